This is an optimization exercise on Yosys and OpenROAD, whose aim is small area, not a production implementation.
In this exercise RTL edits were held to simulation tests only and were not proved equivalent to the original.
The runs stand in the order in which they began. Some may have run side by side, so a run need not build on the results above it, and the first need not be the original design.
Some runs may be left out. An edit can pass the tests and still lose a function that they never use.
Power and IR drop assume default switching activity.

`design/flow/run.sh`:
```
#!/bin/bash
# synth_recipe.tcl (not shown) runs the flow's synth.tcl, then flattens the netlist and writes it again
# the make line also repeats each setting of config.mk as NAME=value (left out here)
make -C /OpenROAD-flow-scripts/flow DESIGN_CONFIG=/design/flow/config.mk WORK_HOME=/design/flow/orfs CLKGATE_MAP_FILE= SYNTH_SCRIPT=/design/flow/synth_recipe.tcl finish
```
`design/flow/config.mk`:
```
export PLATFORM = sky130hd
export DESIGN_NAME = riscvCore
export DESIGN_NICKNAME = riscvCore
export VERILOG_FILES = /design/flow/design.v
export SDC_FILE = /design/flow/constraint.sdc
export NUM_CORES = 4
export LEC_CHECK = 0
export CAP_MARGIN = 20
export CORE_MARGIN = 2
export CORE_UTILIZATION = 40
export SETUP_SLACK_MARGIN = 0.5
export SLEW_MARGIN = 20
```
`design/flow/constraint.sdc`:
```
create_clock -name core_clock -period 12.0 [get_ports {CLK}]
set_input_delay 2.4000 -clock core_clock [delete_from_list [all_inputs] [get_ports {CLK}]]
set_output_delay 2.4000 -clock core_clock [all_outputs]
set_load 0.01 [all_outputs]
```
`design/flow/design.v`:
```
package rvIsaPkg;
	localparam logic [6:0] opLoad   = 7'b0000011;
	localparam logic [6:0] opStore  = 7'b0100011;
	localparam logic [6:0] opBranch = 7'b1100011;
	localparam logic [6:0] opJal    = 7'b1101111;
	localparam logic [6:0] opJalr   = 7'b1100111;
	localparam logic [6:0] opOpImm  = 7'b0010011;
	localparam logic [6:0] opOp     = 7'b0110011;
	localparam logic [6:0] opLui    = 7'b0110111;
	localparam logic [6:0] opAuipc  = 7'b0010111;
	typedef enum logic [3:0] {
		aluAdd, aluSub, aluSll, aluSlt, aluSltu, aluXor, aluSrl, aluSra,
		aluOr, aluAnd, aluEq, aluNe, aluLt, aluGe, aluLtu, aluGeu
	} aluOpT;
	typedef struct packed {
		logic [6:0] funct7;
		logic [4:0] rs2;
		logic [4:0] rs1;
		logic [2:0] funct3;
		logic [4:0] rd;
		logic [6:0] opcode;
	} rTypeT;
	typedef struct packed {
		logic [11:0] imm;
		logic [4:0]  rs1;
		logic [2:0]  funct3;
		logic [4:0]  rd;
		logic [6:0]  opcode;
	} iTypeT;
	typedef struct packed {
		logic [6:0] immHi;
		logic [4:0] rs2;
		logic [4:0] rs1;
		logic [2:0] funct3;
		logic [4:0] immLo;
		logic [6:0] opcode;
	} sTypeT;
	typedef struct packed {
		logic       imm12;
		logic [5:0] imm10to5;
		logic [4:0] rs2;
		logic [4:0] rs1;
		logic [2:0] funct3;
		logic [3:0] imm4to1;
		logic       imm11;
		logic [6:0] opcode;
	} bTypeT;
	typedef struct packed {
		logic [19:0] imm;
		logic [4:0]  rd;
		logic [6:0]  opcode;
	} uTypeT;
	typedef struct packed {
		logic       imm20;
		logic [9:0] imm10to1;
		logic       imm11;
		logic [7:0] imm19to12;
		logic [4:0] rd;
		logic [6:0] opcode;
	} jTypeT;
	typedef union packed {
		rTypeT rType;
		iTypeT iType;
		sTypeT sType;
		bTypeT bType;
		uTypeT uType;
		jTypeT jType;
	} instrWordT;
endpackage
package rvMemPkg;
	typedef enum logic [2:0] {
		memByte  = 3'b000,
		memHalf  = 3'b001,
		memWord  = 3'b010,
		memByteU = 3'b100,
		memHalfU = 3'b101
	} memWidthT;
	localparam logic [3:0] beByte = 4'b0001;
	localparam logic [3:0] beHalf = 4'b0011;
	localparam logic [3:0] beWord = 4'b1111;
	localparam logic [31:0] haltInstrFirst  = 32'h00c00093;  
	localparam logic [31:0] haltInstrSecond = 32'h00008067;  
endpackage
`timescale 1ns/1ns
module fetchUnit #(
	parameter int memAddrWidth = 12
) (
	input  logic                    CLK,
	input  logic                    RSTn,
	input  logic [31:0]             iMemDi,
	input  logic [31:0]             imm,
	input  logic [31:0]             aluResult,
	input  logic                    cmpTrue,
	input  logic                    isBranch,
	input  logic                    isJal,
	input  logic                    isJalr,
	output logic [31:0]             pc,
	output logic [31:0]             pcPlus4,
	output logic [memAddrWidth-1:0] iMemAddr,
	output logic                    iMemCsn,
	output logic                    halt,
	output logic [31:0]             numInst
);
	logic [31:0] nextPc;
	logic [31:0] pcPlusImm;
	logic        lastWasFirst;  
	logic        halted;
	assign pcPlus4   = pc + 32'd4;
	assign pcPlusImm = pc + imm;
	assign iMemAddr  = pc[memAddrWidth-1:0];  
	assign iMemCsn   = RSTn;
	assign halt      = halted | (lastWasFirst & (iMemDi == rvMemPkg::haltInstrSecond));
	always_comb begin
		if (isJalr)
			nextPc = {aluResult[31:1], 1'b0};  
		else if (isJal || (isBranch && cmpTrue))
			nextPc = pcPlusImm;
		else
			nextPc = pcPlus4;
	end
	always_ff @(posedge CLK) begin
		if (RSTn) begin
			pc           <= '0;
			numInst      <= '0;
			lastWasFirst <= 1'b0;
			halted       <= 1'b0;
		end else begin
			halted <= halt;  
			if (!halt) begin
				pc           <= nextPc;
				numInst      <= numInst + 32'd1;
				lastWasFirst <= (iMemDi == rvMemPkg::haltInstrFirst);
			end
		end
	end
endmodule
`timescale 1ns/1ns
module instrDecoder (
	input  logic [31:0]        instr,
	input  logic               RSTn,
	output logic [4:0]         rfRa1,
	output logic [4:0]         rfRa2,
	output logic [4:0]         rfWa1,
	output logic [31:0]        imm,
	output rvIsaPkg::aluOpT    aluOp,
	output logic               useImm,
	output logic               zeroSrc1,
	output logic               isLoad,
	output logic               isStore,
	output logic               isBranch,
	output logic               isJal,
	output logic               isJalr,
	output logic               isAuipc,
	output rvMemPkg::memWidthT memWidth,
	output logic               rfWe
);
	rvIsaPkg::instrWordT iw;
	logic [31:0] immI;
	logic [31:0] immS;
	logic [31:0] immB;
	logic [31:0] immU;
	logic [31:0] immJ;
	logic        writesRd;
	function automatic rvIsaPkg::aluOpT arithOp(input logic [2:0] f3, input logic alt);
		rvIsaPkg::aluOpT op;
		case (f3)
			3'b000:  op = alt ? rvIsaPkg::aluSub : rvIsaPkg::aluAdd;
			3'b001:  op = rvIsaPkg::aluSll;
			3'b010:  op = rvIsaPkg::aluSlt;
			3'b011:  op = rvIsaPkg::aluSltu;
			3'b100:  op = rvIsaPkg::aluXor;
			3'b101:  op = alt ? rvIsaPkg::aluSra : rvIsaPkg::aluSrl;
			3'b110:  op = rvIsaPkg::aluOr;
			default: op = rvIsaPkg::aluAnd;
		endcase
		arithOp = op;
	endfunction
	assign iw    = instr;
	assign rfRa1 = iw.rType.rs1;
	assign rfRa2 = iw.rType.rs2;
	assign rfWa1 = iw.rType.rd;
	assign immI = {{20{iw.iType.imm[11]}}, iw.iType.imm};
	assign immS = {{20{iw.sType.immHi[6]}}, iw.sType.immHi, iw.sType.immLo};
	assign immB = {{19{iw.bType.imm12}}, iw.bType.imm12, iw.bType.imm11,
		iw.bType.imm10to5, iw.bType.imm4to1, 1'b0};
	assign immU = {iw.uType.imm, 12'h000};
	assign immJ = {{11{iw.jType.imm20}}, iw.jType.imm20, iw.jType.imm19to12,
		iw.jType.imm11, iw.jType.imm10to1, 1'b0};
	assign memWidth = rvMemPkg::memWidthT'(iw.iType.funct3);
	assign rfWe     = writesRd & ~RSTn;
	always_comb begin
		imm      = '0;
		aluOp    = rvIsaPkg::aluAdd;
		useImm   = 1'b0;
		zeroSrc1 = 1'b0;
		isLoad   = 1'b0;
		isStore  = 1'b0;
		isBranch = 1'b0;
		isJal    = 1'b0;
		isJalr   = 1'b0;
		isAuipc  = 1'b0;
		writesRd = 1'b0;
		case (iw.rType.opcode)
			rvIsaPkg::opLoad: begin
				imm      = immI;
				useImm   = 1'b1;
				isLoad   = 1'b1;
				writesRd = 1'b1;
			end
			rvIsaPkg::opStore: begin
				imm     = immS;
				useImm  = 1'b1;
				isStore = 1'b1;
			end
			rvIsaPkg::opBranch: begin
				imm      = immB;
				isBranch = 1'b1;
				case (iw.bType.funct3)
					3'b000:  aluOp = rvIsaPkg::aluEq;
					3'b001:  aluOp = rvIsaPkg::aluNe;
					3'b100:  aluOp = rvIsaPkg::aluLt;
					3'b101:  aluOp = rvIsaPkg::aluGe;
					3'b110:  aluOp = rvIsaPkg::aluLtu;
					default: aluOp = rvIsaPkg::aluGeu;
				endcase
			end
			rvIsaPkg::opJal: begin
				imm      = immJ;
				isJal    = 1'b1;
				writesRd = 1'b1;
			end
			rvIsaPkg::opJalr: begin
				imm      = immI;
				useImm   = 1'b1;
				isJalr   = 1'b1;
				writesRd = 1'b1;
			end
			rvIsaPkg::opOpImm: begin
				imm      = immI;
				useImm   = 1'b1;
				writesRd = 1'b1;
				aluOp    = arithOp(iw.iType.funct3,
					(iw.iType.funct3 == 3'b101) & iw.rType.funct7[5]);
			end
			rvIsaPkg::opOp: begin
				writesRd = 1'b1;
				aluOp    = arithOp(iw.rType.funct3, iw.rType.funct7[5]);
			end
			rvIsaPkg::opLui: begin
				imm      = immU;
				useImm   = 1'b1;
				zeroSrc1 = 1'b1;  
				writesRd = 1'b1;
			end
			rvIsaPkg::opAuipc: begin
				imm      = immU;
				useImm   = 1'b1;
				isAuipc  = 1'b1;
				writesRd = 1'b1;
			end
			default: ;
		endcase
	end
endmodule
`timescale 1ns/1ns
module aluUnit (
	input  logic [31:0]     rfRd1,
	input  logic [31:0]     rfRd2,
	input  logic [31:0]     imm,
	input  logic            useImm,
	input  logic            zeroSrc1,
	input  rvIsaPkg::aluOpT aluOp,
	output logic [31:0]     aluResult,
	output logic            cmpTrue
);
	logic [31:0] srcA;
	logic [31:0] srcB;
	logic [4:0]  shamt;
	assign srcA  = zeroSrc1 ? 32'h0 : rfRd1;
	assign srcB  = useImm ? imm : rfRd2;
	assign shamt = srcB[4:0];
	always_comb begin
		cmpTrue = 1'b0;
		case (aluOp)
			rvIsaPkg::aluEq:  cmpTrue = (srcA == srcB);
			rvIsaPkg::aluNe:  cmpTrue = (srcA != srcB);
			rvIsaPkg::aluLt:  cmpTrue = ($signed(srcA) < $signed(srcB));
			rvIsaPkg::aluGe:  cmpTrue = ($signed(srcA) >= $signed(srcB));
			rvIsaPkg::aluLtu: cmpTrue = (srcA < srcB);
			rvIsaPkg::aluGeu: cmpTrue = (srcA >= srcB);
			default: ;
		endcase
	end
	always_comb begin
		case (aluOp)
			rvIsaPkg::aluAdd:  aluResult = srcA + srcB;
			rvIsaPkg::aluSub:  aluResult = srcA - srcB;
			rvIsaPkg::aluSll:  aluResult = srcA << shamt;
			rvIsaPkg::aluSlt:  aluResult = {31'b0, $signed(srcA) < $signed(srcB)};
			rvIsaPkg::aluSltu: aluResult = {31'b0, srcA < srcB};
			rvIsaPkg::aluXor:  aluResult = srcA ^ srcB;
			rvIsaPkg::aluSrl:  aluResult = srcA >> shamt;
			rvIsaPkg::aluSra:  aluResult = $unsigned($signed(srcA) >>> shamt);
			rvIsaPkg::aluOr:   aluResult = srcA | srcB;
			rvIsaPkg::aluAnd:  aluResult = srcA & srcB;
			default:           aluResult = {31'b0, cmpTrue};  
		endcase
	end
endmodule
`timescale 1ns/1ns
module memAccessUnit #(
	parameter int memAddrWidth = 12
) (
	input  logic                    RSTn,
	input  logic [31:0]             aluResult,
	input  logic [31:0]             rfRd2,
	input  logic [31:0]             dMemDi,
	input  logic [31:0]             pc,
	input  logic [31:0]             pcPlus4,
	input  logic [31:0]             imm,
	input  logic                    isLoad,
	input  logic                    isStore,
	input  logic                    isJal,
	input  logic                    isJalr,
	input  logic                    isAuipc,
	input  logic                    isBranch,
	input  logic                    cmpTrue,
	input  rvMemPkg::memWidthT      memWidth,
	output logic [memAddrWidth-1:0] dMemAddr,
	output logic [31:0]             dMemDout,
	output logic [3:0]              dMemBe,
	output logic                    dMemWen,
	output logic                    dMemCsn,
	output logic [31:0]             rfWd,
	output logic [31:0]             outputPort
);
	logic [1:0]  byteOff;
	logic [3:0]  laneMask;
	logic [31:0] laneWord;  
	logic [31:0] loadData;
	logic        halfAccess;
	logic        wordAccess;
	assign byteOff  = aluResult[1:0];
	assign dMemAddr = aluResult[memAddrWidth+1:2];  
	assign dMemDout = rfRd2 << {byteOff, 3'b000};
	assign dMemBe   = (isLoad | isStore) ? laneMask : 4'b0000;
	assign dMemWen  = ~(isStore & ~RSTn);  
	assign dMemCsn  = RSTn;
	assign laneWord = dMemDi >> {byteOff, 3'b000};
	assign halfAccess = (memWidth == rvMemPkg::memHalf) || (memWidth == rvMemPkg::memHalfU);
	assign wordAccess = (memWidth == rvMemPkg::memWord);
	always_comb begin
		if (wordAccess)
			laneMask = rvMemPkg::beWord;
		else if (halfAccess)
			laneMask = rvMemPkg::beHalf << byteOff;
		else
			laneMask = rvMemPkg::beByte << byteOff;
	end
	always_comb begin
		case (memWidth)
			rvMemPkg::memByte:  loadData = {{24{laneWord[7]}}, laneWord[7:0]};
			rvMemPkg::memByteU: loadData = {24'h0, laneWord[7:0]};
			rvMemPkg::memHalf:  loadData = {{16{laneWord[15]}}, laneWord[15:0]};
			rvMemPkg::memHalfU: loadData = {16'h0, laneWord[15:0]};
			default:            loadData = dMemDi;
		endcase
	end
	always_comb begin
		if (isJal || isJalr)
			rfWd = pcPlus4;  
		else if (isAuipc)
			rfWd = pc + imm;
		else if (isLoad)
			rfWd = loadData;
		else
			rfWd = aluResult;
	end
	assign outputPort = isBranch ? {31'b0, cmpTrue} : rfWd;
endmodule
`timescale 1ns/1ns
module riscvCore #(
	parameter int memAddrWidth = 12
) (
	input  logic                    CLK,
	input  logic                    RSTn,
	input  logic [31:0]             iMemDi,
	input  logic [31:0]             dMemDi,
	input  logic [31:0]             rfRd1,
	input  logic [31:0]             rfRd2,
	output logic                    iMemCsn,
	output logic [memAddrWidth-1:0] iMemAddr,
	output logic                    dMemCsn,
	output logic [31:0]             dMemDout,
	output logic [memAddrWidth-1:0] dMemAddr,
	output logic                    dMemWen,
	output logic [3:0]              dMemBe,
	output logic                    rfWe,
	output logic [4:0]              rfRa1,
	output logic [4:0]              rfRa2,
	output logic [4:0]              rfWa1,
	output logic [31:0]             rfWd,
	output logic                    halt,
	output logic [31:0]             numInst,
	output logic [31:0]             outputPort
);
	logic [31:0]        pc;
	logic [31:0]        pcPlus4;
	logic [31:0]        imm;
	logic [31:0]        aluResult;
	rvIsaPkg::aluOpT    aluOp;
	rvMemPkg::memWidthT memWidth;
	logic               useImm;
	logic               zeroSrc1;
	logic               isLoad;
	logic               isStore;
	logic               isBranch;
	logic               isJal;
	logic               isJalr;
	logic               isAuipc;
	logic               cmpTrue;
	fetchUnit #(.memAddrWidth(memAddrWidth)) fetch (
		.CLK(CLK), .RSTn(RSTn), .iMemDi(iMemDi), .imm(imm), .aluResult(aluResult),
		.cmpTrue(cmpTrue), .isBranch(isBranch), .isJal(isJal), .isJalr(isJalr),
		.pc(pc), .pcPlus4(pcPlus4), .iMemAddr(iMemAddr), .iMemCsn(iMemCsn),
		.halt(halt), .numInst(numInst)
	);
	instrDecoder decode (
		.instr(iMemDi), .RSTn(RSTn), .rfRa1(rfRa1), .rfRa2(rfRa2), .rfWa1(rfWa1),
		.imm(imm), .aluOp(aluOp), .useImm(useImm), .zeroSrc1(zeroSrc1),
		.isLoad(isLoad), .isStore(isStore), .isBranch(isBranch), .isJal(isJal),
		.isJalr(isJalr), .isAuipc(isAuipc), .memWidth(memWidth), .rfWe(rfWe)
	);
	aluUnit alu (
		.rfRd1(rfRd1), .rfRd2(rfRd2), .imm(imm), .useImm(useImm), .zeroSrc1(zeroSrc1),
		.aluOp(aluOp), .aluResult(aluResult), .cmpTrue(cmpTrue)
	);
	memAccessUnit #(.memAddrWidth(memAddrWidth)) memAccess (
		.RSTn(RSTn), .aluResult(aluResult), .rfRd2(rfRd2), .dMemDi(dMemDi),
		.pc(pc), .pcPlus4(pcPlus4), .imm(imm), .isLoad(isLoad), .isStore(isStore),
		.isJal(isJal), .isJalr(isJalr), .isAuipc(isAuipc), .isBranch(isBranch),
		.cmpTrue(cmpTrue), .memWidth(memWidth), .dMemAddr(dMemAddr),
		.dMemDout(dMemDout), .dMemBe(dMemBe), .dMemWen(dMemWen), .dMemCsn(dMemCsn),
		.rfWd(rfWd), .outputPort(outputPort)
	);
endmodule
```
==> run notes, run 1 <==
Synth area leaders - ha_1 9.0%, dfxtp_1 7.3%, a21oi_1 7.2%, nand2_1 6.3%, o21ai_0 5.8%
DRT iter0 DRCs - 3959
Worst Setup End Kind - output pin
CTS tree - done
Power, Total - 1.66 mW
flip-flop and latch area - 0.00132 mm²
Area Growth Syn to Fin - 25.5%
global-route wire length before repair - 152 mm
Synth Warn # - 4
Placer Congestion - 1.07
Hold Crit Class - register to register
clock slew at reported path FFs - 60 ps
Clk pwr share - 16.3%
Longest Clk Path Bufs - 2
post-synthesis sequential area ratio - 7.35%
Cell Int Power - 833 µW
Wirelength per Cell - 29.6 µm
switching share of power - 49.7%
Compound-Gate Fraction of Synth Area - 36.4%
count of different cell masters after synthesis - 98
Worst Hold End - fetch.lastWasFirst
Worst Path Buf+Inv - 6
CP Max Fanout - 10
post-synthesis simple-gate area fraction - 25.3%
power per cell area - 73.5 mW/mm²
crit path launch type - input port
io pins - 306
Psw - 824 µW
relative slew slack - 22.6%
CP peak stage delay - 630 ps
commonest non-fill, non-tap cells in the layout - 301 x clkdlybuf4s50_1, 295 x nand2_1, 250 x a21oi_1, 230 x nor2_1, 196 x o21ai_0
Final setup viols - 0
Initial Util - 40.6%
Non-Filler Cell Area, Final - 0.0226 mm²
Crit path max-delay family - compound AO/OA/AOI/OAI gates
Die Wd - 216 µm
most used cell along the critical path - buf_4
largest family of logic cells by synthesized area - compound AO/OA/AOI/OAI gates
drt via density - 6.87
row cnt - 77
Slew Viols, Final - 0
setup TNS - 0 ps
ys flop type - dfxtp_1
DP Area - 0.0221 mm²
CP Data Required Time - 9600 ps
Leak - 9.59 nW
Slew @ Worst Pin - 1160 ps
mux cell area share after synthesis - 7.83%
total track usage - 43.4%
EDFF count, synth - 0
post-route ant nets - 0
routed wire length - 107 mm
post-synthesis cell area - 0.0180 mm²
WP data arrival - 9070 ps
RSZ-0062 raised after global routing - no
grt total ovfl - 0
largest net degree at the start of global routing - 60
Critical R2R Capture - fetch.pc[22]
status - complete, no violations
root buffer cell - clkbuf_16
IO buf count - 305
DIE AREA - 0.0467 mm²
hold slack - 468 ps
fraction of registers with async set/reset - 0%
crit path from - iMemDi[5]
Crit-path slowest cell - clkdlybuf4s50_1
area share of fa/ha/maj cells after synthesis - 9.44%
First-pass DRT Iterations - 8
DIE HEIGHT - 216 µm
Hold Path Depth - 2
H-tree levels - 3
clock latency on the worst-skew pair - 370 ps
#FFs+latches synth - 66
Nets - 3263
average size of a mapped cell - 6.55 µm²
Max Freq - 87.2 MHz
Post-Syn Instances - 2746
hpwl dp - 84.2 mm
Reg power frac - 13.6%
total core area - 0.0443 mm²
post-synth top area cell - ha_1
Residual DRC - 0
hold path start - fetch.lastWasFirst
combinational power share - 70.1%
CTS sink cnt - 66
Register-to-Register Path Depth - 15
vias in the first global route - 22300
xor and xnor area share after synthesis - 4.97%
commonest non-fill, non-tap cell in the layout - clkdlybuf4s50_1
MaxCap Viol Count - 0
multi-input logic area - 0.0153 mm²
ratio of cells with drive above 1 in the final layout - 10.1%
Post-Syn Nets - 3009
FF-to-FF setup slack - 7970 ps
total CTS buffers - 9
final number of hold-violating endpoints - 0
fin crit share - 95.6%
worst vdd ir - 0.0621 mV
Vias - 24700
crit path kind - input port to output pin
post-layout min period - 11470 ps
initial antenna violation count - 7
Clock Skew - 11.8 ps
worst flop-to-flop path startpoint - fetch.pc[0]
post-synth top area share - 9.05%
fill count - 4583
-- worst min-delay path: cells and delay by family (launching register included) --
family	cells	cell delay, ps
flip-flops	1	310
AND/OR/NAND/NOR	1	60
AO/OA/AOI/OAI	1	50
-- synthesized netlist by cell type, types with 53 or more instances --
cell	number
nand2_1	301
a21oi_1	257
nor2_1	235
o21ai_0	210
clkbuf_1	140
inv_1	139
ha_1	130
nand3_1	117
mux2i_1	90
dfxtp_1	66
xor2_1	58
nor3_1	55
a211oi_1	53
-- sequential cells by signal, indices dropped and copies added (netlist names) --
signal,count
fetch.halted,1
fetch.pc,32
fetch.lastWasFirst,1
fetch.numInst,32
-- how the worst max path moves through the flow --
stage / end / slack (ps) / cells after the start
2_1_floorplan: outputPort[24] / 1090 / 29
3_3_place_gp: rfWd[29] / 150 / 25
3_5_place_dp: rfWd[27] / 80 / 26
4_1_cts: rfWd[29] / 500 / 24
5_1_grt: rfWd[29] / 470 / 27
6_report: rfWd[29] / 530 / 25
-- cells by family (layout without fill, tap and decap cells) --
family	Yosys count	in the layout
DFF	66	66
AOI/OAI and AO/OA	998	998
muxes	120	120
buffers and inverters	372	631
xor gates and xnor gates	102	102
and+or+nand+nor	954	954
other	0	4
adders and majority gates	134	134
-- routing by layer --
layer	GRT usage [%]	part of all wire (%)
met1	61.5	41
met2	60.7	39
met3	11.7	14
met4	19.0	5.5
met5	0	0.046
-- power by group through the flow --
stage          Clock, mW  Sequential, mW  Combinational, mW
3_5_place_dp           0           0.230               1.10
4_1_cts            0.268           0.226               1.11
3_3_place_gp           0           0.230               1.10
6_report           0.270           0.226               1.16
5_1_grt            0.279           0.226               1.20
2_1_floorplan          0           0.230              0.563
-- cell type report --
cell class | count | area share, %
well taps | 592 | 3.28
diodes | 4 | 0.0444
clock buffers | 9 | 0.998
inverters | 147 | 2.45
clock inverters | 7 | 0.261
multi-input cells | 2308 | 68.0
repair buffers | 468 | 19.1
flip-flops and latches | 66 | 5.86
-- timing repair --
action / 4_1_cts / 5_1_grt
resized for setup: 20 / 39
hold buffers: 0 / 0
setup buffers: 0 / 3
endpoints found under the setup margin: 76 / 85
pin swaps: 0 / 3
-- stage by stage --
| step | utilization [%] | setup WS (ps) | cells |
|---|---|---|---|
| global placement | 49.8 | 155 | 3578 |
| floorplan | - | 1090 | 2746 |
| finish | 50.9 | 527 | 3601 |
| CTS | 50.5 | 500 | 3594 |
| detailed placement | 49.8 | 83.9 | 3578 |
| global route | 50.9 | 469 | 3597 |
==> run 2, diff against run 1 <==
==> design/flow/design.v (replaced) <==
package rvIsaPkg;
	localparam logic [6:0] opLoad   = 7'b0000011;
	localparam logic [6:0] opStore  = 7'b0100011;
	localparam logic [6:0] opBranch = 7'b1100011;
	localparam logic [6:0] opJal    = 7'b1101111;
	localparam logic [6:0] opJalr   = 7'b1100111;
	localparam logic [6:0] opOpImm  = 7'b0010011;
	localparam logic [6:0] opOp     = 7'b0110011;
	localparam logic [6:0] opLui    = 7'b0110111;
	localparam logic [6:0] opAuipc  = 7'b0010111;
	typedef enum logic [3:0] {
		aluAdd, aluSub, aluSll, aluSlt, aluSltu, aluXor, aluSrl, aluSra,
		aluOr, aluAnd, aluEq, aluNe, aluLt, aluGe, aluLtu, aluGeu
	} aluOpT;
	typedef struct packed {
		logic [6:0] funct7;
		logic [4:0] rs2;
		logic [4:0] rs1;
		logic [2:0] funct3;
		logic [4:0] rd;
		logic [6:0] opcode;
	} rTypeT;
	typedef struct packed {
		logic [11:0] imm;
		logic [4:0]  rs1;
		logic [2:0]  funct3;
		logic [4:0]  rd;
		logic [6:0]  opcode;
	} iTypeT;
	typedef struct packed {
		logic [6:0] immHi;
		logic [4:0] rs2;
		logic [4:0] rs1;
		logic [2:0] funct3;
		logic [4:0] immLo;
		logic [6:0] opcode;
	} sTypeT;
	typedef struct packed {
		logic       imm12;
		logic [5:0] imm10to5;
		logic [4:0] rs2;
		logic [4:0] rs1;
		logic [2:0] funct3;
		logic [3:0] imm4to1;
		logic       imm11;
		logic [6:0] opcode;
	} bTypeT;
	typedef struct packed {
		logic [19:0] imm;
		logic [4:0]  rd;
		logic [6:0]  opcode;
	} uTypeT;
	typedef struct packed {
		logic       imm20;
		logic [9:0] imm10to1;
		logic       imm11;
		logic [7:0] imm19to12;
		logic [4:0] rd;
		logic [6:0] opcode;
	} jTypeT;
	typedef union packed {
		rTypeT rType;
		iTypeT iType;
		sTypeT sType;
		bTypeT bType;
		uTypeT uType;
		jTypeT jType;
	} instrWordT;
endpackage
package rvMemPkg;
	typedef enum logic [2:0] {
		memByte  = 3'b000,
		memHalf  = 3'b001,
		memWord  = 3'b010,
		memByteU = 3'b100,
		memHalfU = 3'b101
	} memWidthT;
	localparam logic [3:0] beByte = 4'b0001;
	localparam logic [3:0] beHalf = 4'b0011;
	localparam logic [3:0] beWord = 4'b1111;
	localparam logic [31:0] haltInstrFirst  = 32'h00c00093;  
	localparam logic [31:0] haltInstrSecond = 32'h00008067;  
endpackage
`timescale 1ns/1ns
module bkAdd #(parameter int N = 32) (
	input  logic [N-1:0] a,
	input  logic [N-1:0] b,
	input  logic         ci,
	output logic [N:0]   s
);
	localparam int M = N + 1;  
	logic [M-1:0] G [0:12];
	logic [M-1:0] P [0:12];
	always_comb begin
		G[0] = {a & b, ci};
		P[0] = {a ^ b, 1'b0};
		for (int l = 0; l < 6; l++) begin
			G[l+1] = G[l]; P[l+1] = P[l];
			for (int i = 0; i < M; i++)
				if (((i + 1) % (2 << l)) == 0) begin
					G[l+1][i] = G[l][i] | (P[l][i] & G[l][i - (1 << l)]);
					P[l+1][i] = P[l][i] & P[l][i - (1 << l)];
				end
		end
		for (int l = 5; l >= 0; l--) begin
			G[12-l] = G[11-l]; P[12-l] = P[11-l];
			for (int i = 0; i < M; i++)
				if (((i + 1) % (2 << l)) == (1 << l) && i >= (2 << l)) begin
					G[12-l][i] = G[11-l][i] | (P[11-l][i] & G[11-l][i - (1 << l)]);
					P[12-l][i] = P[11-l][i] & P[11-l][i - (1 << l)];
				end
		end
	end
	assign s = {G[12][N], P[0][N:1] ^ G[12][N-1:0]};
endmodule
module riscvCore #(
	parameter int memAddrWidth = 12
) (
	input  logic                    CLK,
	input  logic                    RSTn,
	input  logic [31:0]             iMemDi,
	input  logic [31:0]             dMemDi,
	input  logic [31:0]             rfRd1,
	input  logic [31:0]             rfRd2,
	output logic                    iMemCsn,
	output logic [memAddrWidth-1:0] iMemAddr,
	output logic                    dMemCsn,
	output logic [31:0]             dMemDout,
	output logic [memAddrWidth-1:0] dMemAddr,
	output logic                    dMemWen,
	output logic [3:0]              dMemBe,
	output logic                    rfWe,
	output logic [4:0]              rfRa1,
	output logic [4:0]              rfRa2,
	output logic [4:0]              rfWa1,
	output logic [31:0]             rfWd,
	output logic                    halt,
	output logic [31:0]             numInst,
	output logic [31:0]             outputPort
);
	logic [31:0] iw;
	logic [6:0]  op;
	logic [2:0]  f3;
	assign iw = iMemDi;
	assign op = iw[6:0];
	assign f3 = iw[14:12];
	logic isLoad, isStore, isBranch, isJal, isJalr, isOpImm, isOp, isLui, isAuipc;
	assign isLoad   = (op == 7'b0000011);
	assign isStore  = (op == 7'b0100011);
	assign isBranch = (op == 7'b1100011);
	assign isJal    = (op == 7'b1101111);
	assign isJalr   = (op == 7'b1100111);
	assign isOpImm  = (op == 7'b0010011);
	assign isOp     = (op == 7'b0110011);
	assign isLui    = (op == 7'b0110111);
	assign isAuipc  = (op == 7'b0010111);
	assign rfRa1 = iw[19:15];
	assign rfRa2 = iw[24:20];
	assign rfWa1 = iw[11:7];
	assign rfWe  = (isLoad | isJal | isJalr | isOpImm | isOp | isLui | isAuipc) & ~RSTn;
	assign dMemWen = ~(isStore & ~RSTn);
	assign iMemCsn = RSTn;
	assign dMemCsn = RSTn;
	logic [31:0] immI, immS, immB, immU, immJ;
	assign immI = {{20{iw[31]}}, iw[31:20]};
	assign immS = {{20{iw[31]}}, iw[31:25], iw[11:7]};
	assign immB = {{20{iw[31]}}, iw[7], iw[30:25], iw[11:8], 1'b0};
	assign immU = {iw[31:12], 12'h000};
	assign immJ = {{12{iw[31]}}, iw[19:12], iw[20], iw[30:21], 1'b0};
	logic selI;
	assign selI = isLoad | isJalr | isOpImm;
	logic [31:0] srcA, srcB;
	assign srcA = isLui ? 32'h0 : rfRd1;
	assign srcB = selI ? immI : isStore ? immS : (isLui | isAuipc) ? immU : rfRd2;
	logic isArith, alt;
	assign isArith = isOp | isOpImm;
	assign alt     = iw[30] & (isOp | (f3 == 3'b101));
	logic opSub, opSll, opSlt, opSltu, opXor, opSr, opSra, opOr, opAnd, opAdd;
	assign opSub  = isArith & (f3 == 3'b000) & alt & isOp;
	assign opSll  = isArith & (f3 == 3'b001);
	assign opSlt  = isArith & (f3 == 3'b010);
	assign opSltu = isArith & (f3 == 3'b011);
	assign opXor  = isArith & (f3 == 3'b100);
	assign opSr   = isArith & (f3 == 3'b101);
	assign opSra  = opSr & alt;
	assign opOr   = isArith & (f3 == 3'b110);
	assign opAnd  = isArith & (f3 == 3'b111);
	assign opAdd  = ~isBranch & ~(isArith & (f3 != 3'b000)) & ~opSub;
	logic        doSub;
	assign doSub = opSub | opSlt | opSltu | isBranch;
	logic [31:0] bx;
	logic [32:0] sumFull;
	assign bx = srcB ^ {32{doSub}};
	logic [31:0] gA, pA;
	assign gA = srcA & bx;
	assign pA = srcA ^ bx;
	bkAdd #(.N(32)) aluAdd (.a(srcA), .b(bx), .ci(doSub), .s(sumFull));
	logic ltu, lt, eq;
	assign ltu = ~sumFull[32];
	assign lt  = (srcA[31] ^ srcB[31]) ? srcA[31] : ltu;
	assign eq  = &pA;  
	logic cmpTrue;
	always_comb begin
		case (f3)
			3'b000:  cmpTrue = eq;
			3'b001:  cmpTrue = ~eq;
			3'b100:  cmpTrue = lt;
			3'b101:  cmpTrue = ~lt;
			3'b110:  cmpTrue = ltu;
			default: cmpTrue = ~ltu;
		endcase
		cmpTrue = cmpTrue & isBranch;
	end
	logic [4:0]  shamt;
	logic [31:0] shIn, y0, y1, y2, y3, shOut;
	logic        fill;
	assign shamt = srcB[4:0];
	always_comb for (int i = 0; i < 32; i++) shIn[i] = opSll ? rfRd1[31-i] : rfRd1[i];
	assign fill = opSra & rfRd1[31];
	always_comb begin
		for (int i = 0; i < 32; i++) y0[i] = shamt[0] ? ((i + 1 < 32) ? shIn[i+1] : fill) : shIn[i];
		for (int i = 0; i < 32; i++) y1[i] = shamt[1] ? ((i + 2 < 32) ? y0[i+2] : fill) : y0[i];
		for (int i = 0; i < 32; i++) y2[i] = shamt[2] ? ((i + 4 < 32) ? y1[i+4] : fill) : y1[i];
		for (int i = 0; i < 32; i++) y3[i] = shamt[3] ? ((i + 8 < 32) ? y2[i+8] : fill) : y2[i];
		for (int i = 0; i < 32; i++) shOut[i] = shamt[4] ? ((i + 16 < 32) ? y3[i+16] : fill) : y3[i];
	end
	logic enSum, enP, enG, cmpBit;
	assign enSum = opAdd | opSub;
	assign enP   = opXor | opOr;
	assign enG   = opAnd | opOr;
	assign cmpBit = (opSlt & lt) | (opSltu & ltu) | cmpTrue;
	logic [31:0] aluResult;
	always_comb begin
		for (int i = 0; i < 32; i++)
			aluResult[i] = (enSum & sumFull[i]) | (opSr & shOut[i]) | (opSll & shOut[31-i]) |
				(enP & pA[i]) | (enG & gA[i]);
		aluResult[0] = aluResult[0] | cmpBit;
	end
	logic [1:0] byteOff;
	assign byteOff  = aluResult[1:0];
	assign dMemAddr = aluResult[memAddrWidth+1:2];
		assign dMemDout = rfRd2 << {byteOff, 3'b000};
	logic [3:0] laneMask;
	always_comb begin
		if (f3 == 3'b010) laneMask = 4'b1111;
		else if (f3[1:0] == 2'b01) laneMask = 4'b0011 << byteOff;
		else laneMask = 4'b0001 << byteOff;
	end
	assign dMemBe = (isLoad | isStore) ? laneMask : 4'b0000;
	logic [31:0] laneWord, loadData;
		assign laneWord = dMemDi >> {byteOff, 3'b000};
	always_comb begin
		case (f3)
			3'b000:  loadData = {{24{laneWord[7]}}, laneWord[7:0]};
			3'b100:  loadData = {24'h0, laneWord[7:0]};
			3'b001:  loadData = {{16{laneWord[15]}}, laneWord[15:0]};
			3'b101:  loadData = {16'h0, laneWord[15:0]};
			default: loadData = dMemDi;
		endcase
	end
	logic [31:1] pcq;
	logic [31:0] pc, pcPlus4, pcPlusImm, pcImm, nextPc;
	assign pc = {pcq, 1'b0};
	assign iMemAddr = pc[memAddrWidth-1:0];
	logic [30:0] ic;
	assign ic[0] = 1'b1;
	always_comb for (int i = 0; i < 30; i++) ic[i+1] = ic[i] & pc[i+2];
	assign pcPlus4 = {pc[31:2] ^ ic[29:0], pc[1:0]};
	assign pcImm = isJal ? immJ : isBranch ? immB : immU;
	logic [31:0] pcSum;
	bkAdd #(.N(31)) pcAdd (.a(pc[31:1]), .b(pcImm[31:1]), .ci(1'b0), .s(pcSum));
	assign pcPlusImm = {pcSum[30:0], 1'b0};
	always_comb begin
		if (isJal | isJalr)
			rfWd = pcPlus4;
		else if (isAuipc)
			rfWd = pcPlusImm;
		else if (isLoad)
			rfWd = loadData;
		else
			rfWd = aluResult;
	end
	assign outputPort = rfWd;  
	always_comb begin
		if (isJalr)
			nextPc = {aluResult[31:1], 1'b0};
		else if (isJal | cmpTrue)
			nextPc = pcPlusImm;
		else
			nextPc = pcPlus4;
	end
	logic lastWasFirst, halted;
	logic [32:0] nc;
	assign nc[0] = ~halt;
	always_comb for (int i = 0; i < 32; i++) nc[i+1] = nc[i] & numInst[i];
	assign halt = halted | (lastWasFirst & (iw == 32'h00008067));
	always_ff @(posedge CLK) begin
		if (RSTn) begin
			pcq          <= '0;
			numInst      <= '0;
			lastWasFirst <= 1'b0;
			halted       <= 1'b0;
		end else begin
			halted  <= halt;
			numInst <= numInst ^ nc[31:0];
			if (!halt) begin
				pcq          <= nextPc[31:1];
				lastWasFirst <= (iw == 32'h00c00093);
			end
		end
	end
endmodule
==> design/flow/flow/run.sh (new file) <==
#!/bin/bash
# Standard ORFS layout, with two changes to how it is made:
#  - synthesis maps with an area-oriented ABC script (amap) and without the
#    full-adder extraction step;
#  - port buffers use the smallest buffer cell.
set -euo pipefail
W=$PWD
rm -rf scripts_local
cp -r "$FLOW_HOME/scripts" scripts_local
cp flow/abc_area.script scripts_local/abc_area.script
bash standard.sh SCRIPTS_DIR="$W/scripts_local" ADDER_MAP_FILE= \
	"BUFFER_PORTS_ARGS=-buffer_cell sky130_fd_sc_hd__buf_1" finish > flow_make.log 2>&1
==> design/flow/flow/abc_area.script (new file) <==
strash
dch
amap
topo
stime -c
buffer -c
upsize -c -D 6000
dnsize -c -D 6000
==> design/flow/standard.sh (new file) <==
#!/bin/bash
# synth_recipe.tcl (not shown) runs the flow's synth.tcl, then flattens the netlist and writes it again
# the make line also repeats each setting of config.mk as NAME=value (left out here)
make -C /OpenROAD-flow-scripts/flow DESIGN_CONFIG=/design/flow/config.mk WORK_HOME=/design/flow/orfs CLKGATE_MAP_FILE= SYNTH_SCRIPT=/design/flow/synth_recipe.tcl "${@:-finish}"
==> design/flow/config.mk (replaced) <==
export PLATFORM = sky130hd
export DESIGN_NAME = riscvCore
export DESIGN_NICKNAME = riscvCore
export VERILOG_FILES = /design/flow/design.v
export SDC_FILE = /design/flow/constraint.sdc
export NUM_CORES = 4
export LEC_CHECK = 0
export ABC_AREA = 1
export CAP_MARGIN = 20
export CORE_MARGIN = 2
export CORE_UTILIZATION = 50
export SETUP_SLACK_MARGIN = 0.2
export SLEW_MARGIN = 20
removed: design/flow/run.sh
==> run notes, run 2 <==
combinational power share - 57.9% (was 70.1%)
worst vdd ir - 0.0652 mV (was 0.0621 mV)
Final WS setup - -51.3 ps (was 527 ps)
#FFs+latches synth - 65 (was 66)
initial antenna violation count - 0 (was 7)
final cell count without fillers - 2511 (was 3601)
Nets - 2317 (was 3263)
Wirelength per Cell - 23.1 µm (was 29.6 µm)
fin crit share - 100% (was 95.6%)
vias in the first global route - 14500 (was 22300)
CTS sink cnt - 65 (was 66)
setup TNS - -288 ps (was 0 ps)
Reg power frac - 18.4% (was 13.6%)
root buffer cell - clkbuf_16 (unchanged)
DRT iter0 DRCs - 2681 (was 3959)
Hold Crit Class - register to register (unchanged)
Clk pwr share - 23.7% (was 16.3%)
Final setup viols - 13 (was 0)
CP Data Required Time - 9600 ps (about the same)
DIE HEIGHT - 158 µm (was 216 µm)
power per cell area - 86.0 mW/mm² (was 73.5 mW/mm²)
Post-Syn Instances - 1960 (was 2746)
most frequent cells after synthesis - 356 x nor2_1, 183 x o21ai_0, 142 x a21oi_1 (was 301 x nand2_1, 257 x a21oi_1, 235 x nor2_1)
routed wire length - 57.9 mm (was 107 mm)
total CTS buffers - 9 (unchanged)
average size of a mapped cell - 6.03 µm² (was 6.55 µm²)
Synth area leaders - nor2_1 11%, dfxtp_1 11%, o22a_1 9.0%, o21ai_0 7.7%, o22ai_1 7.0% (was ha_1 9.0%, dfxtp_1 7.3%, a21oi_1 7.2%, nand2_1 6.3%, o21ai_0 5.8%)
count of different cell masters after synthesis - 68 (was 98)
IO buf count - 304 (was 305)
post-synthesis cell area - 0.0118 mm² (was 0.0180 mm²)
fraction of registers with async set/reset - 0% (unchanged)
ratio of cells with drive above 1 in the final layout - 13.3% (was 10.1%)
io pins - 306 (unchanged)
commonest non-fill, non-tap cell in the layout - nor2_1 (was clkdlybuf4s50_1)
top flop regs - numInst (32), pcq (31) (was fetch.numInst (32), fetch.pc (32))
First-pass DRT Iterations - 9 (was 8)
WP data arrival - 9650 ps (was 9070 ps)
Post-Syn Nets - 2090 (was 3009)
total track usage - 43.9% (was 43.4%)
hpwl dp - 43.2 mm (was 84.2 mm)
hold slack - 472 ps (was 468 ps)
post-synth top area cell - nor2_1 (was ha_1)
CP Max Fanout - 28 (was 10)
DIE AREA - 0.0249 mm² (was 0.0467 mm²)
Reg with most FFs - numInst
placed insts - 2455 (was 3578)
EDFF count, synth - 0 (unchanged)
final number of hold-violating endpoints - 0 (unchanged)
RSZ-0062 raised after global routing - yes (was no)
crit path kind - input port to output pin (unchanged)
Cell Int Power - 636 µW (was 833 µW)
Vias - 17000 (was 24700)
most frequent cell after synthesis - nor2_1 (was nand2_1)
clock slew at reported path FFs - 60 ps (about the same)
Initial Util - 50.7% (was 40.6%)
Synth Warn # - 7 (was 4)
post-synth top area share - 11.3% (was 9.05%)
H-tree levels - 3 (unchanged)
Crit-path slowest cell - a21oi_1 (was clkdlybuf4s50_1)
Worst Setup End Kind - output pin (unchanged)
Area Growth Syn to Fin - 18.5% (was 25.5%)
switching share of power - 47.2% (was 49.7%)
commonest non-fill, non-tap cells in the layout - 347 x nor2_1, 274 x buf_1, 178 x o21ai_0, 135 x inv_1, 134 x a21oi_1 (was 301 x clkdlybuf4s50_1, 295 x nand2_1, 250 x a21oi_1, 230 x nor2_1, 196 x o21ai_0)
relative slew slack - 20.5% (was 22.6%)
worst slack, placed - 15.2 ps (was 83.9 ps)
CTS tree - done (unchanged)
Post-CTS Hold Buffers - 0 (unchanged)
post-synthesis sequential area ratio - 11.0% (was 7.35%)
Residual DRC - 0 (unchanged)
largest net degree at the start of global routing - 57 (was 60)
Slew Viols, Final - 0 (unchanged)
grt total ovfl - 0 (unchanged)
Worst Path Buf+Inv - 12 (was 6)
flip-flop count of the largest register after layout - 32
Slew @ Worst Pin - 1190 ps (was 1160 ps)
Power, Total - 1.20 mW (was 1.66 mW)
Critical Path Stages - 38 (was 25)
crit path launch type - input port (unchanged)
# diodes - 0 (was 4)
Max Freq - 83.0 MHz (was 87.2 MHz)
total core area - 0.0233 mm² (was 0.0443 mm²)
layout check faults - setup timing
Longest Clk Path Bufs - 2 (unchanged)
Crit path max-delay family - compound AO/OA/AOI/OAI gates (unchanged)
status - finished with violations (was complete, no violations)
Hold Path Depth - 1 (was 2)
Leak - 5.07 nW (was 9.59 nW)
drt via density - 6.77 (was 6.87)
post-layout min period - 12050 ps (was 11470 ps)
clock latency on the worst-skew pair - 350 ps (was 370 ps)
CP peak stage delay - 470 ps (was 630 ps)
global-route wire length before repair - 83.9 mm (was 152 mm)
MaxCap Viol Count - 0 (unchanged)
ys flop type - dfxtp_1 (unchanged)
Psw - 569 µW (was 824 µW)
Register-to-Register Path Depth - 39 (was 15)
Clock Skew - 5.23 ps (was 11.8 ps)
row cnt - 56 (was 77)
post-route ant nets - 0 (unchanged)
Die Wd - 158 µm (was 216 µm)
Placer Congestion - 1.06 (was 1.07)
## run 2: changes by cell type after synthesis, moves of 35 or more
| cell | previous run | this run |
|---|---|---|
| nor2_1 | 235 | 356 |
| nand2_1 | 301 | 133 |
| a21oi_1 | 257 | 142 |
| o22ai_1 | 43 | 132 |
| o211ai_1 | 49 | 1 |
| o221ai_1 | 18 | 58 |
| a21o_1 | 41 | 6 |
| mux2i_1 | 90 | 0 |
| nor3_1 | 55 | 90 |
| xnor2_1 | 44 | 1 |
| xor2_1 | 58 | 1 |
| ha_1 | 130 | 0 |
| nand3_1 | 117 | 7 |
| o22a_1 | 2 | 121 |
## run 2: area by class of cell
type,instances,area (µm²)
Fill cell,2415,9330
Sequential cell,65,1300
Timing Repair Buffer,420,2070
Inverter,159,602
Tap cell,319,399
Clock inverter,7,83.8
Multi-Input combinational cell,1532,9320
Clock buffer,9,225
## run 2: worst paths after layout
kind / from / end / slack (ps)
max: iMemDi[3] / rfWd[5] / -50
min reg2reg: numInst[31] / numInst[31] / 470
min: numInst[31] / numInst[31] / 470
max reg2reg: pcq[2] / pcq[31] / 5670
## run 2: timing repair
item / in CTS / in global routing
setup endpoints to repair: 56 / 64
gates resized for setup: 15 / 96
setup buffers: 20 / 20
pin swaps: 2 / 21
endpoints found under the hold margin: 0 / 0
## run 2: per-stage QoR
| stage | utilization [%] | cell area [µm²] |
|---|---|---|
| 2_1_floorplan | - | 11800 |
| 3_3_place_gp | 55.8 | 13000 |
| 3_5_place_dp | 55.8 | 13000 |
| 4_1_cts | 58.0 | 13500 |
| 5_1_grt | 60.0 | 14000 |
| 6_report | 60.0 | 14000 |
## run 2: worst register-to-register path, delay by kind of cell, from the launching register on
family          cells  cell delay [ps]
compound gates      4              710
simple gates       29             4510
buf+inv             6              510
flops               1              470
## run 2: kinds of logic (layout without fill, tap and decap cells)
family                 count (synthesis)  after routing  share of synthesized area (%)
AO/OA/AOI/OAI                        845            845                           49.7
XOR/XNOR                               2              2                          0.148
buffers and inverters                363            595                           13.7
flip-flops                            65             65                           11.0
other                                  1              1                         0.0317
AND/OR/NAND/NOR                      684            684                           25.4
## run 2: layer usage
metal  share of wire [%]  vias up  GRT usage (%)
li1                    -     7682              -
met1                  38     7642           55.0
met2                  42     1356           67.7
met3                  12      317           10.6
met4                 7.9        0           27.1
met5                   0        -              0
## run 2: power by group through the flow
stage                     Clock [mW]  Combinational, mW  Sequential, mW
after floorplan                    0              0.431           0.226
after global placement             0              0.618           0.227
after detailed placement           0              0.621           0.227
after CTS                      0.287              0.638           0.222
after global routing           0.294              0.740           0.222
final                          0.285              0.697           0.222
==> run 3, diff against run 2 <==
--- a/design/flow/design.v
+++ b/design/flow/design.v
@@ -170,7 +170,7 @@
 	logic selI;
 	assign selI = isLoad | isJalr | isOpImm;
 	logic [31:0] srcA, srcB;
-	assign srcA = isLui ? 32'h0 : rfRd1;
+	assign srcA = rfRd1;  
 	assign srcB = selI ? immI : isStore ? immS : (isLui | isAuipc) ? immU : rfRd2;
 	logic isArith, alt;
 	assign isArith = isOp | isOpImm;
@@ -225,7 +225,7 @@
 		for (int i = 0; i < 32; i++) shOut[i] = shamt[4] ? ((i + 16 < 32) ? y3[i+16] : fill) : y3[i];
 	end
 	logic enSum, enP, enG, cmpBit;
-	assign enSum = opAdd | opSub;
+	assign enSum = (opAdd & ~isLui) | opSub;
 	assign enP   = opXor | opOr;
 	assign enG   = opAnd | opOr;
 	assign cmpBit = (opSlt & lt) | (opSltu & ltu) | cmpTrue;
@@ -233,7 +233,7 @@
 	always_comb begin
 		for (int i = 0; i < 32; i++)
 			aluResult[i] = (enSum & sumFull[i]) | (opSr & shOut[i]) | (opSll & shOut[31-i]) |
-				(enP & pA[i]) | (enG & gA[i]);
+				(enP & pA[i]) | (enG & gA[i]) | (isLui & immU[i]);
 		aluResult[0] = aluResult[0] | cmpBit;
 	end
 	logic [1:0] byteOff;
@@ -247,16 +247,21 @@
 		else laneMask = 4'b0001 << byteOff;
 	end
 	assign dMemBe = (isLoad | isStore) ? laneMask : 4'b0000;
-	logic [31:0] laneWord, loadData;
-		assign laneWord = dMemDi >> {byteOff, 3'b000};
-	always_comb begin
-		case (f3)
-			3'b000:  loadData = {{24{laneWord[7]}}, laneWord[7:0]};
-			3'b100:  loadData = {24'h0, laneWord[7:0]};
-			3'b001:  loadData = {{16{laneWord[15]}}, laneWord[15:0]};
-			3'b101:  loadData = {16'h0, laneWord[15:0]};
-			default: loadData = dMemDi;
+	logic [7:0]  ldB0, ldB1;
+	logic [31:0] loadData;
+	logic        ldSign;
+	always_comb begin
+		case (byteOff)
+			2'd0:    begin ldB0 = dMemDi[7:0];   ldB1 = dMemDi[15:8];  end
+			2'd1:    begin ldB0 = dMemDi[15:8];  ldB1 = dMemDi[23:16]; end
+			2'd2:    begin ldB0 = dMemDi[23:16]; ldB1 = dMemDi[31:24]; end
+			default: begin ldB0 = dMemDi[31:24]; ldB1 = 8'h00;         end
 		endcase
+		ldSign = ~f3[2] & (f3[0] ? ldB1[7] : ldB0[7]);
+		if (f3[1])
+			loadData = dMemDi;
+		else
+			loadData = {{16{ldSign}}, f3[0] ? ldB1 : {8{ldSign}}, ldB0};
 	end
 	logic [31:1] pcq;
 	logic [31:0] pc, pcPlus4, pcPlusImm, pcImm, nextPc;
@@ -266,7 +271,7 @@
 	assign ic[0] = 1'b1;
 	always_comb for (int i = 0; i < 30; i++) ic[i+1] = ic[i] & pc[i+2];
 	assign pcPlus4 = {pc[31:2] ^ ic[29:0], pc[1:0]};
-	assign pcImm = isJal ? immJ : isBranch ? immB : immU;
+	assign pcImm = op[3] ? immJ : op[2] ? immU : immB;  
 	logic [31:0] pcSum;
 	bkAdd #(.N(31)) pcAdd (.a(pc[31:1]), .b(pcImm[31:1]), .ci(1'b0), .s(pcSum));
 	assign pcPlusImm = {pcSum[30:0], 1'b0};
@@ -283,7 +288,7 @@
 	assign outputPort = rfWd;  
 	always_comb begin
 		if (isJalr)
-			nextPc = {aluResult[31:1], 1'b0};
+			nextPc = {sumFull[31:1], 1'b0};  
 		else if (isJal | cmpTrue)
 			nextPc = pcPlusImm;
 		else
@@ -291,7 +296,7 @@
 	end
 	logic lastWasFirst, halted;
 	logic [32:0] nc;
-	assign nc[0] = ~halt;
+	assign nc[0] = 1'b1;
 	always_comb for (int i = 0; i < 32; i++) nc[i+1] = nc[i] & numInst[i];
 	assign halt = halted | (lastWasFirst & (iw == 32'h00008067));
 	always_ff @(posedge CLK) begin
@@ -302,7 +307,7 @@
 			halted       <= 1'b0;
 		end else begin
 			halted  <= halt;
-			numInst <= numInst ^ nc[31:0];
+			numInst <= numInst ^ (nc[31:0] & {32{~halt}});
 			if (!halt) begin
 				pcq          <= nextPc[31:1];
 				lastWasFirst <= (iw == 32'h00c00093);
==> design/flow/flow/abc_area.script (replaced) <==
strash
dch -f
amap
topo
stime -c
buffer -c
upsize -c -D 6000
dnsize -c -D 6000
--- a/design/flow/config.mk
+++ b/design/flow/config.mk
@@ -9,5 +9,5 @@
 export CAP_MARGIN = 20
 export CORE_MARGIN = 2
 export CORE_UTILIZATION = 50
-export SETUP_SLACK_MARGIN = 0.2
+export SETUP_SLACK_MARGIN = 0.8
 export SLEW_MARGIN = 20
==> run notes, run 3 <==
worst slack, placed - 22.6 ps (was 15.2 ps)
Wirelength per Cell - 25.9 µm (was 23.1 µm)
clock latency on the worst-skew pair - 350 ps (about the same)
flip-flop count of the largest register after layout - 32 (unchanged)
H-tree levels - 3 (unchanged)
Max Freq - 87.8 MHz (was 83.0 MHz)
Crit-path slowest cell - a222oi_1 (was a21oi_1)
Final WS setup - 610 ps (was -51.3 ps)
setup TNS - 0 ps (was -288 ps)
crit path launch type - input port (unchanged)
post-synth top area cell - dfxtp_1 (was nor2_1)
commonest non-fill, non-tap cells in the layout - 286 x nor2_1, 265 x buf_1, 224 x o21ai_0, 161 x nand2_1, 147 x o22ai_1 (was 347 x nor2_1, 274 x buf_1, 178 x o21ai_0, 135 x inv_1, 134 x a21oi_1)
Placer Congestion - 1.11 (was 1.06)
Hold Crit Class - register to register (unchanged)
Worst Setup End Kind - output pin (unchanged)
Register-to-Register Path Depth - 41 (was 39)
Post-Syn Instances - 1892 (was 1960)
post-route ant nets - 0 (unchanged)
post-layout min period - 11390 ps (was 12050 ps)
hold slack - 466 ps (was 472 ps)
Power, Total - 1.23 mW (was 1.20 mW)
root buffer cell - clkbuf_16 (unchanged)
average size of a mapped cell - 5.91 µm² (was 6.03 µm²)
crit path from - iMemDi[4] (was iMemDi[3])
count of different cell masters after synthesis - 60 (was 68)
power per cell area - 86.6 mW/mm² (was 86.0 mW/mm²)
Slew @ Worst Pin - 1260 ps (was 1190 ps)
total track usage - 49.3% (was 43.9%)
grt total ovfl - 0 (unchanged)
WP data arrival - 8990 ps (was 9650 ps)
#FFs+latches synth - 65 (unchanged)
Reg with most FFs - numInst (unchanged)
row cnt - 54 (was 56)
mux cell area share after synthesis - 0% (unchanged)
CP Max Fanout - 24 (was 28)
area share of fa/ha/maj cells after synthesis - 0% (unchanged)
IO buf count - 304 (unchanged)
crit path kind - input port to output pin (unchanged)
xor and xnor area share after synthesis - 0.0783% (was 0.148%)
Die Wd - 154 µm (was 158 µm)
DIE AREA - 0.0236 mm² (was 0.0249 mm²)
MaxCap Viol Count - 0 (unchanged)
Area Growth Syn to Fin - 26.8% (was 18.5%)
CP Data Required Time - 9600 ps (about the same)
relative slew slack - 15.2% (was 20.5%)
total core area - 0.0219 mm² (was 0.0233 mm²)
most frequent cells after synthesis - 300 x nor2_1, 245 x o21ai_0, 174 x o22ai_1 (was 356 x nor2_1, 183 x o21ai_0, 142 x a21oi_1)
final number of hold-violating endpoints - 0 (unchanged)
EDFF count, synth - 0 (unchanged)
commonest non-fill, non-tap cell in the layout - nor2_1 (unchanged)
CP peak stage delay - 440 ps (was 470 ps)
RSZ-0062 raised after global routing - yes (unchanged)
Synth area leaders - dfxtp_1 12%, o21ai_0 11%, nor2_1 10%, o22ai_1 9.7%, o22a_1 6.9% (was nor2_1 11%, dfxtp_1 11%, o22a_1 9.0%, o21ai_0 7.7%, o22ai_1 7.0%)
Compound-Gate Fraction of Synth Area - 50.3% (was 49.7%)
status - complete, no violations (was finished with violations)
initial antenna violation count - 4 (was 0)
First-pass DRT Iterations - 11 (was 9)
Initial Util - 51.1% (was 50.7%)
Residual DRC - 0 (unchanged)
ratio of cells with drive above 1 in the final layout - 17.6% (was 13.3%)
FF-to-FF setup slack - 5840 ps (was 5670 ps)
DRT iter0 DRCs - 3667 (was 2681)
io pins - 306 (unchanged)
Post-Syn Nets - 2022 (was 2090)
Leak - 5.26 nW (was 5.07 nW)
Synth Warn # - 7 (unchanged)
routed wire length - 63.7 mm (was 57.9 mm)
DIE HEIGHT - 154 µm (was 158 µm)
largest net degree at the start of global routing - 45 (was 57)
top flop regs - numInst (32), pcq (31) (unchanged)
fin crit share - 94.9% (was 100%)
ys flop type - dfxtp_1 (unchanged)
Post-CTS Hold Buffers - 0 (unchanged)
most frequent cell after synthesis - nor2_1 (unchanged)
Final setup viols - 0 (was 13)
post-synthesis simple-gate area fraction - 24.3% (was 25.4%)
CTS sink cnt - 65 (unchanged)
Clock Skew - 8.88 ps (was 5.23 ps)
vias in the first global route - 15300 (was 14500)
post-synthesis cell area - 0.0112 mm² (was 0.0118 mm²)
hpwl dp - 46.4 mm (was 43.2 mm)
CTS tree - done (unchanged)
post-synthesis sequential area ratio - 11.6% (was 11.0%)
global-route wire length before repair - 90.6 mm (was 83.9 mm)
Longest Clk Path Bufs - 2 (unchanged)
Slew Viols, Final - 0 (unchanged)
total CTS buffers - 9 (unchanged)
post-synth top area share - 11.6% (was 11.3%)
Nets - 2301 (was 2317)
drt via density - 7.18 (was 6.77)
clock slew at reported path FFs - 60 ps (about the same)
worst vdd ir - 0.0628 mV (was 0.0652 mV)
Setup crit end - outputPort[11] (was rfWd[5])
largest family of logic cells by synthesized area - compound AO/OA/AOI/OAI gates (unchanged)
Vias - 17600 (was 17000)
worst flop-to-flop path startpoint - pcq[2] (unchanged)
Critical R2R Capture - pcq[31] (unchanged)
fraction of registers with async set/reset - 0% (unchanged)
==> run 3: cell types whose count changed in the layout (fill, tap and decap cells not counted), sizes merged, moves of 33 or more <==
cell   delta
buf      +42
nand2    +36
nor2     -56
nor3     -42
o21ai    +69
o22a     -33
o22ai    +41
==> run 3: per-stage QoR <==
step	area, µm²	instances	util (%)
final	14200	2457	64.8
after global routing	14200	2456	64.8
after CTS	13400	2428	61.3
after detailed placement	12300	2358	56.2
after global placement	12300	2358	56.2
after floorplan	11200	1892	-
==> run 3: how the worst min path moves through the flow <==
| stage | startpoint | end | slack (ps) | cells past startpoint |
|---|---|---|---|---|
| 2_1_floorplan | lastWasFirst | lastWasFirst | 440 | 1 |
| 3_3_place_gp | lastWasFirst | lastWasFirst | 450 | 1 |
| 3_5_place_dp | numInst[31] | numInst[31] | 460 | 1 |
| 4_1_cts | numInst[31] | numInst[31] | 470 | 1 |
| 5_1_grt | lastWasFirst | lastWasFirst | 510 | 1 |
| 6_report | numInst[31] | numInst[31] | 470 | 1 |
==> run 3: cells by family after synthesis <==
logic type	after synthesis
xor gates and xnor gates	1
DFF	65
and+or+nand+nor	626
buffers and inverters	340
AOI/OAI and AO/OA	859
other	1
==> run 3: routing by layer <==
metal	vias to the layer above	global-route usage, %	wire [µm]
li1	7612	-	-
met1	7848	60.4	22300
met2	1714	73.4	25600
met3	456	17.3	10000
met4	2	31.7	5720
met5	-	0	17
==> run 3: cell type report <==
type	instances	area, µm²
multi-input combinational	1487	9190
fill	2066	7710
timing repair buffer	456	2420
sequential	65	1300
inverter	150	601
tap	280	350
clock buffer	9	225
clock inverter	7	77.6
timing repair inverter	2	15.0
antenna	1	2.50
==> run 3: report_power, final <==
part           switching (mW)  total, mW  internal, mW
logic                   0.477      0.728         0.251
clock network           0.114      0.277         0.163
registers             0.00364      0.222         0.219
total                   0.595       1.23         0.632
==> run 3: critical path: cells and delay by family <==
kind	cells	cell delay, ps
compound gates	17	2950
buf+inv	9	1270
simple gates	14	2330
==> run 3: timing repair <==
item / CTS / global route
setup buffers: 51 / 28
pin swaps: 39 / 56
gates resized for setup: 109 / 156
endpoints found under the setup margin: 65 / 64
gates cloned: 3 / 0
==> run 4, diff against run 3 <==
--- a/design/flow/config.mk
+++ b/design/flow/config.mk
@@ -8,6 +8,6 @@
 export ABC_AREA = 1
 export CAP_MARGIN = 20
 export CORE_MARGIN = 2
-export CORE_UTILIZATION = 50
-export SETUP_SLACK_MARGIN = 0.8
+export CORE_UTILIZATION = 55
+export SETUP_SLACK_MARGIN = 0.5
 export SLEW_MARGIN = 20
==> run notes, run 4 <==
hpwl dp - 43.6 mm (was 46.4 mm)
Initial Util - 55.6% (was 51.1%)
combinational power share - 57.4% (was 59.3%)
placed insts - 2344 (was 2358)
CTS tree - done (unchanged)
Final WS setup - 595 ps (was 610 ps)
Post-Syn Nets - 2022 (unchanged)
worst flop-to-flop path startpoint - pcq[2] (unchanged)
final cell count without fillers - 2408 (was 2457)
Critical R2R Capture - pcq[31] (unchanged)
First-pass DRT Iterations - 16 (was 11)
IO buf count - 304 (unchanged)
DIE HEIGHT - 147 µm (was 154 µm)
Wirelength per Cell - 24.3 µm (was 25.9 µm)
average size of a mapped cell - 5.91 µm² (unchanged)
Reg power frac - 18.9% (was 18.1%)
initial antenna violation count - 2 (was 4)
global-route wire length before repair - 84.4 mm (was 90.6 mm)
Final setup viols - 0 (unchanged)
Slew @ Worst Pin - 1220 ps (was 1260 ps)
post-synth top area share - 11.6% (unchanged)
clock latency on the worst-skew pair - 340 ps (was 350 ps)
Post-Syn Instances - 1892 (unchanged)
ratio of cells with drive above 1 in the final layout - 13.6% (was 17.6%)
status - complete, no violations (unchanged)
most frequent cell after synthesis - nor2_1 (unchanged)
commonest non-fill, non-tap cells in the layout - 292 x buf_1, 287 x nor2_1, 222 x o21ai_0, 163 x nand2_1, 161 x o22ai_1 (was 286 x nor2_1, 265 x buf_1, 224 x o21ai_0, 161 x nand2_1, 147 x o22ai_1)
Reg with most FFs - numInst (unchanged)
Cell Int Power - 607 µW (was 632 µW)
Slew Viols, Final - 0 (unchanged)
total core area - 0.0201 mm² (was 0.0219 mm²)
Die Wd - 147 µm (was 154 µm)
DP Area - 0.0123 mm² (about the same)
hold path start - numInst[31] (unchanged)
grt total ovfl - 0 (unchanged)
Clock Skew - 8.72 ps (was 8.88 ps)
Leak - 4.95 nW (was 5.26 nW)
vias in the first global route - 14800 (was 15300)
fin crit share - 95.0% (was 94.9%)
Residual DRC - 0 (unchanged)
fill count - 1942 (was 2066)
commonest non-fill, non-tap cell in the layout - buf_1 (was nor2_1)
drt via density - 7.15 (was 7.18)
Clk pwr share - 23.7% (was 22.6%)
ys flop type - dfxtp_1 (unchanged)
post-route ant nets - 0 (unchanged)
CP Data Required Time - 9600 ps (about the same)
post-synth top area cell - dfxtp_1 (unchanged)
post-synthesis cell area - 0.0112 mm² (unchanged)
Max Freq - 87.7 MHz (was 87.8 MHz)
io pins - 306 (unchanged)
crit path kind - input port to output pin (unchanged)
row cnt - 52 (was 54)
Non-Filler Cell Area, Final - 0.0136 mm² (was 0.0142 mm²)
most used cell along the critical path - nor2_4
flip-flop count of the largest register after layout - 32 (unchanged)
MaxCap Viol Count - 0 (unchanged)
Register-to-Register Path Depth - 41 (unchanged)
most frequent cells after synthesis - 300 x nor2_1, 245 x o21ai_0, 174 x o22ai_1 (unchanged)
worst vdd ir - 0.0668 mV (was 0.0628 mV)
Power, Total - 1.18 mW (was 1.23 mW)
multi-input logic area - 0.00894 mm² (was 0.00919 mm²)
final number of hold-violating endpoints - 0 (unchanged)
WP data arrival - 9000 ps (was 8990 ps)
Worst Hold End - numInst[31] (unchanged)
relative slew slack - 18.7% (was 15.2%)
Hold Path Depth - 1 (unchanged)
Vias - 17200 (was 17600)
count of different cell masters after synthesis - 60 (unchanged)
Nets - 2262 (was 2301)
post-synthesis sequential area ratio - 11.6% (unchanged)
worst slack, placed - -195 ps (was 22.6 ps)
routed wire length - 58.5 mm (was 63.7 mm)
EDFF count, synth - 0 (unchanged)
total track usage - 50.2% (was 49.3%)
Psw - 568 µW (was 595 µW)
total CTS buffers - 9 (unchanged)
flip-flop and latch area - 0.00130 mm² (unchanged)
CTS sink cnt - 65 (unchanged)
Crit path max-delay family - compound AO/OA/AOI/OAI gates (unchanged)
Area Growth Syn to Fin - 21.9% (was 26.8%)
RSZ-0062 raised after global routing - no (was yes)
CP Max Fanout - 12 (was 24)
Longest Clk Path Bufs - 2 (unchanged)
post-layout min period - 11400 ps (was 11390 ps)
CP peak stage delay - 400 ps (was 440 ps)
crit path launch type - input port (unchanged)
Crit-path slowest cell - a21oi_1 (was a222oi_1)
Synth area leaders - dfxtp_1 12%, o21ai_0 11%, nor2_1 10%, o22ai_1 9.7%, o22a_1 6.9% (unchanged)
#FFs+latches synth - 65 (unchanged)
largest net degree at the start of global routing - 45 (unchanged)
FF-to-FF setup slack - 5960 ps (was 5840 ps)
power per cell area - 86.2 mW/mm² (was 86.6 mW/mm²)
fin util - 67.8% (was 64.8%)
Synth Warn # - 7 (unchanged)
top flop regs - numInst (32), pcq (31) (unchanged)
clock slew at reported path FFs - 60 ps (about the same)
H-tree levels - 3 (unchanged)
fraction of registers with async set/reset - 0% (unchanged)
DRT iter0 DRCs - 3270 (was 3667)
DIE AREA - 0.0215 mm² (was 0.0236 mm²)
root buffer cell - clkbuf_16 (unchanged)
switching share of power - 48.3% (was 48.5%)
Placer Congestion - 1.17 (was 1.11)
Worst Path Buf+Inv - 9 (unchanged)
Worst Setup End Kind - output pin (unchanged)
Hold Crit Class - register to register (unchanged)
[run 4: power groups by stage]
| stage | clock (mW) | sequential [mW] | combinational [mW] |
|---|---|---|---|
| 2_1_floorplan | 0 | 0.226 | 0.401 |
| 3_3_place_gp | 0 | 0.227 | 0.583 |
| 3_5_place_dp | 0 | 0.227 | 0.587 |
| 4_1_cts | 0.277 | 0.222 | 0.602 |
| 5_1_grt | 0.287 | 0.222 | 0.704 |
| 6_report | 0.278 | 0.222 | 0.675 |
[run 4: how the worst max path moves through the flow]
stage	from	end	slack [ps]	cells after the start
after floorplan	iMemDi[2]	rfWd[0]	1180	30
after global placement	iMemDi[2]	outputPort[21]	-5	41
after detailed placement	iMemDi[2]	outputPort[21]	-190	41
after CTS	iMemDi[3]	outputPort[14]	500	42
after global routing	iMemDi[2]	outputPort[11]	360	42
final	iMemDi[2]	rfWd[20]	600	40
[run 4: routing by layer]
| metal | wire, µm | track usage (%) | share of wire (%) | vias up |
|---|---|---|---|---|
| met5 | 30 | 0 | 0.051 | - |
| met4 | 5240 | 33.4 | 9.0 | 4 |
| met3 | 9860 | 17.7 | 17 | 413 |
| met2 | 23400 | 73.1 | 40 | 1678 |
| met1 | 20000 | 62.3 | 34 | 7587 |
| li1 | - | - | - | 7528 |
[run 4: final cells by class]
class | instances | share of cell area (%)
Multi-Input combinational cell | 1488 | 65.6
Timing Repair Buffer | 418 | 15.9
Sequential cell | 65 | 9.55
Inverter | 150 | 4.21
Tap cell | 270 | 2.48
Clock buffer | 9 | 1.65
Clock inverter | 7 | 0.569
Antenna cell | 1 | 0.0184
[run 4: cell families (layout without fill, tap and decap cells)]
| group | after synthesis | after routing | synth area share, % |
|---|---|---|---|
| compound gates | 859 | 859 | 50.3 |
| flops | 65 | 65 | 11.6 |
| buf+inv | 340 | 584 | 13.6 |
| other cells | 1 | 2 | 0.0335 |
| xor+xnor | 1 | 1 | 0.0783 |
| simple gates | 626 | 627 | 24.3 |
[run 4: repair_timing]
item | CTS | global route
setup endpoints to repair | 64 | 64
pin swaps | 11 | 38
cloned | 2 | 2
hold endpoints to repair | 0 | 0
setup buffers | 12 | 30
gates resized for setup | 42 | 133
hold buffers | 0 | 0
[run 4: per-stage QoR]
stage / setup TNS (ps) / hold slack (ps)
2_1_floorplan: 0 / 439
3_3_place_gp: -10.2 / 448
3_5_place_dp: -6130 / 455
4_1_cts: 0 / 471
5_1_grt: 0 / 485
6_report: 0 / 466
[run 4: worst register-to-register path, delay by kind of cell (launching register included)]
kind            cells  cell delay [ps]
compound gates      3              380
simple gates       29             4330
buf+inv             9              690
flops               1              450
==> run 5, diff against run 4 <==
--- a/design/flow/config.mk
+++ b/design/flow/config.mk
@@ -8,6 +8,6 @@
 export ABC_AREA = 1
 export CAP_MARGIN = 20
 export CORE_MARGIN = 2
-export CORE_UTILIZATION = 55
-export SETUP_SLACK_MARGIN = 0.5
+export CORE_UTILIZATION = 58
+export SETUP_SLACK_MARGIN = 0.2
 export SLEW_MARGIN = 20
==> run notes, run 5 <==
commonest non-fill, non-tap cell in the layout - buf_1 (unchanged)
clock slew at reported path FFs - 60 ps (about the same)
count of different cell masters after synthesis - 60 (unchanged)
switching share of power - 49.0% (was 48.3%)
DRT iter0 DRCs - 3729 (was 3270)
post-layout min period - 11710 ps (was 11400 ps)
Initial Util - 59.4% (was 55.6%)
CTS sink cnt - 65 (unchanged)
crit path kind - input port to output pin (unchanged)
ys flop type - dfxtp_1 (unchanged)
power per cell area - 88.1 mW/mm² (was 86.2 mW/mm²)
clock latency on the worst-skew pair - 350 ps (was 340 ps)
Longest Clk Path Bufs - 2 (unchanged)
final number of hold-violating endpoints - 0 (unchanged)
Synth area leaders - dfxtp_1 12%, o21ai_0 11%, nor2_1 10%, o22ai_1 9.7%, o22a_1 6.9% (unchanged)
crit path launch type - input port (unchanged)
flip-flop count of the largest register after layout - 32 (unchanged)
Clk pwr share - 23.9% (was 23.7%)
post-synthesis sequential area ratio - 11.6% (unchanged)
Die Wd - 143 µm (was 147 µm)
#FFs+latches synth - 65 (unchanged)
combinational power share - 56.9% (was 57.4%)
Final setup viols - 0 (unchanged)
Synth Warn # - 7 (unchanged)
post-synthesis cell area - 0.0112 mm² (unchanged)
placed insts - 2326 (was 2344)
CTS tree - done (unchanged)
fraction of registers with async set/reset - 0% (unchanged)
post-route ant nets - 0 (unchanged)
First-pass DRT Iterations - 17 (was 16)
Slew @ Worst Pin - 1150 ps (was 1220 ps)
most frequent cells after synthesis - 300 x nor2_1, 245 x o21ai_0, 174 x o22ai_1 (unchanged)
Leak - 4.71 nW (was 4.95 nW)
WP data arrival - 9310 ps (was 9000 ps)
Area Growth Syn to Fin - 17.5% (was 21.9%)
commonest non-fill, non-tap cells in the layout - 299 x buf_1, 288 x nor2_1, 231 x o21ai_0, 167 x nand2_1, 162 x o22ai_1 (was 292 x buf_1, 287 x nor2_1, 222 x o21ai_0, 163 x nand2_1, 161 x o22ai_1)
fin crit share - 97.6% (was 95.0%)
Residual DRC - 0 (unchanged)
Post-CTS Hold Buffers - 0 (unchanged)
Nets - 2232 (was 2262)
H-tree levels - 3 (unchanged)
total core area - 0.0188 mm² (was 0.0201 mm²)
worst flop-to-flop path startpoint - pcq[2] (unchanged)
Hold Crit Class - register to register (unchanged)
Cell Int Power - 590 µW (was 607 µW)
root buffer cell - clkbuf_16 (unchanged)
Psw - 568 µW (about the same)
Critical R2R Capture - pcq[31] (unchanged)
RSZ-0062 raised after global routing - no (unchanged)
status - complete, no violations (unchanged)
global-route wire length before repair - 83.4 mm (was 84.4 mm)
routed wire length - 59.3 mm (was 58.5 mm)
MaxCap Viol Count - 0 (unchanged)
Reg power frac - 19.2% (was 18.9%)
total CTS buffers - 9 (unchanged)
relative slew slack - 22.3% (was 18.7%)
worst vdd ir - 0.0669 mV (was 0.0668 mV)
FF-to-FF setup slack - 5670 ps (was 5960 ps)
Worst Hold End - numInst[31] (unchanged)
vias in the first global route - 14300 (was 14800)
final cell count without fillers - 2369 (was 2408)
post-synth top area share - 11.6% (unchanged)
grt total ovfl - 0 (unchanged)
DIE AREA - 0.0204 mm² (was 0.0215 mm²)
post-synth top area cell - dfxtp_1 (unchanged)
Max Freq - 85.4 MHz (was 87.7 MHz)
crit path from - iMemDi[6] (was iMemDi[2])
Vias - 17300 (was 17200)
most frequent cell after synthesis - nor2_1 (unchanged)
top flop regs - numInst (32), pcq (31) (unchanged)
initial antenna violation count - 3 (was 2)
DIE HEIGHT - 143 µm (was 147 µm)
Post-Syn Nets - 2022 (unchanged)
Reg with most FFs - numInst (unchanged)
io pins - 306 (unchanged)
hold path start - numInst[31] (unchanged)
CP Max Fanout - 13 (was 12)
Clock Skew - 10.8 ps (was 8.72 ps)
CP peak stage delay - 450 ps (was 400 ps)
EDFF count, synth - 0 (unchanged)
Power, Total - 1.16 mW (was 1.18 mW)
hpwl dp - 43.7 mm (was 43.6 mm)
CP Data Required Time - 9600 ps (about the same)
drt via density - 7.29 (was 7.15)
total track usage - 53.4% (was 50.2%)
Slew Viols, Final - 0 (unchanged)
Register-to-Register Path Depth - 41 (unchanged)
IO buf count - 304 (unchanged)
Placer Congestion - 1.17 (about the same)
largest net degree at the start of global routing - 45 (unchanged)
ratio of cells with drive above 1 in the final layout - 10.3% (was 13.6%)
Crit-path slowest cell - or3_1 (was a21oi_1)
Post-Syn Instances - 1892 (unchanged)
Worst Setup End Kind - output pin (unchanged)
Wirelength per Cell - 25.0 µm (was 24.3 µm)
average size of a mapped cell - 5.91 µm² (unchanged)
Hold Path Depth - 1 (unchanged)
row cnt - 50 (was 52)
## run 5: power by group through the flow
stage	Combinational [mW]	Clock, mW	Sequential, mW
5_1_grt	0.685	0.284	0.222
2_1_floorplan	0.401	0	0.226
4_1_cts	0.589	0.273	0.222
3_5_place_dp	0.585	0	0.227
3_3_place_gp	0.583	0	0.227
6_report	0.659	0.277	0.222
## run 5: metal layers
layer	track usage [%]	routed length, µm	up-vias	part of all wire [%]
met4	35.5	5990	2	10
met1	65.1	20000	7526	34
met2	75.6	22500	1755	38
met3	23.5	10700	519	18
li1	-	-	7478	-
met5	0	13	-	0.022
## run 5: cells by family (layout without fill, tap and decap cells)
logic type,count (synthesis),in the layout,share of synthesized area (%)
DFF,65,65,11.6
other,1,3,0.0335
AOI/OAI and AO/OA,859,859,50.3
buffers and inverters,340,554,13.6
xor gates and xnor gates,1,1,0.0783
and+or+nand+nor,626,627,24.3
## run 5: cell type report
cell class | instances | area (µm²)
Clock buffer | 10 | 229
Clock inverter | 6 | 67.6
Antenna cell | 2 | 5.00
Tap cell | 260 | 325
Inverter | 150 | 599
Timing Repair inverter | 1 | 5.00
Fill cell | 1793 | 5690
Multi-Input combinational cell | 1488 | 8750
Timing Repair Buffer | 387 | 1860
Sequential cell | 65 | 1300
## run 5: metrics by stage
step	TNS, ps	hold WS [ps]	area [µm²]	util (%)	setup WS [ps]
detailed placement	-4910	461	12200	64.8	-184
CTS	0	473	12500	66.5	209
global placement	-6.52	446	12200	64.8	-4.34
global route	0	487	13100	69.8	49.7
floorplan	0	439	11200	-	1180
finish	0	467	13100	69.8	288
## run 5: repair_timing
item / CTS / global route
setup buffers: 0 / 20
gates resized for setup: 9 / 95
pin swaps: 1 / 13
cloned: 0 / 3
endpoints found under the setup margin: 60 / 65
## run 5: worst max-delay path by stage
stage                    end  slack (ps)  cells after the start
6_report            rfWd[25]         290                     37
5_1_grt             rfWd[11]          50                     39
4_1_cts             rfWd[31]         210                     36
3_5_place_dp         rfWd[8]        -180                     39
3_3_place_gp   outputPort[0]          -4                     30
2_1_floorplan        rfWd[0]        1180                     30
## run 5: critical path: cells and delay by family
family,cells,cell delay [ps]
AO/OA/AOI/OAI,13,2310
buffers and inverters,8,1400
AND/OR/NAND/NOR,16,3160
==> run 6, diff against run 5 <==
--- a/design/flow/config.mk
+++ b/design/flow/config.mk
@@ -8,6 +8,6 @@
 export ABC_AREA = 1
 export CAP_MARGIN = 20
 export CORE_MARGIN = 2
-export CORE_UTILIZATION = 58
-export SETUP_SLACK_MARGIN = 0.2
+export CORE_UTILIZATION = 60
+export SETUP_SLACK_MARGIN = 0.12
 export SLEW_MARGIN = 20
==> run notes, run 6 <==
post-synth top area share - 11.6% (unchanged)
multi-input logic area - 0.00860 mm² (was 0.00875 mm²)
Slew @ Worst Pin - 1100 ps (was 1150 ps)
worst vdd ir - 0.0741 mV (was 0.0669 mV)
post-synth top area cell - dfxtp_1 (unchanged)
Post-Syn Nets - 2022 (unchanged)
Initial Util - 61.6% (was 59.4%)
Nets - 2257 (was 2232)
IO buf count - 304 (unchanged)
crit path kind - input port to output pin (unchanged)
switching share of power - 48.0% (was 49.0%)
global-route wire length before repair - 85.6 mm (was 83.4 mm)
average size of a mapped cell - 5.91 µm² (unchanged)
status - complete, no violations (unchanged)
Cell Int Power - 618 µW (was 590 µW)
MaxCap Viol Count - 0 (unchanged)
fin crit share - 98.0% (was 97.6%)
Post-CTS Hold Buffers - 0 (unchanged)
EDFF count, synth - 0 (unchanged)
Psw - 570 µW (was 568 µW)
Die Wd - 141 µm (was 143 µm)
Crit-path slowest cell - a21oi_1 (was or3_1)
Residual DRC - 0 (unchanged)
post-synthesis sequential area ratio - 11.6% (unchanged)
initial antenna violation count - 4 (was 3)
hold slack - 467 ps (about the same)
Reg with most FFs - numInst (unchanged)
flip-flop count of the largest register after layout - 32 (unchanged)
total CTS buffers - 9 (unchanged)
Final setup viols - 0 (unchanged)
Clk pwr share - 25.4% (was 23.9%)
CP Data Required Time - 9600 ps (about the same)
ys flop type - dfxtp_1 (unchanged)
post-synthesis cell area - 0.0112 mm² (unchanged)
Post-Syn Instances - 1892 (unchanged)
CP Max Fanout - 22 (was 13)
commonest non-fill, non-tap cell in the layout - buf_1 (unchanged)
Final WS setup - 239 ps (was 288 ps)
placed insts - 2322 (was 2326)
WP data arrival - 9360 ps (was 9310 ps)
fill count - 1636 (was 1793)
final cell count without fillers - 2364 (was 2369)
hpwl dp - 43.7 mm (about the same)
ratio of cells with drive above 1 in the final layout - 10.2% (was 10.3%)
power per cell area - 90.7 mW/mm² (was 88.1 mW/mm²)
most used cell along the critical path - nor2_1
fraction of registers with async set/reset - 0% (unchanged)
Longest Clk Path Bufs - 2 (unchanged)
crit path launch type - input port (unchanged)
total core area - 0.0181 mm² (was 0.0188 mm²)
commonest non-fill, non-tap cells in the layout - 301 x buf_1, 293 x nor2_1, 236 x o21ai_0, 170 x nand2_1, 164 x o22ai_1 (was 299 x buf_1, 288 x nor2_1, 231 x o21ai_0, 167 x nand2_1, 162 x o22ai_1)
Worst Setup End Kind - output pin (unchanged)
count of different cell masters after synthesis - 60 (unchanged)
Area Growth Syn to Fin - 17.1% (was 17.5%)
most frequent cells after synthesis - 300 x nor2_1, 245 x o21ai_0, 174 x o22ai_1 (unchanged)
#FFs+latches synth - 65 (unchanged)
worst slack, placed - -685 ps (was -184 ps)
io pins - 306 (unchanged)
CTS sink cnt - 65 (unchanged)
largest net degree at the start of global routing - 45 (unchanged)
Placer Congestion - 1.22 (was 1.17)
root buffer cell - clkbuf_16 (unchanged)
DIE HEIGHT - 141 µm (was 143 µm)
post-route ant nets - 0 (unchanged)
combinational power share - 55.8% (was 56.9%)
First-pass DRT Iterations - 23 (was 17)
Max Freq - 85.0 MHz (was 85.4 MHz)
grt total ovfl - 0 (unchanged)
Clock Skew - 7.69 ps (was 10.8 ps)
RSZ-0062 raised after global routing - yes (was no)
relative slew slack - 26.6% (was 22.3%)
row cnt - 49 (was 50)
vias in the first global route - 14900 (was 14300)
CTS tree - done (unchanged)
CP peak stage delay - 430 ps (was 450 ps)
total track usage - 55.9% (was 53.4%)
Vias - 17500 (was 17300)
clock slew at reported path FFs - 60 ps (about the same)
top flop regs - numInst (32), pcq (31) (unchanged)
flip-flop and latch area - 0.00130 mm² (unchanged)
H-tree levels - 3 (unchanged)
post-layout min period - 11760 ps (was 11710 ps)
clock latency on the worst-skew pair - 350 ps (about the same)
Synth Warn # - 7 (unchanged)
Hold Crit Class - register to register (unchanged)
Slew Viols, Final - 0 (unchanged)
DIE AREA - 0.0197 mm² (was 0.0204 mm²)
drt via density - 7.41 (was 7.29)
most frequent cell after synthesis - nor2_1 (unchanged)
Leak - 4.80 nW (was 4.71 nW)
Synth area leaders - dfxtp_1 12%, o21ai_0 11%, nor2_1 10%, o22ai_1 9.7%, o22a_1 6.9% (unchanged)
Reg power frac - 18.7% (was 19.2%)
final number of hold-violating endpoints - 0 (unchanged)
Wirelength per Cell - 25.0 µm (about the same)
DRT iter0 DRCs - 4071 (was 3729)
routed wire length - 59.0 mm (was 59.3 mm)
-- run 6: cell counts after synthesis --
Identical to the previous run, type by type.
-- run 6: power by group through the flow --
stage | clock network [mW] | logic (mW) | registers (mW)
floorplan | 0 | 0.401 | 0.226
global placement | 0 | 0.593 | 0.227
detailed placement | 0 | 0.596 | 0.227
CTS | 0.299 | 0.601 | 0.222
global route | 0.310 | 0.687 | 0.223
finish | 0.302 | 0.663 | 0.223
-- run 6: repair_timing --
| action | in CTS | in global routing |
|---|---|---|
| setup buffers | 1 | 18 |
| gates cloned | 0 | 1 |
| setup endpoints to repair | 50 | 60 |
| pin swaps | 2 | 16 |
| endpoints found under the hold margin | 0 | 0 |
| resized for setup | 4 | 49 |
-- run 6: per-layer routing --
layer	vias up	GRT usage, %	routed length (µm)
li1	7520	-	-
met1	7515	66.7	19000
met5	-	0	0
met2	1924	79.5	22400
met4	0	38.5	6100
met3	568	25.7	11500
-- run 6: logic make-up after synthesis --
family | after synthesis | share of synthesized area [%]
AO/OA/AOI/OAI | 859 | 50.3
XOR/XNOR | 1 | 0.0783
buffers and inverters | 340 | 13.6
flip-flops | 65 | 11.6
other | 1 | 0.0335
AND/OR/NAND/NOR | 626 | 24.3
-- run 6: layout make-up --
| class | count | share of cell area (%) |
|---|---|---|
| diodes | 3 | 0.0573 |
| clock buffers | 9 | 1.72 |
| clock inverters | 7 | 0.783 |
| inverters | 150 | 4.35 |
| multi-input cells | 1488 | 65.7 |
| flip-flops and latches | 65 | 9.93 |
| well taps | 229 | 2.19 |
| repair buffers | 413 | 15.3 |
-- run 6: stage by stage --
step | area (µm²) | setup TNS, ps | total power, mW | util (%)
after detailed placement | 12400 | -15990 | 0.823 | 68.2
after CTS | 12700 | 0 | 1.12 | 70.1
after floorplan | 11200 | 0 | 0.627 | -
after global placement | 12400 | -4090 | 0.820 | 68.1
after global routing | 13100 | -34.5 | 1.22 | 72.2
final | 13100 | 0 | 1.19 | 72.2
-- run 6: worst max-delay path: cells and delay by family --
family                 cells  cell delay, ps
buffers and inverters      8            1180
AOI/OAI and AO/OA         17            3110
and+or+nand+nor           14            2650
-- run 6: worst paths after layout --
path | startpoint | end | cells after the start | slack, ps
hold reg to reg | numInst[31] | numInst[31] | 1 | 470
setup reg to reg | pcq[2] | pcq[31] | 41 | 5320
setup / recovery | iMemDi[6] | rfWd[11] | 39 | 240
hold / removal | numInst[31] | numInst[31] | 1 | 470
==> run 7, diff against run 6 <==
--- a/design/flow/config.mk
+++ b/design/flow/config.mk
@@ -8,6 +8,6 @@
 export ABC_AREA = 1
 export CAP_MARGIN = 20
 export CORE_MARGIN = 2
-export CORE_UTILIZATION = 60
-export SETUP_SLACK_MARGIN = 0.12
+export CORE_UTILIZATION = 55
+export SETUP_SLACK_MARGIN = 0.1
 export SLEW_MARGIN = 20
==> run notes, run 7 <==
status - complete, no violations (unchanged)
CP Data Required Time - 9600 ps (about the same)
drt via density - 7.16 (was 7.41)
commonest non-fill, non-tap cell in the layout - buf_1 (unchanged)
DRT iter0 DRCs - 3236 (was 4071)
post-synth top area share - 11.6% (unchanged)
top flop regs - numInst (32), pcq (31) (unchanged)
hpwl dp - 43.6 mm (was 43.7 mm)
grt total ovfl - 0 (unchanged)
CTS sink cnt - 65 (unchanged)
H-tree levels - 3 (unchanged)
total CTS buffers - 9 (unchanged)
ys flop type - dfxtp_1 (unchanged)
total track usage - 49.3% (was 55.9%)
most used cell along the critical path - nor2_4 (was nor2_1)
fill count - 1973 (was 1636)
Power, Total - 1.16 mW (was 1.19 mW)
clock latency on the worst-skew pair - 340 ps (was 350 ps)
hold slack - 467 ps (about the same)
post-synth top area cell - dfxtp_1 (unchanged)
Hold Crit Class - register to register (unchanged)
row cnt - 52 (was 49)
#FFs+latches synth - 65 (unchanged)
Wirelength per Cell - 24.3 µm (was 25.0 µm)
Clock Skew - 9.91 ps (was 7.69 ps)
Slew @ Worst Pin - 1400 ps (was 1100 ps)
count of different cell masters after synthesis - 60 (unchanged)
root buffer cell - clkbuf_16 (unchanged)
crit path launch type - input port (unchanged)
Slew Viols, Final - 0 (unchanged)
IO buf count - 304 (unchanged)
Longest Clk Path Bufs - 2 (unchanged)
met2 Track Usage GR - 71.9% (was 79.5%)
relative slew slack - 4.54% (was 26.6%)
Worst Setup End Kind - output pin (unchanged)
average size of a mapped cell - 5.91 µm² (unchanged)
most frequent cell after synthesis - nor2_1 (unchanged)
Nets - 2255 (was 2257)
Leak - 4.85 nW (was 4.80 nW)
setup TNS - 0 ps (unchanged)
crit path kind - input port to output pin (unchanged)
WP data arrival - 9350 ps (was 9360 ps)
vias in the first global route - 14500 (was 14900)
fin crit share - 98.0% (about the same)
post-layout min period - 11750 ps (was 11760 ps)
FF-to-FF setup slack - 5900 ps (was 5320 ps)
post-route ant nets - 0 (unchanged)
largest net degree at the start of global routing - 45 (unchanged)
Crit-path slowest cell - or4_1 (was a21oi_1)
Vias - 17200 (was 17500)
routed wire length - 58.4 mm (was 59.0 mm)
DIE HEIGHT - 147 µm (was 141 µm)
GRT Max-Usage Layer - met2 (unchanged)
Placer Congestion - 1.17 (was 1.22)
ratio of cells with drive above 1 in the final layout - 11.3% (was 10.2%)
Synth area leaders - dfxtp_1 12%, o21ai_0 11%, nor2_1 10%, o22ai_1 9.7%, o22a_1 6.9% (unchanged)
Die Wd - 147 µm (was 141 µm)
fin util - 66.4% (was 72.2%)
post-synthesis cell area - 0.0112 mm² (unchanged)
flip-flop count of the largest register after layout - 32 (unchanged)
met3 GRT Util - 15.5% (was 25.7%)
Initial Util - 55.6% (was 61.6%)
most frequent cells after synthesis - 300 x nor2_1, 245 x o21ai_0, 174 x o22ai_1 (unchanged)
CP Max Fanout - 11 (was 22)
fraction of registers with async set/reset - 0% (unchanged)
DIE AREA - 0.0215 mm² (was 0.0197 mm²)
RSZ-0062 raised after global routing - no (was yes)
Reg with most FFs - numInst (unchanged)
post-synthesis sequential area ratio - 11.6% (unchanged)
commonest non-fill, non-tap cells in the layout - 296 x buf_1, 288 x nor2_1, 230 x o21ai_0, 167 x nand2_1, 167 x o22ai_1 (was 301 x buf_1, 293 x nor2_1, 236 x o21ai_0, 170 x nand2_1, 164 x o22ai_1)
First-pass DRT Iterations - 10 (was 23)
GR Layer Usage met1 - 62.5% (was 66.7%)
EDFF count, synth - 0 (unchanged)
Post-Syn Instances - 1892 (unchanged)
io pins - 306 (unchanged)
Max Freq - 85.1 MHz (was 85.0 MHz)
Final setup viols - 0 (unchanged)
CTS tree - done (unchanged)
power per cell area - 86.7 mW/mm² (was 90.7 mW/mm²)
clock slew at reported path FFs - 60 ps (about the same)
Area Growth Syn to Fin - 19.3% (was 17.1%)
total core area - 0.0201 mm² (was 0.0181 mm²)
Synth Warn # - 7 (unchanged)
initial antenna violation count - 3 (was 4)
global-route wire length before repair - 83.0 mm (was 85.6 mm)
Post-Syn Nets - 2022 (unchanged)
CP peak stage delay - 460 ps (was 430 ps)
final number of hold-violating endpoints - 0 (unchanged)
Residual DRC - 0 (unchanged)
MaxCap Viol Count - 0 (unchanged)
worst vdd ir - 0.0684 mV (was 0.0741 mV)
## run 7: cell counts after synthesis
Identical to the previous run, type by type.
## run 7: logic make-up (layout without fill, tap and decap cells)
| group | Yosys count | count (layout) | share of synthesized area, % |
|---|---|---|---|
| AOI/OAI and AO/OA | 859 | 859 | 50.3 |
| and+or+nand+nor | 626 | 628 | 24.3 |
| DFF | 65 | 65 | 11.6 |
| other | 1 | 3 | 0.0335 |
| buffers and inverters | 340 | 576 | 13.6 |
| xor gates and xnor gates | 1 | 1 | 0.0783 |
## run 7: layout make-up
cell class | instances | area, µm² | share of cell area [%]
antenna | 2 | 5.00 | 0.0375
clock buffer | 9 | 225 | 1.69
clock inverter | 7 | 77.6 | 0.581
inverter | 150 | 573 | 4.29
multi-input combinational | 1489 | 8760 | 65.6
sequential | 65 | 1300 | 9.75
tap | 270 | 338 | 2.53
timing repair buffer | 409 | 2060 | 15.4
timing repair inverter | 1 | 7.51 | 0.0562
## run 7: through the flow
| stage | worst slack [ps] | cells | instance area, µm² |
|---|---|---|---|
| 2_1_floorplan | 1180 | 1892 | 11200 |
| 3_3_place_gp | -5.28 | 2344 | 12300 |
| 3_5_place_dp | -195 | 2344 | 12300 |
| 4_1_cts | 102 | 2361 | 12600 |
| 5_1_grt | 9.57 | 2400 | 13300 |
| 6_report | 245 | 2402 | 13300 |
## run 7: path summary, 6_finish.rpt
path	start	endpoint	depth (start not counted)
worst max-delay path	iMemDi[2]	outputPort[11]	36
worst min-delay path	numInst[31]	numInst[31]	1
worst max register to register	pcq[2]	pcq[31]	41
worst min register to register	numInst[31]	numInst[31]	1
## run 7: worst max-delay path: cells and delay by family
family,cells,cell delay (ps)
AND/OR/NAND/NOR,15,3060
buffers and inverters,8,1390
AO/OA/AOI/OAI,13,2480
## run 7: report_power, final
part / switching [mW] / internal [mW] / leakage, nW
Combinational: 0.442 / 0.216 / 4.17
Clock: 0.115 / 0.163 / 0.146
Sequential: 0.00343 / 0.219 / 0.525
## run 7: what timing repair did
item,4_1_cts,5_1_grt
hold buffers,0,0
gates resized for setup,3,107
hold endpoints to repair,0,0
endpoints found under the setup margin,46,64
setup buffers,1,32
pin swaps,0,22
cloned,0,6
## run 7: layer usage
| metal | part of all wire [%] | up-vias |
|---|---|---|
| met3 | 17 | 431 |
| li1 | - | 7501 |
| met1 | 35 | 7562 |
| met4 | 8.9 | 4 |
| met5 | 0.070 | - |
| met2 | 40 | 1702 |
==> run 8, diff against run 7 <==
--- a/design/flow/config.mk
+++ b/design/flow/config.mk
@@ -8,6 +8,6 @@
 export ABC_AREA = 1
 export CAP_MARGIN = 20
 export CORE_MARGIN = 2
-export CORE_UTILIZATION = 55
-export SETUP_SLACK_MARGIN = 0.1
+export CORE_UTILIZATION = 58
+export SETUP_SLACK_MARGIN = 0.12
 export SLEW_MARGIN = 20
==> run notes, run 8 <==
vias in the first global route - 14300 (was 14500)
final number of hold-violating endpoints - 0 (unchanged)
Hold Crit Class - register to register (unchanged)
status - complete, no violations (unchanged)
fill count - 1833 (was 1973)
Crit-path slowest cell - or3_1 (was or4_1)
DIE HEIGHT - 143 µm (was 147 µm)
clock slew at reported path FFs - 60 ps (about the same)
post-layout min period - 11770 ps (was 11750 ps)
Post-Syn Nets - 2022 (unchanged)
Worst Setup End Kind - output pin (unchanged)
Wirelength per Cell - 24.8 µm (was 24.3 µm)
hold path start - numInst[31] (unchanged)
H-tree levels - 3 (unchanged)
total track usage - 53.3% (was 49.3%)
WP data arrival - 9370 ps (was 9350 ps)
Non-Filler Cell Area, Final - 0.0129 mm² (was 0.0133 mm²)
Power, Total - 1.14 mW (was 1.16 mW)
EDFF count, synth - 0 (unchanged)
Synth area leaders - dfxtp_1 12%, o21ai_0 11%, nor2_1 10%, o22ai_1 9.7%, o22a_1 6.9% (unchanged)
CTS tree - done (unchanged)
Leak - 4.60 nW (was 4.85 nW)
post-synthesis cell area - 0.0112 mm² (unchanged)
CP Data Required Time - 9600 ps (about the same)
most frequent cells after synthesis - 300 x nor2_1, 245 x o21ai_0, 174 x o22ai_1 (unchanged)
io pins - 306 (unchanged)
commonest non-fill, non-tap cell in the layout - buf_1 (unchanged)
IO buf count - 304 (unchanged)
Slew Viols, Final - 0 (unchanged)
First-pass DRT Iterations - 28 (was 10)
crit path from - iMemDi[6] (was iMemDi[2])
#FFs+latches synth - 65 (unchanged)
Area Growth Syn to Fin - 15.2% (was 19.3%)
CP peak stage delay - 500 ps (was 460 ps)
total CTS buffers - 9 (unchanged)
relative slew slack - 26.6% (was 4.54%)
setup TNS - 0 ps (unchanged)
row cnt - 50 (was 52)
CP Max Fanout - 12 (was 11)
routed wire length - 58.6 mm (was 58.4 mm)
final cell count without fillers - 2360 (was 2402)
crit path kind - input port to output pin (unchanged)
Residual DRC - 0 (unchanged)
Longest Clk Path Bufs - 2 (unchanged)
Nets - 2221 (was 2255)
Placer Congestion - 1.17 (about the same)
CTS sink cnt - 65 (unchanged)
drt via density - 7.27 (was 7.16)
fin crit share - 98.1% (was 98.0%)
placed insts - 2326 (was 2344)
largest net degree at the start of global routing - 45 (unchanged)
DIE AREA - 0.0204 mm² (was 0.0215 mm²)
average size of a mapped cell - 5.91 µm² (unchanged)
top flop regs - numInst (32), pcq (31) (unchanged)
Synth Warn # - 7 (unchanged)
worst flop-to-flop path startpoint - pcq[2] (unchanged)
Max Freq - 85.0 MHz (was 85.1 MHz)
Post-CTS Hold Buffers - 0 (unchanged)
power per cell area - 88.8 mW/mm² (was 86.7 mW/mm²)
clock latency on the worst-skew pair - 340 ps (about the same)
grt total ovfl - 0 (unchanged)
ratio of cells with drive above 1 in the final layout - 8.92% (was 11.3%)
count of different cell masters after synthesis - 60 (unchanged)
DRT iter0 DRCs - 3459 (was 3236)
fraction of registers with async set/reset - 0% (unchanged)
hpwl dp - 43.7 mm (was 43.6 mm)
Clock Skew - 8.74 ps (was 9.91 ps)
Reg with most FFs - numInst (unchanged)
root buffer cell - clkbuf_16 (unchanged)
total core area - 0.0188 mm² (was 0.0201 mm²)
MaxCap Viol Count - 0 (unchanged)
DP Area - 0.0122 mm² (was 0.0123 mm²)
Die Wd - 143 µm (was 147 µm)
ys flop type - dfxtp_1 (unchanged)
post-route ant nets - 0 (unchanged)
post-synthesis sequential area ratio - 11.6% (unchanged)
Post-Syn Instances - 1892 (unchanged)
commonest non-fill, non-tap cells in the layout - 303 x buf_1, 291 x nor2_1, 233 x o21ai_0, 169 x nand2_1, 162 x o22ai_1 (was 296 x buf_1, 288 x nor2_1, 230 x o21ai_0, 167 x nand2_1, 167 x o22ai_1)
crit path launch type - input port (unchanged)
post-synth top area cell - dfxtp_1 (unchanged)
Vias - 17200 (about the same)
initial antenna violation count - 3 (unchanged)
post-synth top area share - 11.6% (unchanged)
worst vdd ir - 0.0656 mV (was 0.0684 mV)
Initial Util - 59.4% (was 55.6%)
worst slack, placed - -184 ps (was -195 ps)
flip-flop count of the largest register after layout - 32 (unchanged)
global-route wire length before repair - 83.4 mm (was 83.0 mm)
Final WS setup - 231 ps (was 245 ps)
Slew @ Worst Pin - 1090 ps (was 1400 ps)
most used cell along the critical path - nor2_1 (was nor2_4)
Final setup viols - 0 (unchanged)
most frequent cell after synthesis - nor2_1 (unchanged)
-- run 8: cell counts after synthesis --
Identical to the previous run, type by type.
-- run 8: worst max-delay path: cells and delay by family --
family,cells,cell delay (ps)
and+or+nand+nor,15,3340
AOI/OAI and AO/OA,14,2560
buffers and inverters,7,1060
-- run 8: metrics by stage --
stage	hold WS [ps]	utilization [%]
global placement	446	64.8
global route	487	68.4
finish	467	68.4
floorplan	439	-
detailed placement	461	64.8
CTS	473	66.5
-- run 8: layout make-up --
type                            instances  area (µm²)  area share [%]
Multi-Input combinational cell       1489        8630            67.0
Timing Repair Buffer                  376        1740            13.5
Sequential cell                        65        1300            10.1
Inverter                              150         586            4.54
Tap cell                              260         325            2.52
Clock buffer                           10         229            1.78
Clock inverter                          6        67.6           0.524
Antenna cell                            4        10.0          0.0777
-- run 8: power breakdown --
part / internal (mW) / switching (mW) / leakage [nW]
logic: 0.202 / 0.444 / 3.93
registers: 0.219 / 0.00338 / 0.525
clock network: 0.162 / 0.114 / 0.139
total: 0.583 / 0.561 / 4.60
-- run 8: worst paths after layout --
path | endpoint | depth (start not counted) | slack, ps
setup / recovery | rfWd[25] | 36 | 230
hold reg to reg | numInst[31] | 1 | 470
hold / removal | numInst[31] | 1 | 470
setup reg to reg | pcq[31] | 41 | 5650
-- run 8: metal layers --
layer / vias up / wire [µm] / global-route usage, %
met1: 7466 / 19800 / 65.2
li1: 7445 / - / -
met3: 495 / 10600 / 23.1
met5: - / 13 / 0.501
met4: 2 / 5890 / 34.3
met2: 1742 / 22300 / 76.0
-- run 8: what timing repair did --
action	CTS	global route
setup buffers	0	10
pin swaps	0	5
resized for setup	6	60
gates cloned	0	2
endpoints found under the setup margin	60	65
-- run 8: logic make-up after synthesis --
family	synth area share, %
compound gates	50.3
xor+xnor	0.0783
simple gates	24.3
other cells	0.0335
buf+inv	13.6
flops	11.6

[port drivers added, routing unchanged]
In the flow no input, the clock included, has a driving cell. The finished layouts below were timed again as built, in two steps.
Step 1 assumes that a clkbuf_16 drives the clock port and a buf_2 every other input.
Step 2 moves the port delays by t, midway between the first and last clock arrival at a register: inputs arrive t later, outputs are due t later. That takes back most of the time a late clock gives input paths.
a / b / c = no drivers / after step 1 / after step 2; a / b = the first two.
run | shift t [ns] | setup slack, ns | worst setup path after step 2 | worst register clock-pin slew, ns
run 1 | 0.399 | 0.527 / 0.491 / 0.491 | input to output | 0.07 / 0.07
run 2 | 0.395 | -0.051 / -0.073 / -0.073 | input to output | 0.07 / 0.07
run 3 | 0.387 | 0.610 / 0.534 / 0.534 | input to output | 0.07 / 0.07
run 4 | 0.379 | 0.595 / 0.547 / 0.547 | input to output | 0.06 / 0.06
run 5 | 0.389 | 0.288 / 0.259 / 0.259 | input to output | 0.07 / 0.07
run 6 | 0.386 | 0.239 / 0.191 / 0.191 | input to output | 0.07 / 0.07
run 7 | 0.378 | 0.245 / 0.221 / 0.221 | input to output | 0.07 / 0.07
run 8 | 0.383 | 0.231 / 0.201 / 0.201 | input to output | 0.06 / 0.06
For run 3, which loses most, drivers alone change the setup slack by -0.076 ns; drivers and shift together by -0.076 ns.
